Background: an optimization exercise with open tools, aiming at small area, a short achievable clock period and few clock cycles per item. Do not read the settings as production practice.
At most, simulation tests tie the RTL to the original design; equivalence was not proved.
Order is by start time. A run may have started before the one above it ended, and the first run may already hold edits.
Not every run is shown, and edits may drop behaviour that the tests do not exercise.
Function not checked in run 2: the RTL went through the layout flow alone.

==> design/flow/design.v <==
package ialm_pkg;
  localparam int unsigned CELLS   = 64;
  localparam int unsigned CELL_AW = (CELLS > 1) ? $clog2(CELLS) : 1;
  localparam int unsigned CPR_MAX = (CELLS < 64) ? CELLS : 64;
  localparam int unsigned SUM_W   = 26;
  localparam logic [SUM_W-1:0] SUM_MAX = '1;
  localparam logic [2:0] REG_SOURCE_WIDTH    = 3'd0;
  localparam logic [2:0] REG_IMAGE_HEIGHT    = 3'd1;
  localparam logic [2:0] REG_COMPONENT_COUNT = 3'd2;
  localparam logic [2:0] REG_PIXELS_PER_CELL = 3'd3;
  localparam logic [2:0] REG_LINES_PER_BAND  = 3'd4;
  localparam logic [2:0] REG_CELLS_PER_ROW   = 3'd5;
  localparam logic [2:0] REG_PALETTE_LAST    = 3'd6;
  localparam logic [1:0] LU_IDLE = 2'd0;
  localparam logic [1:0] LU_PREP = 2'd1;
  localparam logic [1:0] LU_STEP = 2'd2;
  localparam logic [1:0] LU_DONE = 2'd3;
endpackage
module image_to_ascii_level_mapper (
  input  logic        clk_i,
  input  logic        rst_ni,
  input  logic        in_valid_i,
  output logic        in_ready_o,
  input  logic [7:0]  sample_a_i,
  input  logic [7:0]  sample_b_i,
  input  logic [7:0]  sample_c_i,
  output logic        out_valid_o,
  input  logic        out_ready_i,
  output logic [9:0]  level_o,
  output logic [5:0]  cell_index_o,
  output logic [11:0] band_index_o,
  output logic        row_end_o,
  input  logic        cfg_valid_i,
  output logic        cfg_ready_o,
  input  logic [2:0]  cfg_index_i,
  input  logic [12:0] cfg_data_i
);
  localparam int unsigned SW = ialm_pkg::SUM_W;
  localparam int unsigned NU = 2;             
  localparam int unsigned RN = 63;            
  logic [12:0] src_w_q, img_h_q;
  logic [1:0]  comps_q;
  logic [8:0]  ppc_q, lpb_q;
  logic [6:0]  cpr_q;
  logic [9:0]  pal_q;
  logic        cfg_wr;
  assign cfg_ready_o = 1'b1;
  assign cfg_wr      = cfg_valid_i;
  always_ff @(posedge clk_i or negedge rst_ni) begin
    if (!rst_ni) begin
      src_w_q <= 13'd640;
      img_h_q <= 13'd480;
      comps_q <= 2'd1;
      ppc_q   <= 9'd8;
      lpb_q   <= 9'd19;
      cpr_q   <= 7'd64;
      pal_q   <= 10'd22;
    end else if (cfg_wr) begin
      unique case (cfg_index_i)
        ialm_pkg::REG_SOURCE_WIDTH:    src_w_q <= cfg_data_i;
        ialm_pkg::REG_IMAGE_HEIGHT:    img_h_q <= cfg_data_i;
        ialm_pkg::REG_COMPONENT_COUNT: comps_q <= cfg_data_i[1:0];
        ialm_pkg::REG_PIXELS_PER_CELL: ppc_q   <= cfg_data_i[8:0];
        ialm_pkg::REG_LINES_PER_BAND:  lpb_q   <= cfg_data_i[8:0];
        ialm_pkg::REG_CELLS_PER_ROW:   cpr_q   <= cfg_data_i[6:0];
        ialm_pkg::REG_PALETTE_LAST:    pal_q   <= cfg_data_i[9:0];
        default: ;
      endcase
    end
  end
  logic [12:0] src_w_m1, img_h_m1;
  logic [11:0] w_last, h_last;
  logic [8:0]  lpb_m1, ppc_c, ppc_m1w;
  logic [7:0]  lpb_last, ppc_last;
  logic [1:0]  comps_c;
  logic [6:0]  cpr_lim, cpr_m1;
  logic [3:0]  q_msb;
  always_comb begin
    src_w_m1 = src_w_q - 13'd1;
    img_h_m1 = img_h_q - 13'd1;
    lpb_m1   = lpb_q - 9'd1;
    w_last   = (src_w_q == '0) ? '0 : (src_w_q > 13'd4096) ? '1 : src_w_m1[11:0];
    h_last   = (img_h_q == '0) ? '0 : (img_h_q > 13'd4096) ? '1 : img_h_m1[11:0];
    lpb_last = (lpb_q == '0) ? '0 : (lpb_q > 9'd256) ? '1 : lpb_m1[7:0];
    ppc_c    = (ppc_q == '0) ? 9'd1 : (ppc_q > 9'd256) ? 9'd256 : ppc_q;
    ppc_m1w  = ppc_c - 9'd1;
    ppc_last = ppc_m1w[7:0];
    comps_c  = (comps_q == '0) ? 2'd1 : comps_q;
    cpr_lim  = (cpr_q == '0) ? 7'd1 :
               (cpr_q > 7'(ialm_pkg::CPR_MAX)) ? 7'(ialm_pkg::CPR_MAX) : cpr_q;
    cpr_m1   = cpr_lim - 7'd1;
    q_msb = 4'd0;
    for (int i = 1; i < 10; i++) begin
      if (pal_q[i]) q_msb = 4'(i);
    end
  end
  logic [11:0] col_q, row_q, band_q;
  logic [7:0]  rib_q, phase_q;
  logic [6:0]  cell_q;                        
  logic        stale_q;                       
  logic        in_ready_q, in_xfer;
  logic        t_row_last, t_img_last, t_band_last, t_ph_last;
  logic        t_inr, t_emit, t_rend;
  assign in_xfer = in_valid_i & in_ready_q;
  always_comb begin
    t_row_last  = col_q >= w_last;
    t_img_last  = row_q >= h_last;
    t_band_last = rib_q >= lpb_last;
    t_ph_last   = phase_q == ppc_last;
    t_inr       = cell_q < cpr_lim;
    t_emit      = t_inr & (t_ph_last | t_row_last) & (t_band_last | t_img_last);
    t_rend      = (cell_q == cpr_m1) | t_row_last;
  end
  logic [1:0]  rb_q;                          
  logic [3:0]  rb_cnt_q;
  logic [8:0]  rb_rem_q;
  logic [11:0] rb_x_q;
  logic [9:0]  rb_t;
  logic [9:0]  rb_sub;
  logic        rb_ge;
  logic [8:0]  rb_rem_nx;
  logic [11:0] rb_x_nx;
  logic [2:0]  lk3_q;                         
  logic [5:0]  kq_min;
  always_comb begin
    rb_t      = {rb_rem_q, rb_x_q[11]};
    rb_sub    = rb_t - {1'b0, ppc_c};
    rb_ge     = rb_t >= {1'b0, ppc_c};
    rb_rem_nx = rb_ge ? rb_sub[8:0] : rb_t[8:0];
    rb_x_nx   = {rb_x_q[10:0], rb_ge};
    kq_min    = (rb_x_nx > {5'd0, cpr_m1}) ? cpr_m1[5:0] : rb_x_nx[5:0];
  end
  always_ff @(posedge clk_i or negedge rst_ni) begin
    if (!rst_ni) begin
      col_q    <= '0;
      row_q    <= '0;
      band_q   <= '0;
      rib_q    <= '0;
      phase_q  <= '0;
      cell_q   <= '0;
      stale_q  <= 1'b0;
      rb_q     <= 2'd0;
      rb_cnt_q <= '0;
      lk3_q    <= 3'd7;
    end else begin
      if (cfg_wr) begin
        stale_q  <= 1'b1;
        rb_q     <= 2'd1;
        rb_cnt_q <= 4'd12;
      end else if (rb_q != 2'd0) begin
        rb_cnt_q <= rb_cnt_q - 4'd1;
        if (rb_cnt_q == 4'd1) begin
          if (rb_q == 2'd1) begin
            lk3_q    <= kq_min[5:3];
            rb_q     <= 2'd2;
            rb_cnt_q <= 4'd12;
          end else begin
            cell_q  <= (rb_x_nx > 12'd63) ? 7'd64 : {1'b0, rb_x_nx[5:0]};
            phase_q <= rb_rem_nx[7:0];
            rb_q    <= 2'd0;
            stale_q <= 1'b0;
          end
        end
      end
      if (in_xfer) begin
        if (t_row_last) begin
          col_q   <= '0;
          cell_q  <= '0;
          phase_q <= '0;
          if (t_img_last) begin
            row_q  <= '0;
            rib_q  <= '0;
            band_q <= '0;
          end else begin
            row_q <= row_q + 12'd1;
            if (t_band_last) begin
              rib_q  <= '0;
              band_q <= band_q + 12'd1;
            end else begin
              rib_q <= rib_q + 8'd1;
            end
          end
        end else begin
          col_q <= col_q + 12'd1;
          if (t_ph_last) begin
            phase_q <= '0;
            cell_q  <= cell_q[6] ? cell_q : cell_q + 7'd1;
          end else begin
            phase_q <= phase_q + 8'd1;
          end
        end
      end
    end
  end
  always_ff @(posedge clk_i) begin
    if (cfg_wr) begin
      rb_rem_q <= '0;
      rb_x_q   <= w_last;
    end else if (rb_q != 2'd0) begin
      if (rb_q == 2'd1 && rb_cnt_q == 4'd1) begin
        rb_rem_q <= '0;
        rb_x_q   <= col_q;
      end else begin
        rb_rem_q <= rb_rem_nx;
        rb_x_q   <= rb_x_nx;
      end
    end
  end
  logic        a_v_q;
  logic [7:0]  a_a_q, a_b_q, a_c_q;
  logic [5:0]  a_s_q;
  logic        a_inr_q, a_emit_q, a_rend_q;
  logic [11:0] a_band_q;
  logic [7:0]  a_p_q, a_r_q;
  always_ff @(posedge clk_i) begin
    if (in_xfer) begin
      a_a_q    <= sample_a_i;
      a_b_q    <= (comps_c >= 2'd2) ? sample_b_i : 8'd0;
      a_c_q    <= (comps_c == 2'd3) ? sample_c_i : 8'd0;
      a_s_q    <= cell_q[5:0];
      a_inr_q  <= t_inr;
      a_emit_q <= t_emit;
      a_rend_q <= t_rend;
      a_band_q <= band_q;
      a_p_q    <= phase_q;
      a_r_q    <= rib_q;
    end
  end
  logic [SW-1:0]          w_q;
  wire [SW-1:0]           ring_q [RN];
  logic [5:0]             h_q, m_q;
  logic [2:0]             lr3_q;
  logic                   rot_q, rv_q, ok_q;
  logic [5:0]    lr_m1, hn;
  logic [SW-1:0] r0m, base, sat, w_d;
  logic [SW:0]   sum;
  logic          cons, acc, emit_now;
  always_comb begin
    lr_m1    = {lr3_q, 3'b111};
    hn       = (h_q == lr_m1) ? 6'd0 : h_q + 6'd1;
    r0m      = rv_q ? ring_q[0] : '0;
    base     = rot_q ? r0m : w_q;
    sum      = {1'b0, base} + {19'd0, a_a_q} + {19'd0, a_b_q} + {19'd0, a_c_q};
    sat      = sum[SW] ? ialm_pkg::SUM_MAX : sum[SW-1:0];
    cons     = ok_q;                          
    acc      = cons & a_inr_q;
    emit_now = cons & a_emit_q;
    w_d      = acc ? (a_emit_q ? '0 : sat) : base;
  end
  always_ff @(posedge clk_i or negedge rst_ni) begin
    if (!rst_ni) begin
      w_q <= '0;
    end else begin
      w_q <= w_d;
    end
  end
  for (genvar j = 0; j < RN; j++) begin : g_ring
    localparam int unsigned G = j / 8;
    logic en;
    logic [SW-1:0] src, q;
    assign ring_q[j] = q;
    if ((j % 8) == 6) begin : g_ins
      if (j + 1 < RN) begin : g_mid
        assign src = (lr3_q == 3'(G)) ? w_q : ring_q[j+1];
      end else begin : g_end
        assign src = w_q;
      end
      assign en = rot_q & (lr3_q >= 3'(G));
    end else if ((j % 8) == 7) begin : g_first
      assign src = ring_q[j+1];
      assign en  = rot_q & (lr3_q > 3'(G));
    end else begin : g_plain
      assign src = ring_q[j+1];
      assign en  = rot_q & (lr3_q >= 3'(G));
    end
    always_ff @(posedge clk_i) begin
      if (en) q <= src;
    end
  end
  wire [NU-1:0]   u_busy_q, u_busy_d, u_done, u_load;
  wire [9:0]      u_quo_q  [NU];
  wire [5:0]      u_cell_q [NU];
  wire [11:0]     u_band_q [NU];
  wire            u_rend_q [NU];
  logic [$clog2(NU)-1:0] ld_ptr_q, ld_ptr_d, out_ptr_q;
  logic          take;
  logic [SW-1:0] d_q;
  logic          dval_q, dval_d;
  logic [15:0]   dkey_q, dkey_d;
  logic [1:0]    dst_q;                       
  logic [3:0]    dcnt_q;
  logic          d_start;
  logic [15:0]   d_want;
  logic          cur_emit;
  logic [15:0]   cur_key;
  logic [8:0]    d_pp1, d_rp1;
  logic [SW:0]   d2;
  assign d2 = {d_q, 1'b0};
  always_comb begin
    cur_emit = a_v_q ? a_emit_q : (t_emit & ~stale_q);
    cur_key  = a_v_q ? {a_p_q, a_r_q} : {phase_q, rib_q};
    d_want   = cur_emit ? cur_key : {ppc_last, lpb_last};
    d_start  = (dst_q == 2'd0) & ~cfg_wr & (~dval_q | (dkey_q != d_want)) &
               (u_busy_q == '0) & ~emit_now;
    d_pp1    = {1'b0, dkey_q[15:8]} + 9'd1;
    d_rp1    = {1'b0, dkey_q[7:0]} + 9'd1;
    dval_d   = dval_q;
    dkey_d   = dkey_q;
    if (cfg_wr) begin
      dval_d = 1'b0;
    end else if (d_start) begin
      dval_d = 1'b0;
      dkey_d = d_want;
    end else if (dst_q == 2'd3) begin
      dval_d = 1'b1;
    end
  end
  always_ff @(posedge clk_i or negedge rst_ni) begin
    if (!rst_ni) begin
      dst_q  <= 2'd0;
      dval_q <= 1'b0;
    end else begin
      dval_q <= dval_d;
      if (cfg_wr) begin
        dst_q <= 2'd0;
      end else if (d_start) begin
        dst_q <= 2'd1;
      end else if (dst_q == 2'd1) begin
        if (dcnt_q == 4'd0) dst_q <= 2'd2;
      end else if (dst_q != 2'd0) begin
        dst_q <= dst_q + 2'd1;
      end
    end
  end
  always_ff @(posedge clk_i) begin
    dkey_q <= dkey_d;
    if (d_start) begin
      d_q    <= '0;
      dcnt_q <= 4'd8;
    end else if (dst_q == 2'd1) begin
      d_q    <= {d_q[SW-2:0], 1'b0} + (d_rp1[dcnt_q] ? {17'd0, d_pp1} : '0);
      dcnt_q <= dcnt_q - 4'd1;
    end else if (dst_q == 2'd2) begin
      d_q    <= (comps_c[1] ? {d_q[SW-2:0], 1'b0} : '0) + (comps_c[0] ? d_q : '0);
    end else if (dst_q == 2'd3) begin
      d_q    <= {d_q[SW-9:0], 8'd0} - d_q;
    end
  end
  for (genvar i = 0; i < NU; i++) begin : g_unit
    logic [1:0]    k_st_q;
    logic [3:0]    k_cnt_q;
    logic [SW-1:0] k_sh_q, k_rem_q;
    logic [9:0]    k_quo_q;
    logic [5:0]    k_cell_q;
    logic [11:0]   k_band_q;
    logic          k_rend_q;
    logic          ge, s_zero;
    assign u_quo_q[i]  = k_quo_q;
    assign u_cell_q[i] = k_cell_q;
    assign u_band_q[i] = k_band_q;
    assign u_rend_q[i] = k_rend_q;
    logic [SW-1:0] short_v;
    logic [SW+1:0] t, t1, t2;
    logic          qbit;
    assign u_load[i] = emit_now & (ld_ptr_q == i);
    assign u_done[i] = (k_st_q == ialm_pkg::LU_DONE);
    always_comb begin
      ge      = k_sh_q >= d_q;
      s_zero  = k_sh_q == '0;
      short_v = ge ? '0 : d_q - k_sh_q;
      qbit    = pal_q[k_cnt_q - 4'd1];
      t       = {1'b0, k_rem_q, 1'b0} + (qbit ? {2'd0, k_sh_q} : '0);
      t1      = t - {2'd0, d_q};
      t2      = t - {1'b0, d2};
    end
    always_ff @(posedge clk_i or negedge rst_ni) begin
      if (!rst_ni) begin
        k_st_q <= ialm_pkg::LU_IDLE;
      end else begin
        unique case (k_st_q)
          ialm_pkg::LU_IDLE: if (u_load[i]) k_st_q <= ialm_pkg::LU_PREP;
          ialm_pkg::LU_PREP: k_st_q <= (q_msb == 4'd0) ? ialm_pkg::LU_DONE : ialm_pkg::LU_STEP;
          ialm_pkg::LU_STEP: if (k_cnt_q == 4'd1) k_st_q <= ialm_pkg::LU_DONE;
          ialm_pkg::LU_DONE: if (take && out_ptr_q == i) k_st_q <= ialm_pkg::LU_IDLE;
          default: k_st_q <= ialm_pkg::LU_IDLE;
        endcase
      end
    end
    always_ff @(posedge clk_i) begin
      if (u_load[i]) begin
        k_sh_q   <= sat;
        k_cell_q <= a_s_q;
        k_band_q <= a_band_q;
        k_rend_q <= a_rend_q;
      end else if (k_st_q == ialm_pkg::LU_PREP) begin
        k_sh_q  <= short_v;
        k_rem_q <= s_zero ? '0 : short_v;
        k_quo_q <= {9'd0, s_zero & (pal_q != '0)};
        k_cnt_q <= q_msb;
      end else if (k_st_q == ialm_pkg::LU_STEP) begin
        if (!t2[SW+1]) begin
          k_rem_q <= t2[SW-1:0];
          k_quo_q <= {k_quo_q[8:0], 1'b0} + 10'd2;
        end else if (!t1[SW+1]) begin
          k_rem_q <= t1[SW-1:0];
          k_quo_q <= {k_quo_q[8:0], 1'b1};
        end else begin
          k_rem_q <= t[SW-1:0];
          k_quo_q <= {k_quo_q[8:0], 1'b0};
        end
        k_cnt_q <= k_cnt_q - 4'd1;
      end
    end
    assign u_busy_q[i] = (k_st_q != ialm_pkg::LU_IDLE);
    assign u_busy_d[i] = (u_busy_q[i] & ~(take & (out_ptr_q == i))) | u_load[i];
  end
  logic        o_v_q;
  logic [9:0]  o_level_q;
  logic [5:0]  o_cell_q;
  logic [11:0] o_band_q;
  logic        o_rend_q;
  assign take = u_done[out_ptr_q] & (~o_v_q | out_ready_i);
  always_ff @(posedge clk_i or negedge rst_ni) begin
    if (!rst_ni) begin
      o_v_q     <= 1'b0;
      out_ptr_q <= '0;
      ld_ptr_q  <= '0;
    end else begin
      o_v_q <= take | (o_v_q & ~out_ready_i);
      if (take) out_ptr_q <= (out_ptr_q == NU - 1) ? '0 : out_ptr_q + 1'b1;
      ld_ptr_q <= ld_ptr_d;
    end
  end
  always_ff @(posedge clk_i) begin
    if (take) begin
      o_level_q <= u_quo_q[out_ptr_q];
      o_cell_q  <= u_cell_q[out_ptr_q];
      o_band_q  <= u_band_q[out_ptr_q];
      o_rend_q  <= u_rend_q[out_ptr_q];
    end
  end
  assign ld_ptr_d = emit_now ? ((ld_ptr_q == NU - 1) ? '0 : ld_ptr_q + 1'b1) : ld_ptr_q;
  logic        a_keep, a_v_d, stale_d;
  logic        tin_d, temit_d;
  logic [5:0]  ts_d, h_d, m_d, hn_d, lrm1_d;
  logic [15:0] tkey_d;
  logic [2:0]  ld3, lr3_d;
  logic        rot_d, rv_d, ring_ok_d, level_ok_d, ok_d;
  always_comb begin
    a_keep  = a_v_q & ~cons;
    a_v_d   = a_keep | in_xfer;
    stale_d = cfg_wr | (stale_q & ~(rb_q == 2'd2 && rb_cnt_q == 4'd1));
    tin_d   = a_keep ? a_inr_q  : (t_inr & ~stale_q);
    temit_d = a_keep ? a_emit_q : (t_emit & ~stale_q);
    ts_d    = a_keep ? a_s_q    : cell_q[5:0];
    tkey_d  = a_keep ? {a_p_q, a_r_q} : {phase_q, rib_q};
    h_d     = rot_q ? hn : h_q;
    m_d     = (rot_q && (hn > m_q)) ? hn : m_q;
    ld3     = (ts_d[5:3] > lk3_q) ? 3'd7 : lk3_q;
    lr3_d   = (tin_d && (h_d == 6'd0)) ? ld3 : lr3_q;
    lrm1_d  = {lr3_d, 3'b111};
    rot_d   = tin_d & ((lr3_d == ld3) ? (h_d != ts_d) : (h_d != 6'd0));
    hn_d    = (h_d == lrm1_d) ? 6'd0 : h_d + 6'd1;
    rv_d    = hn_d <= m_d;
    ring_ok_d  = ~tin_d | (rot_d ? (hn_d == ts_d) : (h_d == ts_d));
    level_ok_d = ~temit_d | (~u_busy_d[ld_ptr_d] & dval_d & (dkey_d == tkey_d));
    ok_d       = ring_ok_d & level_ok_d;
  end
  always_ff @(posedge clk_i or negedge rst_ni) begin
    if (!rst_ni) begin
      a_v_q      <= 1'b0;
      h_q        <= '0;
      m_q        <= '0;
      lr3_q      <= 3'd7;
      rot_q      <= 1'b0;
      rv_q       <= 1'b0;
      ok_q       <= 1'b0;
      in_ready_q <= 1'b0;
    end else begin
      a_v_q      <= a_v_d;
      h_q        <= h_d;
      m_q        <= m_d;
      lr3_q      <= lr3_d;
      rot_q      <= rot_d;
      rv_q       <= rv_d;
      ok_q       <= a_v_d & ok_d;
      in_ready_q <= ~stale_d & (~a_v_d | ok_d);
    end
  end
  assign in_ready_o   = in_ready_q;
  assign out_valid_o  = o_v_q;
  assign level_o      = o_level_q;
  assign cell_index_o = o_cell_q;
  assign band_index_o = o_band_q;
  assign row_end_o    = o_rend_q;
endmodule
==> design/flow/run.sh <==
#!/bin/bash
# synth_recipe.tcl (not shown) runs the flow's synth.tcl, then flattens the netlist and writes it again
# the make line also repeats each setting of config.mk as NAME=value (left out here)
make -C /OpenROAD-flow-scripts/flow DESIGN_CONFIG=/design/flow/config.mk WORK_HOME=/design/flow/orfs CLKGATE_MAP_FILE= SYNTH_SCRIPT=/design/flow/synth_recipe.tcl finish
==> design/flow/config.mk <==
export PLATFORM = sky130hd
export DESIGN_NAME = image_to_ascii_level_mapper
export DESIGN_NICKNAME = image_to_ascii_level_mapper
export VERILOG_FILES = /design/flow/design.v
export SDC_FILE = /design/flow/constraint.sdc
export NUM_CORES = 4
export LEC_CHECK = 0
export CAP_MARGIN = 20
export CORE_MARGIN = 2
export CORE_UTILIZATION = 40
export SLEW_MARGIN = 20
==> design/flow/constraint.sdc <==
create_clock -name core_clock -period 10.0 [get_ports {clk_i}]
set_input_delay 2.0000 -clock core_clock [delete_from_list [all_inputs] [get_ports {clk_i}]]
set_output_delay 2.0000 -clock core_clock [all_outputs]
set_load 0.01 [all_outputs]
==> impl_metrics.json, run 1 <==
{
  "endpoint_kind": "flop",
  "synthTopCellsByArea": "edfxtp_1 61%, ha_1 5.0%, dfrtp_1 4.5%, mux2_2 3.0%, xnor2_1 2.1%",
  "synth-edff-count": 1910,
  "cts_resized": 0,
  "fin_ws_ns": 0.880,
  "place_ws_ns": 1.04,
  "clk_path_buf_depth": 3,
  "grt_max_degree": 183,
  "regToRegSetupSlack_ns": 0.88,
  "fin_cells": 10200,
  "r2r_start": "g_unit[1].k_cnt_q[0]$_DFFE_PP_",
  "firstDrtPassIters": 8,
  "syn_nets": 7163,
  "timing.critical_path.required_ns": 10.53,
  "crit_arrival_ns": 9.65,
  "yosysWarnings": 1,
  "clk_pin_slew_ns": 0.06,
  "post_cts_buffers": 0,
  "hold_path.class": "reg -> reg",
  "synth_flop_cell": "edfxtp_1",
  "relSlewSlack_pct": 20.3,
  "final_common_cell": "edfxtp_1",
  "cp_max_fo": 23,
  "antenna_found_initial": 6,
  "cts-root-buf": "clkbuf_16",
  "critPathLaunchType": "flop",
  "dp.cells": 9819,
  "min_from": "g_ring[12].q[13]$_DFFE_PP_",
  "slowest_delay_ns": 0.69,
  "rsz0062_at_grt": "no",
  "worstMarginPinSlew_ns": 1.19,
  "cts_buffers": 212,
  "grt_pass1_wl_mm": 335,
  "track_usage_pct": 18.3,
  "die-area_sq_um": 238000,
  "dp_hpwl_mm": 150,
  "whs_path_depth": 0,
  "cts_hold_buf": 0,
  "ant_nets": 0,
  "first_iter_violations": 4650,
  "drc": 0,
  "critPathKind": "reg -> reg",
  "ys_seq_area_share_pct": 67.4,
  "viasPerCell": 5.42,
  "ff2ff_path_depth": 37,
  "syn2layout_area_growth_pct": 12.8,
  "clkSinkCount": 2153,
  "cts_tree": "built",
  "grt_pass1_vias": 54500,
  "num_rows": 177,
  "crit_top_cell": "buf_4",
  "vias": 55400,
  "htree_levels": 4,
  "start_util_pct": 40.3,
  "r2r_end": "g_unit[1].k_rem_q[3]$_DFFE_PP_",
  "die_h_microns": 488,
  "fillers": 20300,
  "nets": 7351,
  "gp_congestion": 0.901,
  "wl_per_cell_microns": 21.6,
  "setup_violations": 0,
  "io_buffers": 75,
  "netlist.area_leader.share_pct": 61.2,
  "synth_area_leader_cell": "edfxtp_1",
  "grt_overflow_total": 0,
  "status": "timing/DRC/antenna clean",
  "io-pin-count": 77,
  "slew_viol_final": 0,
  "fin_crit_ns": 9.12,
  "fmax_mhz": 110,
  "clk_latency_ns": 0.88,
  "synthArstFlopShare_pct": 8.73,
  "die_w_microns": 488,
  "utilization_pct": 45.4,
  "synth_area_sq_um": 93800,
  "period_share_pct": 91.2,
  "mostFrequentLayoutCells": "1910 x edfxtp_1, 448 x nor2_1, 437 x nand2_1",
  "syn_inst": 6715,
  "maxCapViolations": 0,
  "hold_viol_final": 0,
  "final.setup_skew_ns": 0.108,
  "whs_endpoint": "g_ring[11].q[13]$_DFFE_PP_",
  "syn_area_per_cell_sq_um": 14.0,
  "core_area_sq_um": 233000,
  "slowest_stage": "a2111oi_0",
  "drive_gt1_share_pct": 10.9,
  "ys_ff_latch": 2153,
  "ys_types": 99,
  "wirelength_mm": 221
}
[synth_stat cells, drive strengths merged, types with 16 or more instances]
master / number
o221ai: 30
mux2i: 69
a211oi: 52
nor2: 456
dfstp: 21
mux2: 253
clkbuf: 176
dfrtp: 167
o31ai: 64
xor2: 151
nor2b: 52
a21oi: 323
and3: 63
a22o: 23
o21a: 51
and2: 89
fa: 27
ha: 376
buf: 24
or2: 25
o211ai: 41
o21ai: 347
o21bai: 21
nand3: 110
dfxtp: 55
nor3b: 16
o22ai: 33
nand2: 437
nand2b: 82
or3: 54
nand4: 52
a21o: 90
xnor2: 223
nor4: 41
a31oi: 39
a22oi: 52
edfxtp: 1910
nor3: 121
inv: 270
[worst max-delay path by stage]
stage	from	endpoint	slack (ns)
finish	g_unit[1].k_cnt_q[0]$_DFFE_PP_	g_unit[1].k_rem_q[3]$_DFFE_PP_	0.88
global route	g_unit[1].k_cnt_q[0]$_DFFE_PP_	g_unit[1].k_rem_q[3]$_DFFE_PP_	0.32
CTS	g_unit[1].k_cnt_q[0]$_DFFE_PP_	g_unit[1].k_rem_q[3]$_DFFE_PP_	0.93
detailed placement	g_unit[1].k_cnt_q[0]$_DFFE_PP_	g_unit[1].k_rem_q[3]$_DFFE_PP_	1.04
global placement	g_unit[1].k_cnt_q[0]$_DFFE_PP_	g_unit[1].k_rem_q[3]$_DFFE_PP_	1.18
floorplan	rot_q$_DFF_PN0_	g_ring[40].q[0]$_DFFE_PP_	-7.73
[metal layers]
| metal | up-vias | GRT usage (%) | share of wire [%] |
|---|---|---|---|
| met1 | 27800 | 25.5 | 45 |
| met2 | 1497 | 28.6 | 45 |
| met3 | 398 | 3.18 | 5.2 |
| li1 | 25800 | - | - |
| met5 | - | 0 | 0 |
| met4 | 0 | 7.21 | 3.9 |
[kinds of logic after synthesis]
| kind of cell | count (synthesis) | share of synthesized area [%] |
|---|---|---|
| AOI/OAI and AO/OA | 1346 | 9.34 |
| xor gates and xnor gates | 374 | 3.50 |
| adders and majority gates | 404 | 5.60 |
| buffers and inverters | 477 | 1.93 |
| DFF | 2153 | 67.4 |
| muxes | 327 | 3.90 |
| other | 1 | 0.00400 |
| and+or+nand+nor | 1633 | 8.35 |
[stage by stage]
| stage | TNS [ns] | hold WS, ns | area [sq um] |
|---|---|---|---|
| final | 0 | 0.365 | 106000 |
| after global routing | 0 | 0.379 | 106000 |
| after floorplan | -1406.97 | 0.400 | 93800 |
| after global placement | 0 | 0.400 | 98600 |
| after detailed placement | 0 | 0.405 | 98700 |
| after CTS | 0 | 0.380 | 106000 |
[registers in the layout, summed over array words and instances, names as in the netlist, 13 cells and up]
signal,flops
d_q,26
dkey_q,16
g_ring.q,1638
g_unit.k_band_q,24
g_unit.k_quo_q,20
g_unit.k_rem_q,52
g_unit.k_sh_q,52
img_h_q,13
src_w_q,13
w_q,26
[final cells by class]
class | instances | area, sq um | area share (%)
Sequential cell | 2153 | 63200 | 59.7
Multi-Input combinational cell | 4085 | 29000 | 27.4
Clock buffer | 279 | 5640 | 5.33
Tap cell | 3132 | 3920 | 3.71
Timing Repair Buffer | 174 | 1590 | 1.50
Clock inverter | 114 | 1380 | 1.31
Inverter | 277 | 1040 | 0.983
Antenna cell | 3 | 7.51 | 0.00710
[worst max-delay path: cells and delay by family, from the launching register on]
| family | cells | cell delay, ns |
|---|---|---|
| compound gates | 19 | 4.78 |
| buf+inv | 7 | 1.34 |
| fa+ha+maj | 3 | 0.94 |
| simple gates | 6 | 0.60 |
| mux | 1 | 0.53 |
| flops | 1 | 0.48 |
| xor+xnor | 1 | 0.14 |
Testbench counts, summed over its fixed seeds: cycles 14,582, items 13,568.
Power of run 1 is not shown: the default activity estimate is doubtful for this run.
==> run 2: changes to the inputs <==
--- a/design/flow/design.v
+++ b/design/flow/design.v
@@ -14,3 +14,2 @@
   localparam logic [1:0] LU_IDLE = 2'd0;
-  localparam logic [1:0] LU_PREP = 2'd1;
   localparam logic [1:0] LU_STEP = 2'd2;
@@ -236,3 +235,8 @@
   logic [SW:0]   sum;
+  logic [9:0]    pix;
+  logic [SW+1:0] nsum;
+  logic [SW-1:0] c_short;
+  logic          c_zero;
   logic          cons, acc, emit_now;
+  logic [SW-1:0] d_q;
   always_comb begin
@@ -242,4 +246,8 @@
     base     = rot_q ? r0m : w_q;
-    sum      = {1'b0, base} + {19'd0, a_a_q} + {19'd0, a_b_q} + {19'd0, a_c_q};
+    pix      = {2'd0, a_a_q} + {2'd0, a_b_q} + {2'd0, a_c_q};
+    sum      = {1'b0, base} + {17'd0, pix};
     sat      = sum[SW] ? ialm_pkg::SUM_MAX : sum[SW-1:0];
+    nsum     = {2'd0, d_q} - {2'd0, base} - {18'd0, pix};
+    c_short  = nsum[SW+1] ? '0 : nsum[SW-1:0];
+    c_zero   = (base == '0) & (pix == '0);
     cons     = ok_q;                          
@@ -279,3 +287,3 @@
   end
-  wire [NU-1:0]   u_busy_q, u_busy_d, u_done, u_load;
+  wire [NU-1:0]   u_busy_q, u_busy_d, u_done, u_load, u_free_d;
   wire [9:0]      u_quo_q  [NU];
@@ -284,5 +292,4 @@
   wire            u_rend_q [NU];
-  logic [$clog2(NU)-1:0] ld_ptr_q, ld_ptr_d, out_ptr_q;
-  logic          take;
-  logic [SW-1:0] d_q;
+  logic [$clog2(NU)-1:0] ld_ptr_q, ld_ptr_d, out_ptr_q, out_ptr_d;
+  logic          take, o_v_d;
   logic          dval_q, dval_d;
@@ -356,3 +363,2 @@
     logic          k_rend_q;
-    logic          ge, s_zero;
     assign u_quo_q[i]  = k_quo_q;
@@ -361,3 +367,2 @@
     assign u_rend_q[i] = k_rend_q;
-    logic [SW-1:0] short_v;
     logic [SW+1:0] t, t1, t2;
@@ -367,5 +372,2 @@
     always_comb begin
-      ge      = k_sh_q >= d_q;
-      s_zero  = k_sh_q == '0;
-      short_v = ge ? '0 : d_q - k_sh_q;
       qbit    = pal_q[k_cnt_q - 4'd1];
@@ -380,4 +382,2 @@
         unique case (k_st_q)
-          ialm_pkg::LU_IDLE: if (u_load[i]) k_st_q <= ialm_pkg::LU_PREP;
-          ialm_pkg::LU_PREP: k_st_q <= (q_msb == 4'd0) ? ialm_pkg::LU_DONE : ialm_pkg::LU_STEP;
           ialm_pkg::LU_STEP: if (k_cnt_q == 4'd1) k_st_q <= ialm_pkg::LU_DONE;
@@ -386,2 +386,3 @@
         endcase
+        if (u_load[i]) k_st_q <= (q_msb == 4'd0) ? ialm_pkg::LU_DONE : ialm_pkg::LU_STEP;
       end
@@ -390,3 +391,6 @@
       if (u_load[i]) begin
-        k_sh_q   <= sat;
+        k_sh_q   <= c_short;
+        k_rem_q  <= c_zero ? '0 : c_short;
+        k_quo_q  <= {9'd0, c_zero & (pal_q != '0)};
+        k_cnt_q  <= q_msb;
         k_cell_q <= a_s_q;
@@ -394,7 +398,2 @@
         k_rend_q <= a_rend_q;
-      end else if (k_st_q == ialm_pkg::LU_PREP) begin
-        k_sh_q  <= short_v;
-        k_rem_q <= s_zero ? '0 : short_v;
-        k_quo_q <= {9'd0, s_zero & (pal_q != '0)};
-        k_cnt_q <= q_msb;
       end else if (k_st_q == ialm_pkg::LU_STEP) begin
@@ -413,4 +412,13 @@
     end
+    logic [1:0] st_d;
     assign u_busy_q[i] = (k_st_q != ialm_pkg::LU_IDLE);
     assign u_busy_d[i] = (u_busy_q[i] & ~(take & (out_ptr_q == i))) | u_load[i];
+    always_comb begin
+      st_d = k_st_q;
+      if (k_st_q == ialm_pkg::LU_STEP && k_cnt_q == 4'd1) st_d = ialm_pkg::LU_DONE;
+      if (k_st_q == ialm_pkg::LU_DONE && take && out_ptr_q == i) st_d = ialm_pkg::LU_IDLE;
+      if (u_load[i]) st_d = (q_msb == 4'd0) ? ialm_pkg::LU_DONE : ialm_pkg::LU_STEP;
+    end
+    assign u_free_d[i] = (st_d == ialm_pkg::LU_IDLE) |
+                         ((st_d == ialm_pkg::LU_DONE) & (out_ptr_d == i) & ~o_v_d);
   end
@@ -428,4 +436,4 @@
     end else begin
-      o_v_q <= take | (o_v_q & ~out_ready_i);
-      if (take) out_ptr_q <= (out_ptr_q == NU - 1) ? '0 : out_ptr_q + 1'b1;
+      o_v_q     <= o_v_d;
+      out_ptr_q <= out_ptr_d;
       ld_ptr_q <= ld_ptr_d;
@@ -441,2 +449,4 @@
   end
+  assign o_v_d     = take | (o_v_q & ~out_ready_i);
+  assign out_ptr_d = take ? ((out_ptr_q == NU - 1) ? '0 : out_ptr_q + 1'b1) : out_ptr_q;
   assign ld_ptr_d = emit_now ? ((ld_ptr_q == NU - 1) ? '0 : ld_ptr_q + 1'b1) : ld_ptr_q;
@@ -465,3 +475,3 @@
     ring_ok_d  = ~tin_d | (rot_d ? (hn_d == ts_d) : (h_d == ts_d));
-    level_ok_d = ~temit_d | (~u_busy_d[ld_ptr_d] & dval_d & (dkey_d == tkey_d));
+    level_ok_d = ~temit_d | (u_free_d[ld_ptr_d] & dval_d & (dkey_d == tkey_d));
     ok_d       = ring_ok_d & level_ok_d;
--- a/design/flow/config.mk
+++ b/design/flow/config.mk
@@ -10,2 +10,3 @@
 export CORE_UTILIZATION = 40
+export SETUP_SLACK_MARGIN = 5
 export SLEW_MARGIN = 20
==> impl_metrics.json, run 2 <==
{
  "fmax_mhz": 148,
  "synth-edff-count": 1892,
  "clk_path_buf_depth": 3,
  "die_h_microns": 484,
  "critPathLaunchType": "flop",
  "start_util_pct": 40.2,
  "yosysWarnings": 1,
  "cts_hold_buf": 0,
  "cts_buffers": 209,
  "gp_congestion": 0.865,
  "core_area_sq_um": 230000,
  "syn2layout_area_growth_pct": 19.8,
  "final.setup_skew_ns": 0.0817,
  "setup_violations": 0,
  "io-pin-count": 77,
  "synth_area_sq_um": 92300,
  "vias": 54400,
  "synth_commonest_cells": "1892 x edfxtp_1, 408 x nor2_1, 360 x ha_1",
  "slowest_delay_ns": 0.50,
  "ys_seq_area_share_pct": 68.2,
  "htree_levels": 4,
  "first_iter_violations": 4378,
  "fin_crit_ns": 6.74,
  "slowest_stage": "mux4_2",
  "nets": 7342,
  "drc": 0,
  "dp_hpwl_mm": 133,
  "io_buffers": 75,
  "ys_types": 100,
  "wirelength_mm": 210,
  "crit_top_cell": "a21oi_2",
  "final_common_cell": "edfxtp_1",
  "die_w_microns": 484,
  "antenna_found_initial": 7,
  "hold_path.class": "reg -> reg",
  "clkSinkCount": 2153,
  "synth_most_common_cell": "edfxtp_1",
  "largest_reg_flops": 1638,
  "grt_pass1_wl_mm": 320,
  "syn_inst": 6434,
  "timing.critical_path.required_ns": 10.59,
  "drive_gt1_share_pct": 22.6,
  "largestRegisters": "g_ring.q (1638), g_unit.k_rem_q (52), g_unit.k_sh_q (52)",
  "num_rows": 176,
  "grt_pass1_vias": 54000,
  "synth_flop_cell": "edfxtp_1",
  "relSlewSlack_pct": 25.1,
  "clk_pin_slew_ns": 0.07,
  "cts-root-buf": "clkbuf_16",
  "fin_tns_setup_ns": 0,
  "syn_area_per_cell_sq_um": 14.4,
  "grt_overflow_total": 0,
  "synthTopCellsByArea": "edfxtp_1 62%, ha_1 4.9%, dfrtp_1 4.5%, mux2_2 3.3%, xnor2_1 2.1%",
  "die-area_sq_um": 235000,
  "endpoint_kind": "flop",
  "grt_max_degree": 186,
  "wl_per_cell_microns": 20.7,
  "regMostFlops": "g_ring.q",
  "viasPerCell": 5.37,
  "synth_area_leader_cell": "edfxtp_1",
  "hold_viol_final": 0,
  "synthArstFlopShare_pct": 8.73,
  "rsz0062_at_grt": "yes",
  "clk_latency_ns": 0.88,
  "netlist.area_leader.share_pct": 61.5,
  "period_share_pct": 67.4,
  "syn_nets": 6860,
  "firstDrtPassIters": 6,
  "ant_nets": 0,
  "ys_ff_latch": 2153,
  "cp_max_fo": 7,
  "status": "timing/DRC/antenna clean",
  "mostFrequentLayoutCells": "1892 x edfxtp_1, 334 x nor2_1, 331 x nand2_1",
  "cts_tree": "built",
  "worstMarginPinSlew_ns": 1.12,
  "critPathKind": "reg -> reg",
  "crit_arrival_ns": 7.33,
  "track_usage_pct": 17.4,
  "maxCapViolations": 0,
  "slew_viol_final": 0
}
-- run 2: cell types whose count changed after synthesis, moves of 23 or more --
cell      before  now
o21ai_0      342  268
nor2b_1       52  112
nor2_1       455  408
a211oi_1      52   75
o31ai_1       61   35
inv_1        269  226
nand2_1      437  357
-- run 2: cell families after synthesis --
| group | count (synthesis) | share of synthesized area (%) |
|---|---|---|
| multiplexers | 350 | 4.23 |
| buffers and inverters | 411 | 1.70 |
| AO/OA/AOI/OAI | 1222 | 8.66 |
| XOR/XNOR | 371 | 3.52 |
| other | 1 | 0.00406 |
| adder cells (fa/ha/maj) | 382 | 5.34 |
| AND/OR/NAND/NOR | 1544 | 8.32 |
| flip-flops | 2153 | 68.2 |
-- run 2: per-layer routing --
metal / part of all wire (%) / GRT usage [%] / vias to the layer above
met5: 0 / 0 / -
li1: - / - / 25300
met3: 4.1 / 2.58 / 350
met2: 48 / 28.8 / 1221
met4: 2.8 / 5.53 / 0
met1: 45 / 23.7 / 27500
-- run 2: worst max-delay path, delay by kind of cell, from the launching register on --
family	cells	cell delay (ns)
muxes	1	0.50
AOI/OAI and AO/OA	13	2.69
DFF	1	0.37
and+or+nand+nor	8	1.03
xor gates and xnor gates	2	0.26
adders and majority gates	4	0.92
buffers and inverters	5	0.70
-- run 2: what timing repair did --
action | 4_1_cts | 5_1_grt
pin swaps | 263 | 169
endpoints found under the hold margin | 0 | 0
setup buffers | 207 | 88
gates cloned | 16 | 0
endpoints found under the setup margin | 225 | 202
resized for setup | 603 | 269
-- run 2: area by class of cell --
class / instances / area, sq um
Fill cell: 19400 / 119000
Sequential cell: 2153 / 63000
Multi-Input combinational cell: 3875 / 31500
Clock buffer: 245 / 5450
Timing Repair Buffer: 449 / 4310
Tap cell: 3026 / 3790
Clock inverter: 149 / 1710
Inverter: 228 / 870
Antenna cell: 4 / 10.0
-- run 2: per-stage QoR --
step	setup WS, ns	std cells	util, %	cell area [sq um]	hold slack (ns)
2_1_floorplan	1.95	6434	-	92400	0.400
3_3_place_gp	1.79	9419	42.2	96900	0.400
3_5_place_dp	1.60	9420	42.2	96900	0.405
4_1_cts	3.28	10000	47.3	109000	0.359
5_1_grt	3.00	10100	48.2	111000	0.364
6_report	3.26	10100	48.2	111000	0.371
-- run 2: worst paths after layout --
| kind | slack [ns] | endpoint | cells after the start | startpoint |
|---|---|---|---|---|
| max | 3.26 | g_unit[0].k_rem_q[21]$_DFFE_PP_ | 33 | g_unit[0].k_cnt_q[1]$_DFFE_PP_ |
| min | 0.37 | g_ring[1].q[3]$_DFFE_PP_ | 0 | g_ring[2].q[3]$_DFFE_PP_ |
| max reg2reg | 3.26 | g_unit[0].k_rem_q[21]$_DFFE_PP_ | 33 | g_unit[0].k_cnt_q[1]$_DFFE_PP_ |
| min reg2reg | 0.37 | g_ring[1].q[3]$_DFFE_PP_ | 0 | g_ring[2].q[3]$_DFFE_PP_ |
| max in group asynchronous | 7.62 | ppc_q[5]$_DFFE_PN0P_ | 2 | rst_ni |
| min in group asynchronous | 1.16 | cell_q[5]$_DFFE_PN0P_ | 1 | rst_ni |
Power of run 2 is not shown: the default activity estimate is doubtful for this run.
==> run 3: changes to the inputs <==
--- a/design/flow/design.v
+++ b/design/flow/design.v
@@ -39,28 +39,48 @@
   localparam int unsigned RN = 63;            
-  logic [12:0] src_w_q, img_h_q;
-  logic [1:0]  comps_q;
-  logic [8:0]  ppc_q, lpb_q;
-  logic [6:0]  cpr_q;
-  logic [9:0]  pal_q;
+  logic [11:0] w_last, h_last;                
+  logic [7:0]  ppc_last, lpb_last;            
+  logic [1:0]  comps_c;                       
+  logic [5:0]  cpr_m1;                        
+  logic [9:0]  pal_q;                         
+  logic [3:0]  q_msb;                         
   logic        cfg_wr;
+  logic [12:0] cd_m1;
+  logic [11:0] cd_w;
+  logic [7:0]  cd_9;
+  logic [5:0]  cd_7;
+  logic [3:0]  cd_msb;
   assign cfg_ready_o = 1'b1;
   assign cfg_wr      = cfg_valid_i;
+  always_comb begin
+    cd_m1 = cfg_data_i - 13'd1;
+    cd_w  = (cfg_data_i == '0) ? '0 : (cfg_data_i > 13'd4096) ? '1 : cd_m1[11:0];
+    cd_9  = (cfg_data_i[8:0] == '0) ? '0 : (cfg_data_i[8:0] > 9'd256) ? '1 : cd_m1[7:0];
+    cd_7  = (cfg_data_i[6:0] == '0) ? '0 : (cfg_data_i[6:0] > 7'd64) ? '1 : cd_m1[5:0];
+    cd_msb = 4'd0;
+    for (int i = 1; i < 10; i++) begin
+      if (cfg_data_i[i]) cd_msb = 4'(i);
+    end
+  end
   always_ff @(posedge clk_i or negedge rst_ni) begin
     if (!rst_ni) begin
-      src_w_q <= 13'd640;
-      img_h_q <= 13'd480;
-      comps_q <= 2'd1;
-      ppc_q   <= 9'd8;
-      lpb_q   <= 9'd19;
-      cpr_q   <= 7'd64;
-      pal_q   <= 10'd22;
+      w_last   <= 12'd639;
+      h_last   <= 12'd479;
+      comps_c  <= 2'd1;
+      ppc_last <= 8'd7;
+      lpb_last <= 8'd18;
+      cpr_m1   <= 6'd63;
+      pal_q    <= 10'd22;
+      q_msb    <= 4'd4;
     end else if (cfg_wr) begin
       unique case (cfg_index_i)
-        ialm_pkg::REG_SOURCE_WIDTH:    src_w_q <= cfg_data_i;
-        ialm_pkg::REG_IMAGE_HEIGHT:    img_h_q <= cfg_data_i;
-        ialm_pkg::REG_COMPONENT_COUNT: comps_q <= cfg_data_i[1:0];
-        ialm_pkg::REG_PIXELS_PER_CELL: ppc_q   <= cfg_data_i[8:0];
-        ialm_pkg::REG_LINES_PER_BAND:  lpb_q   <= cfg_data_i[8:0];
-        ialm_pkg::REG_CELLS_PER_ROW:   cpr_q   <= cfg_data_i[6:0];
-        ialm_pkg::REG_PALETTE_LAST:    pal_q   <= cfg_data_i[9:0];
+        ialm_pkg::REG_SOURCE_WIDTH:    w_last   <= cd_w;
+        ialm_pkg::REG_IMAGE_HEIGHT:    h_last   <= cd_w;
+        ialm_pkg::REG_COMPONENT_COUNT: comps_c  <= (cfg_data_i[1:0] == '0) ? 2'd1 : cfg_data_i[1:0];
+        ialm_pkg::REG_PIXELS_PER_CELL: ppc_last <= cd_9;
+        ialm_pkg::REG_LINES_PER_BAND:  lpb_last <= cd_9;
+        ialm_pkg::REG_CELLS_PER_ROW:   cpr_m1   <= cd_7;
+        ialm_pkg::REG_PALETTE_LAST: begin
+          pal_q <= cfg_data_i[9:0];
+          q_msb <= cd_msb;
+        end
         default: ;
@@ -69,28 +89,2 @@
   end
-  logic [12:0] src_w_m1, img_h_m1;
-  logic [11:0] w_last, h_last;
-  logic [8:0]  lpb_m1, ppc_c, ppc_m1w;
-  logic [7:0]  lpb_last, ppc_last;
-  logic [1:0]  comps_c;
-  logic [6:0]  cpr_lim, cpr_m1;
-  logic [3:0]  q_msb;
-  always_comb begin
-    src_w_m1 = src_w_q - 13'd1;
-    img_h_m1 = img_h_q - 13'd1;
-    lpb_m1   = lpb_q - 9'd1;
-    w_last   = (src_w_q == '0) ? '0 : (src_w_q > 13'd4096) ? '1 : src_w_m1[11:0];
-    h_last   = (img_h_q == '0) ? '0 : (img_h_q > 13'd4096) ? '1 : img_h_m1[11:0];
-    lpb_last = (lpb_q == '0) ? '0 : (lpb_q > 9'd256) ? '1 : lpb_m1[7:0];
-    ppc_c    = (ppc_q == '0) ? 9'd1 : (ppc_q > 9'd256) ? 9'd256 : ppc_q;
-    ppc_m1w  = ppc_c - 9'd1;
-    ppc_last = ppc_m1w[7:0];
-    comps_c  = (comps_q == '0) ? 2'd1 : comps_q;
-    cpr_lim  = (cpr_q == '0) ? 7'd1 :
-               (cpr_q > 7'(ialm_pkg::CPR_MAX)) ? 7'(ialm_pkg::CPR_MAX) : cpr_q;
-    cpr_m1   = cpr_lim - 7'd1;
-    q_msb = 4'd0;
-    for (int i = 1; i < 10; i++) begin
-      if (pal_q[i]) q_msb = 4'(i);
-    end
-  end
   logic [11:0] col_q, row_q, band_q;
@@ -102,2 +96,3 @@
   logic        t_inr, t_emit, t_rend;
+  logic [9:0]  in_pix;
   assign in_xfer = in_valid_i & in_ready_q;
@@ -108,5 +103,8 @@
     t_ph_last   = phase_q == ppc_last;
-    t_inr       = cell_q < cpr_lim;
+    t_inr       = ~cell_q[6] & (cell_q[5:0] <= cpr_m1);
     t_emit      = t_inr & (t_ph_last | t_row_last) & (t_band_last | t_img_last);
-    t_rend      = (cell_q == cpr_m1) | t_row_last;
+    t_rend      = (cell_q == {1'b0, cpr_m1}) | t_row_last;
+    in_pix      = {2'd0, sample_a_i}
+                + ((comps_c >= 2'd2) ? {2'd0, sample_b_i} : 10'd0)
+                + ((comps_c == 2'd3) ? {2'd0, sample_c_i} : 10'd0);
   end
@@ -125,7 +123,7 @@
     rb_t      = {rb_rem_q, rb_x_q[11]};
-    rb_sub    = rb_t - {1'b0, ppc_c};
-    rb_ge     = rb_t >= {1'b0, ppc_c};
+    rb_sub    = rb_t + {2'b11, ~ppc_last};    
+    rb_ge     = rb_t > {2'd0, ppc_last};
     rb_rem_nx = rb_ge ? rb_sub[8:0] : rb_t[8:0];
     rb_x_nx   = {rb_x_q[10:0], rb_ge};
-    kq_min    = (rb_x_nx > {5'd0, cpr_m1}) ? cpr_m1[5:0] : rb_x_nx[5:0];
+    kq_min    = (rb_x_nx > {6'd0, cpr_m1}) ? cpr_m1 : rb_x_nx[5:0];
   end
@@ -208,3 +206,3 @@
   logic        a_v_q;
-  logic [7:0]  a_a_q, a_b_q, a_c_q;
+  logic [9:0]  a_pix_q;
   logic [5:0]  a_s_q;
@@ -215,5 +213,3 @@
     if (in_xfer) begin
-      a_a_q    <= sample_a_i;
-      a_b_q    <= (comps_c >= 2'd2) ? sample_b_i : 8'd0;
-      a_c_q    <= (comps_c == 2'd3) ? sample_c_i : 8'd0;
+      a_pix_q  <= in_pix;
       a_s_q    <= cell_q[5:0];
@@ -228,11 +224,10 @@
   logic [SW-1:0]          w_q;
-  wire [SW-1:0]           ring_q [RN];
-  logic [5:0]             h_q, m_q;
+  wire  [SW-1:0]          ring_q [RN];
+  logic [5:0]             h_q, hn_q, hnn_q, m_q;
   logic [2:0]             lr3_q;
   logic                   rot_q, rv_q, ok_q;
-  logic [5:0]    lr_m1, hn;
+  logic [SW-1:0]          d_q;
   logic [SW-1:0] r0m, base, sat, w_d;
   logic [SW:0]   sum;
-  logic [9:0]    pix;
-  logic [SW+1:0] nsum;
+  logic [SW+1:0] n_a, n_b, n_c, n_s, n_k, nsum;
   logic [SW-1:0] c_short;
@@ -240,14 +235,15 @@
   logic          cons, acc, emit_now;
-  logic [SW-1:0] d_q;
   always_comb begin
-    lr_m1    = {lr3_q, 3'b111};
-    hn       = (h_q == lr_m1) ? 6'd0 : h_q + 6'd1;
     r0m      = rv_q ? ring_q[0] : '0;
     base     = rot_q ? r0m : w_q;
-    pix      = {2'd0, a_a_q} + {2'd0, a_b_q} + {2'd0, a_c_q};
-    sum      = {1'b0, base} + {17'd0, pix};
+    sum      = {1'b0, base} + {17'd0, a_pix_q};
     sat      = sum[SW] ? ialm_pkg::SUM_MAX : sum[SW-1:0];
-    nsum     = {2'd0, d_q} - {2'd0, base} - {18'd0, pix};
+    n_a      = {2'd0, d_q};
+    n_b      = ~{2'd0, base};
+    n_c      = ~{18'd0, a_pix_q};
+    n_s      = n_a ^ n_b ^ n_c;
+    n_k      = (n_a & n_b) | (n_a & n_c) | (n_b & n_c);
+    nsum     = n_s + {n_k[SW:0], 1'b1} + {{(SW+1){1'b0}}, 1'b1};
     c_short  = nsum[SW+1] ? '0 : nsum[SW-1:0];
-    c_zero   = (base == '0) & (pix == '0);
+    c_zero   = (base == '0) & (a_pix_q == '0);
     cons     = ok_q;                          
@@ -287,3 +283,3 @@
   end
-  wire [NU-1:0]   u_busy_q, u_busy_d, u_done, u_load, u_free_d;
+  wire [NU-1:0]   u_busy_q, u_done, u_load, u_free_d;
   wire [9:0]      u_quo_q  [NU];
@@ -295,5 +291,5 @@
   logic          dval_q, dval_d;
-  logic [15:0]   dkey_q, dkey_d;
-  logic [1:0]    dst_q;                       
-  logic [3:0]    dcnt_q;
+  logic [15:0]   dkey_q;
+  logic [2:0]    dst_q;                       
+  logic [2:0]    dcnt_q;
   logic          d_start;
@@ -302,3 +298,3 @@
   logic [15:0]   cur_key;
-  logic [8:0]    d_pp1, d_rp1;
+  logic [8:0]    d_pp1;
   logic [SW:0]   d2;
@@ -309,14 +305,9 @@
     d_want   = cur_emit ? cur_key : {ppc_last, lpb_last};
-    d_start  = (dst_q == 2'd0) & ~cfg_wr & (~dval_q | (dkey_q != d_want)) &
+    d_start  = (dst_q == 3'd0) & ~cfg_wr & (~dval_q | (dkey_q != d_want)) &
                (u_busy_q == '0) & ~emit_now;
     d_pp1    = {1'b0, dkey_q[15:8]} + 9'd1;
-    d_rp1    = {1'b0, dkey_q[7:0]} + 9'd1;
     dval_d   = dval_q;
-    dkey_d   = dkey_q;
-    if (cfg_wr) begin
-      dval_d = 1'b0;
-    end else if (d_start) begin
+    if (cfg_wr || d_start) begin
       dval_d = 1'b0;
-      dkey_d = d_want;
-    end else if (dst_q == 2'd3) begin
+    end else if (dst_q == 3'd4) begin
       dval_d = 1'b1;
@@ -326,3 +317,3 @@
     if (!rst_ni) begin
-      dst_q  <= 2'd0;
+      dst_q  <= 3'd0;
       dval_q <= 1'b0;
@@ -331,9 +322,11 @@
       if (cfg_wr) begin
-        dst_q <= 2'd0;
+        dst_q <= 3'd0;
       end else if (d_start) begin
-        dst_q <= 2'd1;
-      end else if (dst_q == 2'd1) begin
-        if (dcnt_q == 4'd0) dst_q <= 2'd2;
-      end else if (dst_q != 2'd0) begin
-        dst_q <= dst_q + 2'd1;
+        dst_q <= 3'd1;
+      end else if (dst_q == 3'd1) begin
+        if (dcnt_q == 3'd0) dst_q <= 3'd2;
+      end else if (dst_q == 3'd4) begin
+        dst_q <= 3'd0;
+      end else if (dst_q != 3'd0) begin
+        dst_q <= dst_q + 3'd1;
       end
@@ -342,13 +335,17 @@
   always_ff @(posedge clk_i) begin
-    dkey_q <= dkey_d;
     if (d_start) begin
+      dkey_q <= d_want;
       d_q    <= '0;
-      dcnt_q <= 4'd8;
-    end else if (dst_q == 2'd1) begin
-      d_q    <= {d_q[SW-2:0], 1'b0} + (d_rp1[dcnt_q] ? {17'd0, d_pp1} : '0);
-      dcnt_q <= dcnt_q - 4'd1;
-    end else if (dst_q == 2'd2) begin
-      d_q    <= (comps_c[1] ? {d_q[SW-2:0], 1'b0} : '0) + (comps_c[0] ? d_q : '0);
-    end else if (dst_q == 2'd3) begin
-      d_q    <= {d_q[SW-9:0], 8'd0} - d_q;
+      dcnt_q <= 3'd7;
+    end else begin
+      unique case (dst_q)
+        3'd1: begin                           
+          d_q    <= {d_q[SW-2:0], 1'b0} + (dkey_q[dcnt_q] ? {17'd0, d_pp1} : '0);
+          dcnt_q <= dcnt_q - 3'd1;
+        end
+        3'd2: d_q <= d_q + {17'd0, d_pp1};    
+        3'd3: d_q <= (comps_c[1] ? {d_q[SW-2:0], 1'b0} : '0) + (comps_c[0] ? d_q : '0);
+        3'd4: d_q <= {d_q[SW-9:0], 8'd0} - d_q;
+        default: ;
+      endcase
     end
@@ -356,4 +353,5 @@
   for (genvar i = 0; i < NU; i++) begin : g_unit
-    logic [1:0]    k_st_q;
+    logic [1:0]    k_st_q, st_d;
     logic [3:0]    k_cnt_q;
+    logic          k_qb_q;
     logic [SW-1:0] k_sh_q, k_rem_q;
@@ -363,2 +361,4 @@
     logic          k_rend_q;
+    logic [SW+1:0] x_a, x_b, s1, k1, s2, k2, t, t1, t2;
+    logic [3:0]    qi_ld, qi_st;
     assign u_quo_q[i]  = k_quo_q;
@@ -367,11 +367,16 @@
     assign u_rend_q[i] = k_rend_q;
-    logic [SW+1:0] t, t1, t2;
-    logic          qbit;
-    assign u_load[i] = emit_now & (ld_ptr_q == i);
-    assign u_done[i] = (k_st_q == ialm_pkg::LU_DONE);
+    assign u_load[i]   = emit_now & (ld_ptr_q == i);
+    assign u_done[i]   = (k_st_q == ialm_pkg::LU_DONE);
     always_comb begin
-      qbit    = pal_q[k_cnt_q - 4'd1];
-      t       = {1'b0, k_rem_q, 1'b0} + (qbit ? {2'd0, k_sh_q} : '0);
-      t1      = t - {2'd0, d_q};
-      t2      = t - {1'b0, d2};
+      x_a = {1'b0, k_rem_q, 1'b0};
+      x_b = k_qb_q ? {2'd0, k_sh_q} : '0;
+      t   = x_a + x_b;
+      s1  = x_a ^ x_b ^ ~{2'd0, d_q};
+      k1  = (x_a & x_b) | ((x_a | x_b) & ~{2'd0, d_q});
+      t1  = s1 + {k1[SW:0], 1'b1};
+      s2  = x_a ^ x_b ^ ~{1'b0, d2};
+      k2  = (x_a & x_b) | ((x_a | x_b) & ~{1'b0, d2});
+      t2  = s2 + {k2[SW:0], 1'b1};
+      qi_ld = q_msb - 4'd1;
+      qi_st = k_cnt_q - 4'd2;
     end
@@ -381,8 +386,3 @@
       end else begin
-        unique case (k_st_q)
-          ialm_pkg::LU_STEP: if (k_cnt_q == 4'd1) k_st_q <= ialm_pkg::LU_DONE;
-          ialm_pkg::LU_DONE: if (take && out_ptr_q == i) k_st_q <= ialm_pkg::LU_IDLE;
-          default: k_st_q <= ialm_pkg::LU_IDLE;
-        endcase
-        if (u_load[i]) k_st_q <= (q_msb == 4'd0) ? ialm_pkg::LU_DONE : ialm_pkg::LU_STEP;
+        k_st_q <= st_d;
       end
@@ -395,2 +395,3 @@
         k_cnt_q  <= q_msb;
+        k_qb_q   <= pal_q[qi_ld];
         k_cell_q <= a_s_q;
@@ -410,7 +411,5 @@
         k_cnt_q <= k_cnt_q - 4'd1;
+        k_qb_q  <= pal_q[qi_st];
       end
     end
-    logic [1:0] st_d;
-    assign u_busy_q[i] = (k_st_q != ialm_pkg::LU_IDLE);
-    assign u_busy_d[i] = (u_busy_q[i] & ~(take & (out_ptr_q == i))) | u_load[i];
     always_comb begin
@@ -421,2 +420,3 @@
     end
+    assign u_busy_q[i] = (k_st_q != ialm_pkg::LU_IDLE);
     assign u_free_d[i] = (st_d == ialm_pkg::LU_IDLE) |
@@ -429,3 +429,6 @@
   logic        o_rend_q;
-  assign take = u_done[out_ptr_q] & (~o_v_q | out_ready_i);
+  assign take      = u_done[out_ptr_q] & (~o_v_q | out_ready_i);
+  assign o_v_d     = take | (o_v_q & ~out_ready_i);
+  assign out_ptr_d = take ? ((out_ptr_q == NU - 1) ? '0 : out_ptr_q + 1'b1) : out_ptr_q;
+  assign ld_ptr_d  = emit_now ? ((ld_ptr_q == NU - 1) ? '0 : ld_ptr_q + 1'b1) : ld_ptr_q;
   always_ff @(posedge clk_i or negedge rst_ni) begin
@@ -438,3 +441,3 @@
       out_ptr_q <= out_ptr_d;
-      ld_ptr_q <= ld_ptr_d;
+      ld_ptr_q  <= ld_ptr_d;
     end
@@ -449,10 +452,9 @@
   end
-  assign o_v_d     = take | (o_v_q & ~out_ready_i);
-  assign out_ptr_d = take ? ((out_ptr_q == NU - 1) ? '0 : out_ptr_q + 1'b1) : out_ptr_q;
-  assign ld_ptr_d = emit_now ? ((ld_ptr_q == NU - 1) ? '0 : ld_ptr_q + 1'b1) : ld_ptr_q;
   logic        a_keep, a_v_d, stale_d;
   logic        tin_d, temit_d;
-  logic [5:0]  ts_d, h_d, m_d, hn_d, lrm1_d;
-  logic [15:0] tkey_d;
+  logic [5:0]  ts_d, h_d, hn_d, hnn_d, m_d, lrm1_d;
   logic [2:0]  ld3, lr3_d;
+  logic        hz_d, e_h, e_hn, lr_match;
+  logic        e_h_a, e_h_c, e_hn_a, e_hn_c, e_hnn_a, e_hnn_c;
+  logic        key_a, key_c, key_ok;
   logic        rot_d, rv_d, ring_ok_d, level_ok_d, ok_d;
@@ -465,13 +467,26 @@
     ts_d    = a_keep ? a_s_q    : cell_q[5:0];
-    tkey_d  = a_keep ? {a_p_q, a_r_q} : {phase_q, rib_q};
-    h_d     = rot_q ? hn : h_q;
-    m_d     = (rot_q && (hn > m_q)) ? hn : m_q;
-    ld3     = (ts_d[5:3] > lk3_q) ? 3'd7 : lk3_q;
-    lr3_d   = (tin_d && (h_d == 6'd0)) ? ld3 : lr3_q;
-    lrm1_d  = {lr3_d, 3'b111};
-    rot_d   = tin_d & ((lr3_d == ld3) ? (h_d != ts_d) : (h_d != 6'd0));
-    hn_d    = (h_d == lrm1_d) ? 6'd0 : h_d + 6'd1;
-    rv_d    = hn_d <= m_d;
-    ring_ok_d  = ~tin_d | (rot_d ? (hn_d == ts_d) : (h_d == ts_d));
-    level_ok_d = ~temit_d | (u_free_d[ld_ptr_d] & dval_d & (dkey_d == tkey_d));
+    h_d     = rot_q ? hn_q : h_q;
+    hn_d    = rot_q ? hnn_q : hn_q;
+    hz_d    = (h_d == 6'd0);
+    m_d     = (rot_q && (hn_q > m_q)) ? hn_q : m_q;
+    e_h_a   = h_q   == a_s_q;
+    e_h_c   = h_q   == cell_q[5:0];
+    e_hn_a  = hn_q  == a_s_q;
+    e_hn_c  = hn_q  == cell_q[5:0];
+    e_hnn_a = hnn_q == a_s_q;
+    e_hnn_c = hnn_q == cell_q[5:0];
+    e_h     = a_keep ? (rot_q ? e_hn_a  : e_h_a)  : (rot_q ? e_hn_c  : e_h_c);
+    e_hn    = a_keep ? (rot_q ? e_hnn_a : e_hn_a) : (rot_q ? e_hnn_c : e_hn_c);
+    ld3      = (ts_d[5:3] > lk3_q) ? 3'd7 : lk3_q;
+    lr3_d    = (tin_d && hz_d) ? ld3 : lr3_q;
+    lr_match = (tin_d & hz_d) | (lr3_q == ld3);
+    lrm1_d   = {lr3_d, 3'b111};
+    hnn_d    = (hn_d == lrm1_d) ? 6'd0 : hn_d + 6'd1;
+    rot_d    = tin_d & (lr_match ? ~e_h : ~hz_d);
+    ring_ok_d = ~tin_d | (lr_match ? (e_h | e_hn) : e_hn);
+    rv_d     = hn_d <= m_d;
+    key_a    = dkey_q == {a_p_q, a_r_q};
+    key_c    = dkey_q == {phase_q, rib_q};
+    key_ok   = a_keep ? key_a : key_c;
+    level_ok_d = ~temit_d | (u_free_d[ld_ptr_d] & dval_d & key_ok);
     ok_d       = ring_ok_d & level_ok_d;
@@ -481,3 +496,5 @@
       a_v_q      <= 1'b0;
-      h_q        <= '0;
+      h_q        <= 6'd0;
+      hn_q       <= 6'd1;
+      hnn_q      <= 6'd2;
       m_q        <= '0;
@@ -491,2 +508,4 @@
       h_q        <= h_d;
+      hn_q       <= hn_d;
+      hnn_q      <= hnn_d;
       m_q        <= m_d;
--- a/design/flow/config.mk
+++ b/design/flow/config.mk
@@ -9,3 +9,4 @@
 export CORE_MARGIN = 2
-export CORE_UTILIZATION = 40
+export CORE_UTILIZATION = 65
+export CTS_BUF_LIST = sky130_fd_sc_hd__clkbuf_8
 export SETUP_SLACK_MARGIN = 5
==> impl_metrics.json, run 3 <==
{
  "seqCellArea_sq_um": 63100,
  "firstDrtPassIters": 6,
  "endpoint_kind": "flop",
  "final.setup_skew_ns": 0.164,
  "whs_path_depth": 0,
  "critPathKind": "reg -> reg",
  "period_share_pct": 49.0,
  "r2r_end": "g_unit[1].k_rem_q[23]$_DFFE_PP_",
  "die-area_sq_um": 150000,
  "setup_violations": 0,
  "vias": 56700,
  "ys_types": 94,
  "synth_area_leader_cell": "edfxtp_1",
  "regToRegSetupSlack_ns": 5.10,
  "wl_per_cell_microns": 24.3,
  "antenna_found_initial": 12,
  "dp_hpwl_mm": 149,
  "maxCapViolations": 0,
  "ff2ff_path_depth": 13,
  "largestRegisters": "g_ring.q (1638), g_unit.k_rem_q (52), g_unit.k_sh_q (52)",
  "viasPerCell": 6.07,
  "crit_arrival_ns": 5.68,
  "start_util_pct": 65.5,
  "clk_pin_slew_ns": 0.07,
  "worstMarginPinSlew_ns": 1.06,
  "nets": 7773,
  "grt_pass1_vias": 54800,
  "synthTopCellsByArea": "edfxtp_1 60%, ha_1 5.7%, dfrtp_1 4.2%, fa_1 2.7%, mux2_2 2.5%",
  "relSlewSlack_pct": 29.3,
  "clkSinkCount": 2152,
  "crit_top_cell": "inv_1",
  "cts_buffers": 342,
  "synth_most_common_cell": "edfxtp_1",
  "synthArstFlopShare_pct": 9.29,
  "ys_ff_latch": 2152,
  "timing.critical_path.required_ns": 10.77,
  "io_buffers": 75,
  "slowest_stage": "o21ai_0",
  "syn_area_per_cell_sq_um": 14.1,
  "rsz0062_at_grt": "yes",
  "whs_endpoint": "g_ring[13].q[13]$_DFFE_PP_",
  "cts_tree": "built",
  "ant_nets": 0,
  "num_rows": 140,
  "synth-edff-count": 1896,
  "drive_gt1_share_pct": 13.3,
  "slew_viol_final": 0,
  "ys_seq_area_share_pct": 66.1,
  "drc": 0,
  "core_area_sq_um": 146000,
  "hold_path.class": "reg -> reg",
  "min_from": "g_ring[14].q[13]$_DFFE_PP_",
  "htree_levels": 5,
  "final_common_cell": "edfxtp_1",
  "track_usage_pct": 30.0,
  "syn_nets": 7371,
  "largest_reg_flops": 1638,
  "status": "timing/DRC/antenna clean",
  "die_w_microns": 387,
  "cts_hold_buf": 0,
  "io-pin-count": 77,
  "synth_commonest_cells": "1896 x edfxtp_1, 463 x nand2_1, 436 x ha_1",
  "gp_congestion": 0.939,
  "first_iter_violations": 5820,
  "grt_overflow_total": 0,
  "netlist.area_leader.share_pct": 59.6,
  "hold_viol_final": 0,
  "mostFrequentLayoutCells": "1896 x edfxtp_1, 509 x inv_1, 462 x nand2_1",
  "cts-root-buf": "clkbuf_8",
  "wirelength_mm": 226,
  "regMostFlops": "g_ring.q",
  "clk_latency_ns": 1.07,
  "grt_pass1_wl_mm": 336,
  "slowest_delay_ns": 0.80,
  "syn_inst": 6761,
  "yosysWarnings": 1,
  "synth_area_sq_um": 95400,
  "syn2layout_area_growth_pct": 10.9,
  "path_cells": "inv_1 > o21ai_0 > ha_1 > inv_1 > ha_1 > inv_1 > nor2_1 > nand3_1 > o211ai_1 > a211oi_1 > xnor2_1 > o211ai_1 > a221oi_1",
  "critPathLaunchType": "flop",
  "grt_max_degree": 183,
  "multiInputGateArea_sq_um": 30500,
  "fmax_mhz": 204,
  "fin_crit_ns": 4.90,
  "fillers": 9219,
  "die_h_microns": 387,
  "r2r_start": "w_q[19]$_DFF_PN0_",
  "fin_tns_setup_ns": 0,
  "synth_flop_cell": "edfxtp_1",
  "cp_max_fo": 6,
  "clk_path_buf_depth": 4
}
==> run 3: cell families after synthesis <==
logic type | Yosys count | share of synthesized area, %
multiplexers | 301 | 3.54
adder cells (fa/ha/maj) | 565 | 8.42
other | 1 | 0.00393
AO/OA/AOI/OAI | 1279 | 8.47
XOR/XNOR | 368 | 3.38
flip-flops | 2152 | 66.1
buffers and inverters | 608 | 2.44
AND/OR/NAND/NOR | 1487 | 7.62
==> run 3: layout make-up <==
type | instances | share of cell area, %
flip-flops and latches | 2152 | 59.7
multi-input cells | 4005 | 28.8
clock buffers | 352 | 4.58
well taps | 1917 | 2.27
repair buffers | 244 | 2.06
inverters | 417 | 1.53
clock inverters | 232 | 1.08
diodes | 11 | 0.0260
repair inverters | 1 | 0.00473
==> run 3: per-stage QoR <==
stage                     util, %  instances  setup WS, ns  hold slack [ns]  area (sq um)
final                        72.6       9331          5.10            0.336        106000
after global routing         72.6       9322          4.91            0.339        106000
after CTS                    72.4       9298          5.01            0.342        105000
after detailed placement     67.8       8657          3.57            0.405         98700
after global placement       67.8       8657          3.63            0.400         98700
after floorplan                 -       6761          1.50            0.400         95500
==> run 3: worst max path at each step <==
stage | start | end | cells after the start
6_report | w_q[19]$_DFF_PN0_ | g_unit[1].k_rem_q[23]$_DFFE_PP_ | 13
3_3_place_gp | g_unit[1].k_qb_q$_DFFE_PP_ | g_unit[1].k_rem_q[21]$_DFFE_PP_ | 15
2_1_floorplan | rot_q$_DFF_PN0_ | g_ring[40].q[0]$_DFFE_PP_ | 6
3_5_place_dp | g_unit[1].k_qb_q$_DFFE_PP_ | g_unit[1].k_rem_q[21]$_DFFE_PP_ | 15
5_1_grt | rot_q$_DFF_PN0_ | g_unit[0].k_rem_q[14]$_DFFE_PP_ | 17
4_1_cts | rot_q$_DFF_PN0_ | g_unit[0].k_rem_q[14]$_DFFE_PP_ | 18
==> run 3: critical path: cells and delay by family (launching register included) <==
kind / cells / cell delay, ns
xor+xnor: 1 / 0.50
fa+ha+maj: 2 / 0.50
compound gates: 5 / 1.96
flops: 1 / 0.79
simple gates: 2 / 0.46
buf+inv: 3 / 0.47
==> run 3: repair_timing <==
item / CTS / global route
gates cloned: 4 / 1
resized for setup: 65 / 42
setup buffers: 53 / 21
pin swaps: 8 / 12
setup endpoints to repair: 123 / 106
==> run 3: metal layers <==
layer,part of all wire (%),GRT usage (%),vias up
met1,43,43.2,28000
met2,46,45.8,2391
met5,0,0,-
met4,3.7,11.8,0
met3,8.0,5.69,463
li1,-,-,25800
Testbench counts for the RTL of run 3, summed over its fixed seeds: cycles 14,166, items 13,568.
Power of run 3 is not shown: the default activity estimate is doubtful for this run.
==> run 4: changes to the inputs <==
==> design/flow/flow/run.sh (new file) <==
#!/bin/bash
# Layout flow: the standard flow (standard.sh, unchanged synthesis), with
# a larger setup repair margin so timing repair works toward a shorter period.
# The clock period and constraints are the design's (constraint.sdc as given).
set -euo pipefail
cd "$(dirname "$0")/.."
MARGIN=6.2
sed "s/SETUP_SLACK_MARGIN=[0-9.]*/SETUP_SLACK_MARGIN=${MARGIN}/" standard.sh > flow/standard_margin.sh
grep -q "SETUP_SLACK_MARGIN=${MARGIN}" flow/standard_margin.sh
bash flow/standard_margin.sh > flow_make.log 2>&1
==> design/flow/flow/standard_margin.sh (new file) <==
#!/bin/bash
# The standard flow's own layout of this design, on the ORFS make targets given (by default finish). After
# finish it leaves the final layout's DEF at /design/flow/out/final.def.
set -euo pipefail
make -C /OpenROAD-flow-scripts/flow DESIGN_CONFIG=/design/flow/config.mk WORK_HOME=/design/flow/orfs CLKGATE_MAP_FILE= SYNTH_SCRIPT=/design/flow/synth_recipe.tcl CAP_MARGIN=20 CORE_MARGIN=2 CORE_UTILIZATION=65 CTS_BUF_LIST=sky130_fd_sc_hd__clkbuf_8 SETUP_SLACK_MARGIN=6.2 SLEW_MARGIN=20 "${@:-finish}"
if [[ -f /design/flow/orfs/results/sky130hd/image_to_ascii_level_mapper/base/6_final.odb ]]; then
  : # left out here: write the final layout as DEF
fi
==> design/flow/standard.sh (new file) <==
#!/bin/bash
# synth_recipe.tcl (not shown) runs the flow's synth.tcl, then flattens the netlist and writes it again
# the make line also repeats each setting of config.mk as NAME=value (left out here)
make -C /OpenROAD-flow-scripts/flow DESIGN_CONFIG=/design/flow/config.mk WORK_HOME=/design/flow/orfs CLKGATE_MAP_FILE= SYNTH_SCRIPT=/design/flow/synth_recipe.tcl "${@:-finish}"
removed: design/flow/run.sh
==> impl_metrics.json, run 4 <==
{
  "synth_flop_cell": "edfxtp_1",
  "netlist.area_leader.share_pct": 59.6,
  "vias": 59000,
  "clk_latency_ns": 1.06,
  "regMostFlops": "g_ring.q",
  "setup_violations": 0,
  "relSlewSlack_pct": 20.2,
  "final_common_cell": "edfxtp_1",
  "cp_max_fo": 6,
  "synth_most_common_cell": "edfxtp_1",
  "fin_tns_setup_ns": 0,
  "regToRegSetupSlack_ns": 5.46,
  "yosysWarnings": 1,
  "hold_viol_final": 0,
  "wl_per_cell_microns": 24.8,
  "grt_pass1_wl_mm": 350,
  "clkSinkCount": 2152,
  "synth_area_sq_um": 95400,
  "grt_overflow_total": 0,
  "met1_length_mm": 98.1,
  "num_rows": 140,
  "grt_pass1_vias": 56800,
  "synthTopCellsByArea": "edfxtp_1 60%, ha_1 5.7%, dfrtp_1 4.2%, fa_1 2.7%, mux2_2 2.5%",
  "maxCapViolations": 0,
  "final.setup_skew_ns": 0.169,
  "syn_inst": 6761,
  "dp.cells": 8657,
  "endpoint_kind": "flop",
  "worstMarginPinSlew_ns": 1.19,
  "cts-root-buf": "clkbuf_8",
  "start_util_pct": 65.5,
  "wirelength_mm": 239,
  "fin_crit_ns": 4.54,
  "track_usage_pct": 31.3,
  "period_share_pct": 45.4,
  "viasPerCell": 6.13,
  "htree_levels": 5,
  "fin_cells": 9624,
  "synthArstFlopShare_pct": 9.29,
  "slew_viol_final": 0,
  "largestRegisters": "g_ring.q (1638), g_unit.k_rem_q (52), g_unit.k_sh_q (52)",
  "synth-edff-count": 1896,
  "fillers": 8596,
  "timing.critical_path.required_ns": 10.86,
  "syn_nets": 7371,
  "clk_pin_slew_ns": 0.06,
  "syn2layout_area_growth_pct": 16.9,
  "syn_area_per_cell_sq_um": 14.1,
  "mostFrequentLayoutCells": "1896 x edfxtp_1, 471 x inv_1, 430 x nand2_1",
  "hold_path.class": "reg -> reg",
  "ys_ff_latch": 2152,
  "die-area_sq_um": 150000,
  "nets": 8066,
  "rsz0062_at_grt": "yes",
  "die_w_microns": 387,
  "critPathLaunchType": "flop",
  "synth_commonest_cells": "1896 x edfxtp_1, 463 x nand2_1, 436 x ha_1",
  "ys_types": 94,
  "antenna_found_initial": 16,
  "largest_reg_flops": 1638,
  "dp_hpwl_mm": 149,
  "gp_congestion": 0.939,
  "utilization_pct": 76.5,
  "cts_buffers": 342,
  "first_iter_violations": 6232,
  "io_buffers": 75,
  "cts_hold_buf": 0,
  "ys_seq_area_share_pct": 66.1,
  "firstDrtPassIters": 9,
  "grt_max_degree": 183,
  "cts_tree": "built",
  "seqCellArea_sq_um": 63200,
  "wl_met3_mm": 21.3,
  "fmax_mhz": 220,
  "clk_path_buf_depth": 4,
  "die_h_microns": 387,
  "ant_nets": 0,
  "synth_area_leader_cell": "edfxtp_1",
  "multiInputGateArea_sq_um": 33200,
  "status": "timing/DRC/antenna clean",
  "drc": 0,
  "io-pin-count": 77,
  "top_layer_used": "met5",
  "met2WireLength_mm": 108,
  "crit_arrival_ns": 5.40,
  "core_area_sq_um": 146000,
  "drive_gt1_share_pct": 22.2,
  "critPathKind": "reg -> reg"
}
[run 4: cell counts after synthesis]
No cell type changed its count.
[run 4: worst max-delay path, cell delays in order, from the launching register on]
cell	delay (ns)
edfxtp_1	0.44
buf_12	0.18
nand2_8	0.06
inv_4	0.05
fa_1	0.53
ha_4	0.19
or3_1	0.31
o22a_2	0.28
a2111oi_4	0.46
a211oi_4	0.14
o21ai_1	0.15
o211ai_1	0.18
o41ai_4	0.24
buf_4	0.20
buf_8	0.16
xnor2_4	0.21
buf_12	0.17
buf_6	0.09
nand4_1	0.12
xor2_1	0.16
o21ai_0	0.13
[run 4: cell type report]
cell class,instances,area share (%)
sequential,2152,56.6
clock inverter,232,1.02
timing repair buffer,530,4.58
antenna,11,0.0247
multi-input combinational,4012,29.8
clock buffer,352,4.34
tap,1917,2.15
timing repair inverter,1,0.00673
inverter,417,1.47
[run 4: path summary, 6_finish.rpt]
path                                                 start                           endpoint  depth (start not counted)
max in group asynchronous                           rst_ni                out_ptr_q$_DFF_PN0_                          2
min in group asynchronous                           rst_ni             phase_q[4]$_DFFE_PN0P_                          1
worst max register to register  g_unit[0].k_qb_q$_DFFE_PP_  g_unit[0].k_quo_q[9]$_SDFFE_PP0P_                         20
worst max-delay path            g_unit[0].k_qb_q$_DFFE_PP_  g_unit[0].k_quo_q[9]$_SDFFE_PP0P_                         20
worst min register to register  g_ring[14].q[16]$_DFFE_PP_         g_ring[13].q[16]$_DFFE_PP_                          0
worst min-delay path            g_ring[14].q[16]$_DFFE_PP_         g_ring[13].q[16]$_DFFE_PP_                          0
[run 4: kinds of logic after synthesis]
logic type	count (synthesis)	synth area share, %
AO/OA/AOI/OAI	1279	8.47
XOR/XNOR	368	3.38
adder cells (fa/ha/maj)	565	8.42
buffers and inverters	608	2.44
flip-flops	2152	66.1
multiplexers	301	3.54
other	1	0.00393
AND/OR/NAND/NOR	1487	7.62
[run 4: per-layer routing]
metal,vias to the layer above,GRT usage (%)
li1,26500,-
met2,2898,47.5
met4,2,14.3
met5,-,0
met1,29000,44.4
met3,620,5.98
[run 4: metrics by stage]
step	cell area [sq um]	hold WS (ns)	setup WS [ns]
finish	112000	0.329	5.46
floorplan	95500	0.400	1.50
global route	112000	0.336	5.27
detailed placement	98700	0.405	3.57
CTS	109000	0.342	5.44
global placement	98700	0.400	3.63
[run 4: what timing repair did]
item,4_1_cts,5_1_grt
setup endpoints to repair,287,317
gates resized for setup,578,301
gates cloned,23,2
setup buffers,240,107
pin swaps,167,176
Power of run 4 is not shown: the default activity estimate is doubtful for this run.
==> run 5: changes to the inputs <==
==> design/flow/run.sh (new file) <==
#!/bin/bash
# synth_recipe.tcl (not shown) runs the flow's synth.tcl, then flattens the netlist and writes it again
# the make line also repeats each setting of config.mk as NAME=value (left out here)
make -C /OpenROAD-flow-scripts/flow DESIGN_CONFIG=/design/flow/config.mk WORK_HOME=/design/flow/orfs CLKGATE_MAP_FILE= SYNTH_SCRIPT=/design/flow/synth_recipe.tcl finish
--- a/design/flow/config.mk
+++ b/design/flow/config.mk
@@ -9,4 +9,3 @@
 export CORE_MARGIN = 2
-export CORE_UTILIZATION = 65
-export CTS_BUF_LIST = sky130_fd_sc_hd__clkbuf_8
+export CORE_UTILIZATION = 40
 export SETUP_SLACK_MARGIN = 5
removed: design/flow/flow/run.sh
removed: design/flow/flow/standard_margin.sh
removed: design/flow/standard.sh
==> impl_metrics.json, run 5 <==
{
  "status": "timing/DRC/antenna clean",
  "synthTopCellsByArea": "edfxtp_1 60%, ha_1 5.7%, dfrtp_1 4.2%, fa_1 2.7%, mux2_2 2.5%",
  "synth-edff-count": 1896,
  "hold_path.class": "reg -> reg",
  "syn2layout_area_growth_pct": 13.7,
  "fin_tns_setup_ns": 0,
  "dp_hpwl_mm": 150,
  "nets": 7629,
  "ff2ff_path_depth": 16,
  "slowest_delay_ns": 0.53,
  "maxCapViolations": 0,
  "cp_num_buf_inv": 3,
  "cts_tree": "built",
  "track_usage_pct": 18.0,
  "firstDrtPassIters": 6,
  "ys_ff_latch": 2152,
  "viasPerCell": 5.35,
  "cp_max_fo": 11,
  "path_cells": "inv_1 > buf_4 > fa_1 > ha_1 > and3_1 > and2_1 > a221o_1 > a31o_2 > o2111ai_1 > a31oi_2 > mux2_4 > nor2_2 > buf_4 > nor3_1 > a31oi_1 > a221oi_2",
  "syn_nets": 7371,
  "r2r_start": "d_q[14]$_SDFFE_PP0P_",
  "first_iter_violations": 4779,
  "wirelength_mm": 223,
  "min_from": "g_ring[26].q[17]$_DFFE_PP_",
  "final.setup_skew_ns": 0.0848,
  "syn_inst": 6761,
  "die_w_microns": 492,
  "cts-root-buf": "clkbuf_16",
  "netlist.area_leader.share_pct": 59.6,
  "clk_pin_slew_ns": 0.07,
  "grt_pass1_vias": 54200,
  "slew_viol_final": 0,
  "syn_area_per_cell_sq_um": 14.1,
  "relSlewSlack_pct": 24.0,
  "synth_flop_cell": "edfxtp_1",
  "grt_pass1_wl_mm": 335,
  "endpoint_kind": "flop",
  "synth_commonest_cells": "1896 x edfxtp_1, 463 x nand2_1, 436 x ha_1",
  "die_h_microns": 492,
  "mostFrequentLayoutCells": "1896 x edfxtp_1, 462 x nand2_1, 432 x ha_1",
  "ant_nets": 0,
  "antenna_found_initial": 6,
  "crit_arrival_ns": 5.39,
  "rsz0062_at_grt": "yes",
  "io-pin-count": 77,
  "worstMarginPinSlew_ns": 1.14,
  "start_util_pct": 40.2,
  "path_delay_family": "compound AO/OA/AOI/OAI gates",
  "crit_path_start": "d_q[14]$_SDFFE_PP0P_",
  "clk_latency_ns": 0.86,
  "io_buffers": 75,
  "num_rows": 179,
  "vias": 55500,
  "clk_path_buf_depth": 3,
  "drc": 0,
  "fmax_mhz": 205,
  "critPathKind": "reg -> reg",
  "fin_crit_ns": 4.87,
  "r2r_end": "g_unit[0].k_rem_q[22]$_DFFE_PP_",
  "setup_violations": 0,
  "met1_length_mm": 100,
  "period_share_pct": 48.7,
  "ys_types": 94,
  "yosysWarnings": 1,
  "drive_gt1_share_pct": 12.5,
  "grt_max_degree": 183,
  "cts_hold_buf": 0,
  "whs_endpoint": "g_ring[25].q[17]$_DFFE_PP_",
  "final_common_cell": "edfxtp_1",
  "core_area_sq_um": 238000,
  "synth_area_sq_um": 95400,
  "top_layer_used": "met4",
  "wl_met3_mm": 12.6,
  "timing.critical_path.required_ns": 10.52,
  "regToRegSetupSlack_ns": 5.13,
  "clkSinkCount": 2152,
  "synth_most_common_cell": "edfxtp_1",
  "ys_seq_area_share_pct": 66.1,
  "cts_buffers": 211,
  "slowest_stage": "fa_1",
  "met2WireLength_mm": 103,
  "crit_top_cell": "buf_4",
  "htree_levels": 4,
  "synthArstFlopShare_pct": 9.29,
  "whs_path_depth": 0,
  "grt_overflow_total": 0,
  "gp_congestion": 0.932,
  "critPathLaunchType": "flop",
  "synth_area_leader_cell": "edfxtp_1",
  "wl_per_cell_microns": 21.5,
  "die-area_sq_um": 243000,
  "largest_reg_flops": 1638,
  "hold_viol_final": 0,
  "regMostFlops": "g_ring.q",
  "largestRegisters": "g_ring.q (1638), g_unit.k_rem_q (52), g_unit.k_sh_q (52)"
}
==> run 5: cell types whose count changed in the layout (fill, tap and decap cells not counted), moves of 35 or more <==
cell	before	now
buf_4	338	131
clkbuf_8	354	5
a21oi_2	46	2
o21ai_1	51	16
a21oi_1	301	349
ha_4	48	2
ha_1	377	432
clkinv_1	78	34
o21ai_0	284	342
clkbuf_16	2	215
buf_6	61	6
inv_1	471	404
clkbuf_1	0	40
==> run 5: final cells by class <==
cell class / instances / area [sq um]
clock inverters: 129 / 1450
multi-input cells: 4002 / 30500
fillers: 20800 / 129000
inverters: 417 / 1610
diodes: 6 / 15.0
clock buffers: 257 / 5520
flip-flops and latches: 2152 / 63100
repair buffers: 235 / 2290
well taps: 3167 / 3960
==> run 5: per-stage QoR <==
step           hold slack [ns]  cells  setup WS (ns)  util (%)  cell area, sq um
2_1_floorplan            0.400   6761           1.50         -             95500
4_1_cts                  0.359  10300           4.90      45.4            108000
6_report                 0.366  10400           5.13      45.7            109000
3_5_place_dp             0.405   9901           3.88      42.2            100000
3_3_place_gp             0.400   9900           4.06      42.2            100000
5_1_grt                  0.363  10400           4.97      45.7            108000
==> run 5: repair_timing <==
item                       4_1_cts  5_1_grt
resized for setup               60       79
setup buffers                   32       33
cloned                           2        3
pin swaps                        3       16
setup endpoints to repair      128       68
==> run 5: worst register-to-register path, cell delays in order, from the launching register on <==
cell and delay [ns]:
dfxtp_1 0.49, inv_1 0.07, buf_4 0.24, fa_1 0.53, ha_1 0.35, and3_1 0.21
and2_1 0.18, a221o_1 0.33, a31o_2 0.28, o2111ai_1 0.25, a31oi_2 0.17, mux2_4 0.40
nor2_2 0.35, buf_4 0.28, nor3_1 0.08, a31oi_1 0.24, a221oi_2 0.11
==> run 5: logic make-up (layout without fill, tap and decap cells) <==
kind of cell | after synthesis | count (layout) | share of synthesized area (%)
compound gates | 1279 | 1279 | 8.47
other cells | 1 | 7 | 0.00393
simple gates | 1487 | 1488 | 7.62
fa+ha+maj | 565 | 565 | 8.42
buf+inv | 608 | 1038 | 2.44
xor+xnor | 368 | 368 | 3.38
mux | 301 | 301 | 3.54
flops | 2152 | 2152 | 66.1
==> run 5: worst max path at each step <==
stage | depth (start not counted) | slack, ns | end
final | 16 | 5.13 | g_unit[0].k_rem_q[22]$_DFFE_PP_
after detailed placement | 15 | 3.88 | g_unit[1].k_rem_q[21]$_DFFE_PP_
after floorplan | 6 | 1.50 | g_ring[40].q[0]$_DFFE_PP_
after CTS | 16 | 4.90 | g_unit[1].k_rem_q[21]$_DFFE_PP_
after global placement | 15 | 4.06 | g_unit[1].k_rem_q[21]$_DFFE_PP_
after global routing | 17 | 4.97 | g_unit[1].k_rem_q[21]$_DFFE_PP_
==> run 5: per-layer routing <==
layer	up-vias	global-route usage, %
met3	350	2.71
met5	-	0
met2	1592	28.4
met4	0	6.08
met1	28000	25.5
li1	25500	-
Power of run 5 is not shown: the default activity estimate is doubtful for this run.
==> run 6: changes to the inputs <==
==> design/flow/flow/run.sh (new file) <==
#!/bin/bash
# Layout flow: the standard flow (standard.sh, unchanged synthesis), with
# a larger setup repair margin so timing repair works toward a shorter period.
# The clock period and constraints are the design's (constraint.sdc as given).
set -euo pipefail
cd "$(dirname "$0")/.."
MARGIN=6.2
sed "s/SETUP_SLACK_MARGIN=[0-9.]*/SETUP_SLACK_MARGIN=${MARGIN}/" standard.sh > flow/standard_margin.sh
grep -q "SETUP_SLACK_MARGIN=${MARGIN}" flow/standard_margin.sh
bash flow/standard_margin.sh > flow_make.log 2>&1
==> design/flow/standard.sh (new file) <==
#!/bin/bash
# synth_recipe.tcl (not shown) runs the flow's synth.tcl, then flattens the netlist and writes it again
# the make line also repeats each setting of config.mk as NAME=value (left out here)
make -C /OpenROAD-flow-scripts/flow DESIGN_CONFIG=/design/flow/config.mk WORK_HOME=/design/flow/orfs CLKGATE_MAP_FILE= SYNTH_SCRIPT=/design/flow/synth_recipe.tcl "${@:-finish}"
--- a/design/flow/config.mk
+++ b/design/flow/config.mk
@@ -9,3 +9,4 @@
 export CORE_MARGIN = 2
-export CORE_UTILIZATION = 40
+export CORE_UTILIZATION = 65
+export CTS_BUF_LIST = sky130_fd_sc_hd__clkbuf_8
 export SETUP_SLACK_MARGIN = 5
removed: design/flow/run.sh
==> impl_metrics.json, run 6 <==
{
  "grt_max_degree": 183,
  "endpoint_kind": "flop",
  "synth_flop_cell": "edfxtp_1",
  "cts-root-buf": "clkbuf_8",
  "grt_pass1_wl_mm": 350,
  "viasPerCell": 6.13,
  "regMostFlops": "g_ring.q",
  "hold_viol_final": 0,
  "largestRegisters": "g_ring.q (1638), g_unit.k_rem_q (52), g_unit.k_sh_q (52)",
  "clkSinkCount": 2152,
  "yosysWarnings": 1,
  "synth_commonest_cells": "1896 x edfxtp_1, 463 x nand2_1, 436 x ha_1",
  "ys_types": 94,
  "cts_buffers": 342,
  "path_delay_family": "compound AO/OA/AOI/OAI gates",
  "whs_ns": 0.329,
  "timing.critical_path.required_ns": 10.86,
  "slowest_stage": "fa_1",
  "synth_area_sq_um": 95400,
  "die_w_microns": 387,
  "clk_pin_slew_ns": 0.06,
  "fin_crit_ns": 4.54,
  "gp_congestion": 0.939,
  "fmax_mhz": 220,
  "dp_hpwl_mm": 149,
  "cts_hold_buf": 0,
  "setup_violations": 0,
  "synthTopCellsByArea": "edfxtp_1 60%, ha_1 5.7%, dfrtp_1 4.2%, fa_1 2.7%, mux2_2 2.5%",
  "crit_top_cell": "buf_12",
  "synth_comb_area_leader": "compound AO/OA/AOI/OAI gates",
  "wl_per_cell_microns": 24.8,
  "io-pin-count": 77,
  "clk_path_buf_depth": 4,
  "fin_cells": 9624,
  "vias": 59000,
  "track_usage_pct": 31.3,
  "num_rows": 140,
  "cts_tree": "built",
  "slowest_delay_ns": 0.53,
  "final.setup_skew_ns": 0.169,
  "synth_area_leader_cell": "edfxtp_1",
  "path_cells": "buf_12 > nand2_8 > inv_4 > fa_1 > ha_4 > or3_1 > o22a_2 > a2111oi_4 > a211oi_4 > o21ai_1 > o211ai_1 > o41ai_4 > buf_4 > buf_8 > xnor2_4 > buf_12 > buf_6 > nand4_1 > xor2_1 > o21ai_0",
  "final_cell_area_sq_um": 112000,
  "drc": 0,
  "fin_tns_setup_ns": 0,
  "io_buffers": 75,
  "crit_arrival_ns": 5.40,
  "hold_path.class": "reg -> reg",
  "nets": 8066,
  "wirelength_mm": 239,
  "grt_pass1_vias": 56800,
  "status": "timing/DRC/antenna clean",
  "yosys.area_share.simple_pct": 7.62,
  "synth_compound_area_share_pct": 8.47,
  "firstDrtPassIters": 9,
  "drive_gt1_share_pct": 22.2,
  "syn_nets": 7371,
  "rsz0062_at_grt": "yes",
  "period_share_pct": 45.4,
  "syn2layout_area_growth_pct": 16.9,
  "htree_levels": 5,
  "final_common_cell": "edfxtp_1",
  "cp_max_fo": 6,
  "synth_xor_area_share_pct": 3.38,
  "mostFrequentLayoutCells": "1896 x edfxtp_1, 471 x inv_1, 430 x nand2_1",
  "synthAdderAreaFrac_pct": 8.42,
  "synthArstFlopShare_pct": 9.29,
  "cp_num_buf_inv": 6,
  "core_area_sq_um": 146000,
  "ys_ff_latch": 2152,
  "slew_viol_final": 0,
  "netlist.area_leader.share_pct": 59.6,
  "die_h_microns": 387,
  "largest_reg_flops": 1638,
  "maxCapViolations": 0,
  "syn_inst": 6761,
  "grt_overflow_total": 0,
  "placed_cell_area_sq_um": 98700,
  "critPathLaunchType": "flop",
  "worstMarginPinSlew_ns": 1.19,
  "ys_seq_area_share_pct": 66.1,
  "antenna_found_initial": 16,
  "muxShareOfSynthArea_pct": 3.54,
  "synth_most_common_cell": "edfxtp_1",
  "dp.cells": 8657,
  "first_iter_violations": 6232,
  "clk_latency_ns": 1.06,
  "die-area_sq_um": 150000,
  "relSlewSlack_pct": 20.2,
  "ant_nets": 0,
  "start_util_pct": 65.5,
  "synth-edff-count": 1896,
  "syn_area_per_cell_sq_um": 14.1,
  "critPathKind": "reg -> reg"
}
[run 6: cell counts after synthesis]
No cell type changed its count.
[run 6: worst paths after layout]
check | end | cells past startpoint | slack [ns] | from
min in group asynchronous | phase_q[4]$_DFFE_PN0P_ | 1 | 1.03 | rst_ni
max | g_unit[0].k_quo_q[9]$_SDFFE_PP0P_ | 20 | 5.46 | g_unit[0].k_qb_q$_DFFE_PP_
min | g_ring[13].q[16]$_DFFE_PP_ | 0 | 0.33 | g_ring[14].q[16]$_DFFE_PP_
max reg2reg | g_unit[0].k_quo_q[9]$_SDFFE_PP0P_ | 20 | 5.46 | g_unit[0].k_qb_q$_DFFE_PP_
max in group asynchronous | out_ptr_q$_DFF_PN0_ | 2 | 7.46 | rst_ni
min reg2reg | g_ring[13].q[16]$_DFFE_PP_ | 0 | 0.33 | g_ring[14].q[16]$_DFFE_PP_
[run 6: per-layer routing]
metal	track usage [%]	up-vias	routed length (microns)
met3	5.98	620	21300
li1	-	26500	-
met4	14.3	2	11700
met5	0	-	9
met1	44.4	29000	98100
met2	47.5	2898	108000
[run 6: area by class of cell]
cell class | count | area, sq um
inverter | 417 | 1650
antenna | 11 | 27.5
sequential | 2152 | 63200
tap | 1917 | 2400
fill | 8596 | 34200
clock inverter | 232 | 1140
multi-input combinational | 4012 | 33200
clock buffer | 352 | 4840
timing repair inverter | 1 | 7.51
timing repair buffer | 530 | 5110
[run 6: cells by family after synthesis]
group / count (synthesis)
DFF: 2152
and+or+nand+nor: 1487
AOI/OAI and AO/OA: 1279
buffers and inverters: 608
adders and majority gates: 565
xor gates and xnor gates: 368
muxes: 301
other: 1
[run 6: worst reg2reg max path, stage by stage, from the launching register on]
cell and delay [ns]:
edfxtp_1 0.44, buf_12 0.18, nand2_8 0.07, inv_4 0.05, fa_1 0.53, ha_4 0.19, or3_1 0.31, o22a_2 0.28
a2111oi_4 0.46, a211oi_4 0.14, o21ai_1 0.15, o211ai_1 0.18, o41ai_4 0.24, buf_4 0.20, buf_8 0.17, xnor2_4 0.21
buf_12 0.17, buf_6 0.10, nand4_1 0.12, xor2_1 0.16, o21ai_0 0.13
[run 6: stage by stage]
stage | utilization [%] | setup WS [ns]
2_1_floorplan | - | 1.50
3_3_place_gp | 67.8 | 3.63
3_5_place_dp | 67.8 | 3.57
4_1_cts | 75.0 | 5.44
5_1_grt | 76.5 | 5.27
6_report | 76.5 | 5.46
[run 6: what timing repair did]
action / CTS / global route
gates cloned: 23 / 2
setup buffers: 240 / 107
resized for setup: 578 / 301
endpoints found under the setup margin: 287 / 317
pin swaps: 167 / 176
Power of run 6 is not shown: the default activity estimate is doubtful for this run.
==> run 7: changes to the inputs <==
--- a/design/flow/design.v
+++ b/design/flow/design.v
@@ -292,4 +292,5 @@
   logic [15:0]   dkey_q;
-  logic [2:0]    dst_q;                       
-  logic [2:0]    dcnt_q;
+  logic [1:0]    dst_q;                       
+  logic [4:0]    dcnt_q;
+  logic [26:0]   dr_q;
   logic          d_start;
@@ -298,5 +299,9 @@
   logic [15:0]   cur_key;
-  logic [8:0]    d_pp1;
+  logic [8:0]    d_pp1, d_rp1;
+  logic [9:0]    c255;
+  logic [9:0]    d_s1;
+  logic [10:0]   d_s2;
   logic [SW:0]   d2;
-  assign d2 = {d_q, 1'b0};
+  assign d_q = dr_q[SW-1:0];
+  assign d2  = {d_q, 1'b0};
   always_comb begin
@@ -305,5 +310,9 @@
     d_want   = cur_emit ? cur_key : {ppc_last, lpb_last};
-    d_start  = (dst_q == 3'd0) & ~cfg_wr & (~dval_q | (dkey_q != d_want)) &
+    d_start  = (dst_q == 2'd0) & (~dval_q | (dkey_q != d_want)) &
                (u_busy_q == '0) & ~emit_now;
     d_pp1    = {1'b0, dkey_q[15:8]} + 9'd1;
+    d_rp1    = {1'b0, d_want[7:0]} + 9'd1;
+    c255     = {comps_c, 8'd0} - {8'd0, comps_c};
+    d_s1     = {1'b0, dr_q[17:9]} + (dr_q[0] ? {1'b0, d_pp1} : 10'd0);
+    d_s2     = {1'b0, dr_q[26:17]} + (dr_q[0] ? {1'b0, c255} : 11'd0);
     dval_d   = dval_q;
@@ -311,3 +320,3 @@
       dval_d = 1'b0;
-    end else if (dst_q == 3'd4) begin
+    end else if (dst_q == 2'd2 && dcnt_q == 5'd0) begin
       dval_d = 1'b1;
@@ -317,3 +326,3 @@
     if (!rst_ni) begin
-      dst_q  <= 3'd0;
+      dst_q  <= 2'd0;
       dval_q <= 1'b0;
@@ -322,11 +331,9 @@
       if (cfg_wr) begin
-        dst_q <= 3'd0;
+        dst_q <= 2'd0;
       end else if (d_start) begin
-        dst_q <= 3'd1;
-      end else if (dst_q == 3'd1) begin
-        if (dcnt_q == 3'd0) dst_q <= 3'd2;
-      end else if (dst_q == 3'd4) begin
-        dst_q <= 3'd0;
-      end else if (dst_q != 3'd0) begin
-        dst_q <= dst_q + 3'd1;
+        dst_q <= 2'd1;
+      end else if (dst_q == 2'd1) begin
+        if (dcnt_q == 5'd0) dst_q <= 2'd2;
+      end else if (dst_q == 2'd2) begin
+        if (dcnt_q == 5'd0) dst_q <= 2'd0;
       end
@@ -337,15 +344,10 @@
       dkey_q <= d_want;
-      d_q    <= '0;
-      dcnt_q <= 3'd7;
-    end else begin
-      unique case (dst_q)
-        3'd1: begin                           
-          d_q    <= {d_q[SW-2:0], 1'b0} + (dkey_q[dcnt_q] ? {17'd0, d_pp1} : '0);
-          dcnt_q <= dcnt_q - 3'd1;
-        end
-        3'd2: d_q <= d_q + {17'd0, d_pp1};    
-        3'd3: d_q <= (comps_c[1] ? {d_q[SW-2:0], 1'b0} : '0) + (comps_c[0] ? d_q : '0);
-        3'd4: d_q <= {d_q[SW-9:0], 8'd0} - d_q;
-        default: ;
-      endcase
+      dr_q   <= {18'd0, d_rp1};
+      dcnt_q <= 5'd8;
+    end else if (dst_q == 2'd1) begin
+      dr_q[17:0] <= {d_s1, dr_q[8:1]};
+      dcnt_q     <= (dcnt_q == 5'd0) ? 5'd16 : dcnt_q - 5'd1;
+    end else if (dst_q == 2'd2) begin
+      dr_q   <= {d_s2, dr_q[16:1]};
+      dcnt_q <= dcnt_q - 5'd1;
     end
@@ -363,2 +365,3 @@
     logic [3:0]    qi_ld, qi_st;
+    logic [8:0]    quo_inc;
     assign u_quo_q[i]  = k_quo_q;
@@ -379,2 +382,3 @@
       t2  = s2 + {k2[SW:0], 1'b1};
+      quo_inc = k_quo_q[8:0] + 9'd1;           
       qi_ld = q_msb - 4'd1;
@@ -399,12 +403,9 @@
         k_rend_q <= a_rend_q;
-      end else if (k_st_q == ialm_pkg::LU_STEP) begin
+      end else begin
         if (!t2[SW+1]) begin
           k_rem_q <= t2[SW-1:0];
-          k_quo_q <= {k_quo_q[8:0], 1'b0} + 10'd2;
         end else if (!t1[SW+1]) begin
           k_rem_q <= t1[SW-1:0];
-          k_quo_q <= {k_quo_q[8:0], 1'b1};
         end else begin
           k_rem_q <= t[SW-1:0];
-          k_quo_q <= {k_quo_q[8:0], 1'b0};
         end
@@ -412,2 +413,11 @@
         k_qb_q  <= pal_q[qi_st];
+        if (k_st_q == ialm_pkg::LU_STEP) begin
+          if (!t2[SW+1]) begin
+            k_quo_q <= {quo_inc, 1'b0};
+          end else if (!t1[SW+1]) begin
+            k_quo_q <= {k_quo_q[8:0], 1'b1};
+          end else begin
+            k_quo_q <= {k_quo_q[8:0], 1'b0};
+          end
+        end
       end
--- a/design/flow/flow/run.sh
+++ b/design/flow/flow/run.sh
@@ -6,3 +6,3 @@
 cd "$(dirname "$0")/.."
-MARGIN=6.2
+MARGIN=5.6
 sed "s/SETUP_SLACK_MARGIN=[0-9.]*/SETUP_SLACK_MARGIN=${MARGIN}/" standard.sh > flow/standard_margin.sh
--- a/design/flow/config.mk
+++ b/design/flow/config.mk
@@ -9,4 +9,5 @@
 export CORE_MARGIN = 2
-export CORE_UTILIZATION = 65
-export CTS_BUF_LIST = sky130_fd_sc_hd__clkbuf_8
+export CORE_UTILIZATION = 70
+export CTS_BUF_LIST = sky130_fd_sc_hd__clkbuf_16
+export CTS_CLUSTER_SIZE = 30
 export SETUP_SLACK_MARGIN = 5
==> impl_metrics.json, run 7 <==
{
  "seqCellArea_sq_um": 62700,
  "syn_area_per_cell_sq_um": 14.6,
  "synth-edff-count": 1843,
  "grt_overflow_total": 0,
  "multiInputGateArea_sq_um": 27800,
  "netlist.area_leader.share_pct": 60.6,
  "synthAdderAreaFrac_pct": 8.26,
  "clk_latency_ns": 0.89,
  "num_rows": 132,
  "synth_comb_area_leader": "adder cells",
  "use_met1_pct": 50.6,
  "track_usage_pct": 37.0,
  "fillers": 6591,
  "io_buffers": 75,
  "grt_pass1_vias": 55000,
  "period_share_pct": 46.3,
  "final_common_cell": "edfxtp_1",
  "nets": 7133,
  "core_area_sq_um": 129000,
  "cts_tree": "built",
  "die_w_microns": 365,
  "regToRegSetupSlack_ns": 5.37,
  "grt_most_used_layer": "met2",
  "yosysWarnings": 1,
  "grt.met3_usage_pct": 8.29,
  "first_iter_violations": 8946,
  "vias": 56100,
  "synth_commonest_cells": "1843 x edfxtp_1, 434 x inv_1, 429 x nand2_1",
  "fin_crit_ns": 4.63,
  "die_h_microns": 365,
  "die-area_sq_um": 133000,
  "synthArstFlopShare_pct": 9.24,
  "relSlewSlack_pct": -0.730,
  "fmax_mhz": 216,
  "timing.critical_path.required_ns": 10.72,
  "slowest_delay_ns": 0.50,
  "cp_max_fo": 6,
  "drc": 0,
  "final.setup_skew_ns": 0.0954,
  "placed_cell_area_sq_um": 94200,
  "firstDrtPassIters": 12,
  "critPathKind": "reg -> reg",
  "crit_arrival_ns": 5.35,
  "grt_max_degree": 183,
  "maxCapViolations": 1,
  "start_util_pct": 70.5,
  "clk_pin_slew_ns": 0.10,
  "final_cell_area_sq_um": 104000,
  "hold_path.class": "reg -> reg",
  "htree_levels": 4,
  "yosys.area_share.simple_pct": 6.31,
  "clkSinkCount": 2154,
  "ys_types": 93,
  "fin_cells": 8492,
  "syn2layout_area_growth_pct": 14.0,
  "ant_nets": 0,
  "status": "failed layout checks",
  "setup_violations": 0,
  "slew_viol_final": 11,
  "path_cells": "clkinvlp_4 > buf_12 > a22oi_2 > inv_1 > ha_1 > inv_1 > fa_1 > nor2b_1 > o21ai_0 > a21boi_1 > o21ai_2 > a21oi_2 > o21ai_1 > a21boi_1 > o21a_1 > o211ai_1 > buf_4 > nor2b_2 > nand3_1 > and3_1",
  "critPathLaunchType": "flop",
  "slowest_stage": "dfrtp_4",
  "synthTopCellsByArea": "edfxtp_1 61%, ha_1 5.5%, dfrtp_1 4.4%, fa_1 2.8%, dfxtp_1 2.5%",
  "ys_ff_latch": 2154,
  "synth_most_common_cell": "edfxtp_1",
  "hold_viol_final": 0,
  "drive_gt1_share_pct": 15.8,
  "muxShareOfSynthArea_pct": 3.37,
  "io-pin-count": 77,
  "grt_pass1_wl_mm": 359,
  "synth_xor_area_share_pct": 3.03,
  "so_faults": "capacitance limit, slew limit",
  "syn_inst": 6233,
  "dp.cells": 7948,
  "dp_hpwl_mm": 134,
  "synth_area_sq_um": 91300,
  "endpoint_kind": "flop",
  "antenna_found_initial": 17,
  "wl_per_cell_microns": 29.8,
  "wirelength_mm": 253,
  "ys_seq_area_share_pct": 68.6,
  "regMostFlops": "g_ring.q",
  "cts-root-buf": "clkbuf_16",
  "clk_path_buf_depth": 3,
  "mostFrequentLayoutCells": "1843 x edfxtp_1, 436 x inv_1, 426 x nand2_1",
  "fin_tns_setup_ns": 0,
  "synth_flop_cell": "edfxtp_1",
  "viasPerCell": 6.61,
  "largest_reg_flops": 1638,
  "syn_nets": 6804,
  "worstMarginPinSlew_ns": 1.51,
  "largestRegisters": "g_ring.q (1638), g_unit.k_rem_q (52), g_unit.k_sh_q (52)",
  "cts_buffers": 193,
  "grt.met2_usage_pct": 57.5,
  "rsz0062_at_grt": "yes",
  "synth_compound_area_share_pct": 7.88,
  "synth_area_leader_cell": "edfxtp_1",
  "gp_congestion": 0.940
}
[run 7: changes by cell type after synthesis, moves of 26 or more]
| cell | delta |
|---|---|
| dfxtp_1 | +56 |
| nand4_1 | -30 |
| and2_1 | -70 |
| nand2_1 | -34 |
| a21oi_1 | -30 |
| nor3_1 | -36 |
| ha_1 | -38 |
| xor2_1 | -27 |
| a221oi_1 | -26 |
| nand3_1 | -28 |
| edfxtp_1 | -53 |
| o21ai_0 | -54 |
[run 7: layer usage]
layer	wire (microns)	part of all wire (%)	vias up
met5	52	0.021	-
met4	13400	5.3	8
met3	27400	11	906
met2	118000	47	4030
met1	94300	37	27500
li1	-	-	23600
[run 7: worst paths after layout]
path,start,endpoint,cells past startpoint
worst max-delay path,rot_q$_DFF_PN0_,w_q[23]$_DFF_PN0_,20
worst min-delay path,g_ring[28].q[20]$_DFFE_PP_,g_ring[27].q[20]$_DFFE_PP_,0
worst max register to register,rot_q$_DFF_PN0_,w_q[23]$_DFF_PN0_,20
worst min register to register,g_ring[28].q[20]$_DFFE_PP_,g_ring[27].q[20]$_DFFE_PP_,0
max in group asynchronous,rst_ni,w_q[1]$_DFF_PN0_,2
min in group asynchronous,rst_ni,rb_q[0]$_DFFE_PN0P_,1
[run 7: worst max-delay path, delay by kind of cell, from the launching register on]
family | cells | cell delay (ns)
buffers and inverters | 5 | 0.78
and+or+nand+nor | 4 | 0.91
AOI/OAI and AO/OA | 9 | 1.91
DFF | 1 | 0.50
adders and majority gates | 2 | 0.43
[run 7: what timing repair did]
action,4_1_cts,5_1_grt
setup buffers,92,53
hold buffers,0,0
endpoints found under the setup margin,538,355
cloned,13,2
gates resized for setup,197,182
pin swaps,46,74
[run 7: layout make-up]
class	instances	share of cell area, %
antenna	24	0.0577
inverter	436	1.65
sequential	2154	60.2
timing repair buffer	300	2.96
tap	1742	2.10
multi-input combinational	3477	26.7
clock buffer	194	4.67
clock inverter	165	1.62
[run 7: logic make-up after synthesis]
| family | after synthesis |
|---|---|
| AOI/OAI and AO/OA | 1132 |
| xor gates and xnor gates | 316 |
| adders and majority gates | 526 |
| buffers and inverters | 606 |
| DFF | 2154 |
| muxes | 275 |
| other | 1 |
| and+or+nand+nor | 1223 |
[run 7: metrics by stage]
step,hold slack (ns),utilization [%],setup slack (ns)
2_1_floorplan,0.400,-,1.59
3_3_place_gp,0.400,72.8,4.01
3_5_place_dp,0.405,72.8,3.94
4_1_cts,0.385,79.3,5.52
5_1_grt,0.403,80.3,5.25
6_report,0.382,80.3,5.37
Testbench counts for the RTL of run 7, summed over its fixed seeds: cycles 14,166, items 13,568.
Power of run 7 is not shown: the default activity estimate is doubtful for this run.
==> run 8: changes to the inputs <==
==> design/flow/flow/standard_margin.sh (new file) <==
#!/bin/bash
# The standard flow's own layout of this design, on the ORFS make targets given (by default finish). After
# finish it leaves the final layout's DEF at /design/flow/out/final.def.
set -euo pipefail
make -C /OpenROAD-flow-scripts/flow DESIGN_CONFIG=/design/flow/config.mk WORK_HOME=/design/flow/orfs CLKGATE_MAP_FILE= SYNTH_SCRIPT=/design/flow/synth_recipe.tcl CAP_MARGIN=20 CORE_MARGIN=2 CORE_UTILIZATION=65 CTS_BUF_LIST=sky130_fd_sc_hd__clkbuf_8 SETUP_SLACK_MARGIN=5.6 SLEW_MARGIN=20 "${@:-finish}"
if [[ -f /design/flow/orfs/results/sky130hd/image_to_ascii_level_mapper/base/6_final.odb ]]; then
  : # left out here: write the final layout as DEF
fi
--- a/design/flow/config.mk
+++ b/design/flow/config.mk
@@ -9,5 +9,4 @@
 export CORE_MARGIN = 2
-export CORE_UTILIZATION = 70
-export CTS_BUF_LIST = sky130_fd_sc_hd__clkbuf_16
-export CTS_CLUSTER_SIZE = 30
+export CORE_UTILIZATION = 65
+export CTS_BUF_LIST = sky130_fd_sc_hd__clkbuf_8
 export SETUP_SLACK_MARGIN = 5
==> impl_metrics.json, run 8 <==
{
  "clk_pin_slew_ns": 0.06,
  "ys_types": 93,
  "regMostFlops": "g_ring.q",
  "synth_flop_cell": "edfxtp_1",
  "synth_most_common_cell": "edfxtp_1",
  "syn_nets": 6804,
  "antenna_found_initial": 4,
  "ys_ff_latch": 2154,
  "wirelength_mm": 202,
  "cts_tree": "built",
  "ant_nets": 0,
  "period_share_pct": 43.9,
  "grt_pass1_wl_mm": 301,
  "final_cell_area_sq_um": 104000,
  "cts-root-buf": "clkbuf_8",
  "synth_area_leader_cell": "edfxtp_1",
  "synthArstFlopShare_pct": 9.24,
  "final_common_cell": "edfxtp_1",
  "dp_hpwl_mm": 130,
  "clk_latency_ns": 1.03,
  "largest_reg_flops": 1638,
  "setup_violations": 0,
  "relSlewSlack_pct": 26.0,
  "cp_max_fo": 6,
  "syn_inst": 6233,
  "first_iter_violations": 4905,
  "hold_path.class": "reg -> reg",
  "grt_pass1_vias": 50300,
  "status": "timing/DRC/antenna clean",
  "timing.critical_path.required_ns": 10.82,
  "htree_levels": 5,
  "vias": 51900,
  "synthTopCellsByArea": "edfxtp_1 61%, ha_1 5.5%, dfrtp_1 4.4%, fa_1 2.8%, dfxtp_1 2.5%",
  "mostFrequentLayoutCells": "1843 x edfxtp_1, 529 x inv_1, 422 x nand2_1",
  "cts_hold_buf": 0,
  "worstMarginPinSlew_ns": 1.11,
  "fmax_mhz": 228,
  "core_area_sq_um": 140000,
  "gp_congestion": 0.921,
  "maxCapViolations": 0,
  "critPathKind": "reg -> reg",
  "syn2layout_area_growth_pct": 13.6,
  "firstDrtPassIters": 8,
  "num_rows": 137,
  "wl_per_cell_microns": 22.8,
  "start_util_pct": 65.4,
  "rsz0062_at_grt": "yes",
  "io-pin-count": 77,
  "crit_arrival_ns": 5.21,
  "largestRegisters": "g_ring.q (1638), g_unit.k_rem_q (52), g_unit.k_sh_q (52)",
  "drive_gt1_share_pct": 17.2,
  "io_buffers": 75,
  "track_usage_pct": 28.2,
  "slew_viol_final": 0,
  "viasPerCell": 5.86,
  "cts_buffers": 345,
  "final.setup_skew_ns": 0.0944,
  "nets": 7292,
  "clk_path_buf_depth": 4,
  "synth_commonest_cells": "1843 x edfxtp_1, 434 x inv_1, 429 x nand2_1",
  "utilization_pct": 74.3,
  "die-area_sq_um": 143000,
  "grt_overflow_total": 0,
  "clkSinkCount": 2154,
  "critPathLaunchType": "flop",
  "die_w_microns": 379,
  "drc": 0,
  "synth-edff-count": 1843,
  "fin_crit_ns": 4.39,
  "synth_area_sq_um": 91300,
  "grt_max_degree": 183,
  "yosysWarnings": 1,
  "hold_viol_final": 0,
  "netlist.area_leader.share_pct": 60.6,
  "endpoint_kind": "flop",
  "ys_seq_area_share_pct": 68.6,
  "fillers": 8774,
  "fin_tns_setup_ns": 0,
  "die_h_microns": 379,
  "syn_area_per_cell_sq_um": 14.6,
  "regToRegSetupSlack_ns": 5.61,
  "placed_cell_area_sq_um": 94400
}
## run 8: routing by layer
layer	routed length [microns]	vias to the layer above	GRT usage, %	part of all wire (%)
met4	6450	0	9.20	3.2
met1	88500	25900	41.0	44
li1	-	23900	-	-
met3	12800	358	4.66	6.3
met2	94200	1729	44.0	47
met5	0	-	0	0
## run 8: repair_timing
item,4_1_cts,5_1_grt
pin swaps,43,93
setup buffers,80,74
setup endpoints to repair,385,264
gates cloned,12,6
resized for setup,185,202
## run 8: cell families after synthesis
| kind of cell | share of synthesized area [%] |
|---|---|
| muxes | 3.37 |
| DFF | 68.6 |
| AOI/OAI and AO/OA | 7.88 |
| xor gates and xnor gates | 3.03 |
| and+or+nand+nor | 6.31 |
| other | 0.00411 |
| adders and majority gates | 8.26 |
| buffers and inverters | 2.55 |
## run 8: per-stage QoR
| stage | setup slack (ns) | hold WS, ns | instances |
|---|---|---|---|
| after CTS | 5.55 | 0.368 | 8778 |
| after global placement | 3.27 | 0.400 | 8075 |
| after floorplan | 1.59 | 0.400 | 6233 |
| final | 5.61 | 0.369 | 8860 |
| after detailed placement | 3.10 | 0.405 | 8077 |
| after global routing | 5.46 | 0.379 | 8860 |
## run 8: worst max-delay path: stages (launching register included)
cell and delay, ns:
dfxtp_4 0.41, buf_6 0.17, nand2_1 0.09, inv_1 0.14
fa_1 0.44, ha_1 0.35, a21oi_1 0.18, o21ai_1 0.12
o21bai_1 0.21, a221oi_2 0.28, o32ai_1 0.13, buf_4 0.17
a311o_1 0.30, a21oi_4 0.21, xnor2_4 0.20, buf_6 0.15
clkbuf_16 0.14, buf_8 0.13, o21ai_0 0.11, a21oi_2 0.23
a211oi_2 0.05
## run 8: path summary, 6_finish.rpt
kind | from | to | cells past startpoint
hold reg to reg | g_ring[33].q[1]$_DFFE_PP_ | g_ring[32].q[1]$_DFFE_PP_ | 0
max in group asynchronous | rst_ni | band_q[9]$_DFFE_PN0P_ | 3
min in group asynchronous | rst_ni | rb_cnt_q[3]$_DFFE_PN0P_ | 1
setup reg to reg | g_unit[1].k_qb_q$_DFF_P_ | g_unit[1].k_rem_q[25]$_DFF_P_ | 20
hold / removal | g_ring[33].q[1]$_DFFE_PP_ | g_ring[32].q[1]$_DFFE_PP_ | 0
setup / recovery | g_unit[1].k_qb_q$_DFF_P_ | g_unit[1].k_rem_q[25]$_DFF_P_ | 20
## run 8: area by class of cell
cell class,count,area [sq um],area share (%)
Antenna cell,1,2.50,0.00241
Clock buffer,364,5010,4.83
Clock inverter,245,1110,1.07
Inverter,436,1710,1.64
Multi-Input combinational cell,3477,27700,26.8
Sequential cell,2154,62700,60.4
Tap cell,1876,2350,2.26
Timing Repair Buffer,307,3140,3.02
Power of run 8 is not shown: the default activity estimate is doubtful for this run.
==> run 9: changes to the inputs <==
removed: design/flow/flow/standard_margin.sh
==> impl_metrics.json, run 9 <==
{
  "status": "timing/DRC/antenna clean",
  "mostFrequentLayoutCells": "1843 x edfxtp_1, 529 x inv_1, 422 x nand2_1",
  "io-pin-count": 77,
  "fillers": 8774,
  "ant_nets": 0,
  "fin_tns_setup_ns": 0,
  "dp_hpwl_mm": 130,
  "cts_hold_buf": 0,
  "die_h_microns": 379,
  "setup_violations": 0,
  "largest_reg_flops": 1638,
  "synthAdderAreaFrac_pct": 8.26,
  "synth_flop_cell": "edfxtp_1",
  "synth_comb_area_leader": "adder cells",
  "syn_inst": 6233,
  "multiInputGateArea_sq_um": 27700,
  "nets": 7292,
  "slowest_delay_ns": 0.44,
  "maxCapViolations": 0,
  "placed_cell_area_sq_um": 94400,
  "path_cells": "buf_6 > nand2_1 > inv_1 > fa_1 > ha_1 > a21oi_1 > o21ai_1 > o21bai_1 > a221oi_2 > o32ai_1 > buf_4 > a311o_1 > a21oi_4 > xnor2_4 > buf_6 > clkbuf_16 > buf_8 > o21ai_0 > a21oi_2 > a211oi_2",
  "yosys.area_share.simple_pct": 6.31,
  "crit_arrival_ns": 5.21,
  "timing.critical_path.required_ns": 10.82,
  "clkSinkCount": 2154,
  "synth_most_common_cell": "edfxtp_1",
  "final_cell_area_sq_um": 104000,
  "critPathKind": "reg -> reg",
  "crit_top_cell": "buf_6",
  "relSlewSlack_pct": 26.0,
  "synth_area_sq_um": 91300,
  "synthArstFlopShare_pct": 9.24,
  "netlist.area_leader.share_pct": 60.6,
  "use_met1_pct": 41.0,
  "regMostFlops": "g_ring.q",
  "muxShareOfSynthArea_pct": 3.37,
  "ys_ff_latch": 2154,
  "ys_types": 93,
  "drc": 0,
  "period_share_pct": 43.9,
  "grt_overflow_total": 0,
  "fin_ws_ns": 5.61,
  "syn2layout_area_growth_pct": 13.6,
  "synth_area_leader_cell": "edfxtp_1",
  "clk_pin_slew_ns": 0.06,
  "hold_path.class": "reg -> reg",
  "final.setup_skew_ns": 0.0944,
  "track_usage_pct": 28.2,
  "place_ws_ns": 3.10,
  "core_area_sq_um": 140000,
  "grt_max_degree": 183,
  "slowest_stage": "fa_1",
  "dp.cells": 8077,
  "syn_nets": 6804,
  "firstDrtPassIters": 8,
  "final_common_cell": "edfxtp_1",
  "htree_levels": 5,
  "synth_xor_area_share_pct": 3.03,
  "ys_seq_area_share_pct": 68.6,
  "grt.met3_usage_pct": 4.66,
  "yosysWarnings": 1,
  "endpoint_kind": "flop",
  "grt_pass1_vias": 50300,
  "die_w_microns": 379,
  "cts_tree": "built",
  "worstMarginPinSlew_ns": 1.11,
  "largestRegisters": "g_ring.q (1638), g_unit.k_rem_q (52), g_unit.k_sh_q (52)",
  "gp_congestion": 0.921,
  "grt_most_used_layer": "met2",
  "io_buffers": 75,
  "grt_pass1_wl_mm": 301,
  "fin_cells": 8860,
  "num_rows": 137,
  "clk_latency_ns": 1.03,
  "die-area_sq_um": 143000,
  "synth-edff-count": 1843,
  "slew_viol_final": 0,
  "cp_max_fo": 6,
  "syn_area_per_cell_sq_um": 14.6,
  "clk_path_buf_depth": 4,
  "wl_per_cell_microns": 22.8,
  "synth_compound_area_share_pct": 7.88,
  "wirelength_mm": 202,
  "fin_crit_ns": 4.39,
  "synthTopCellsByArea": "edfxtp_1 61%, ha_1 5.5%, dfrtp_1 4.4%, fa_1 2.8%, dfxtp_1 2.5%",
  "cts_buffers": 345,
  "seqCellArea_sq_um": 62700,
  "viasPerCell": 5.86,
  "hold_viol_final": 0,
  "drive_gt1_share_pct": 17.2,
  "first_iter_violations": 4905,
  "critPathLaunchType": "flop",
  "vias": 51900,
  "antenna_found_initial": 4,
  "cts-root-buf": "clkbuf_8",
  "start_util_pct": 65.4,
  "fmax_mhz": 228,
  "rsz0062_at_grt": "yes",
  "synth_commonest_cells": "1843 x edfxtp_1, 434 x inv_1, 429 x nand2_1",
  "grt.met2_usage_pct": 44.0
}
[run 9: cell type report]
type,instances,share of cell area [%]
Tap cell,1876,2.26
Antenna cell,1,0.00241
Multi-Input combinational cell,3477,26.8
Clock buffer,364,4.83
Timing Repair Buffer,307,3.02
Inverter,436,1.64
Sequential cell,2154,60.4
Clock inverter,245,1.07
[run 9: logic make-up (layout without fill, tap and decap cells)]
logic type | Yosys count | count (layout)
xor gates and xnor gates | 316 | 316
AOI/OAI and AO/OA | 1132 | 1132
buffers and inverters | 606 | 1352
DFF | 2154 | 2154
adders and majority gates | 526 | 526
other | 1 | 2
muxes | 275 | 275
and+or+nand+nor | 1223 | 1227
[run 9: metrics by stage]
stage	hold WS (ns)	util [%]
finish	0.369	74.3
global route	0.379	74.3
CTS	0.368	73.2
detailed placement	0.405	67.6
global placement	0.400	67.6
floorplan	0.400	-
[run 9: final timing paths]
kind                                           startpoint                             to  slack [ns]  depth (start not counted)
worst max-delay path             g_unit[1].k_qb_q$_DFF_P_  g_unit[1].k_rem_q[25]$_DFF_P_        5.61                         20
worst min-delay path            g_ring[33].q[1]$_DFFE_PP_      g_ring[32].q[1]$_DFFE_PP_        0.37                          0
worst max register to register   g_unit[1].k_qb_q$_DFF_P_  g_unit[1].k_rem_q[25]$_DFF_P_        5.61                         20
worst min register to register  g_ring[33].q[1]$_DFFE_PP_      g_ring[32].q[1]$_DFFE_PP_        0.37                          0
max in group asynchronous                          rst_ni          band_q[9]$_DFFE_PN0P_        6.99                          3
min in group asynchronous                          rst_ni        rb_cnt_q[3]$_DFFE_PN0P_        1.06                          1
[run 9: what timing repair did]
item                       in CTS  in global routing
setup endpoints to repair     385                264
setup buffers                  80                 74
pin swaps                      43                 93
gates resized for setup       185                202
gates cloned                   12                  6
[run 9: per-layer routing]
metal | routed length, microns | up-vias | share of wire, %
met5 | 0 | - | 0
met2 | 94200 | 1729 | 47
met3 | 12800 | 358 | 6.3
met4 | 6450 | 0 | 3.2
li1 | - | 23900 | -
met1 | 88500 | 25900 | 44
[run 9: worst max-delay path, delay by kind of cell, from the launching register on]
family	cells	cell delay, ns
XOR/XNOR	1	0.20
flip-flops	1	0.41
AND/OR/NAND/NOR	1	0.09
buffers and inverters	6	0.90
adder cells (fa/ha/maj)	2	0.79
AO/OA/AOI/OAI	10	1.82
Power of run 9 is not shown: the default activity estimate is doubtful for this run.
==> run 10: changes to the inputs <==
==> design/flow/flow/standard_margin.sh (new file) <==
#!/bin/bash
# The standard flow's own layout of this design, on the ORFS make targets given (by default finish). After
# finish it leaves the final layout's DEF at /design/flow/out/final.def.
set -euo pipefail
make -C /OpenROAD-flow-scripts/flow DESIGN_CONFIG=/design/flow/config.mk WORK_HOME=/design/flow/orfs CLKGATE_MAP_FILE= SYNTH_SCRIPT=/design/flow/synth_recipe.tcl CAP_MARGIN=20 CORE_MARGIN=2 CORE_UTILIZATION=65 CTS_BUF_LIST=sky130_fd_sc_hd__clkbuf_4 SETUP_SLACK_MARGIN=5.6 SLEW_MARGIN=20 "${@:-finish}"
if [[ -f /design/flow/orfs/results/sky130hd/image_to_ascii_level_mapper/base/6_final.odb ]]; then
  : # left out here: write the final layout as DEF
fi
--- a/design/flow/config.mk
+++ b/design/flow/config.mk
@@ -10,3 +10,3 @@
 export CORE_UTILIZATION = 65
-export CTS_BUF_LIST = sky130_fd_sc_hd__clkbuf_8
+export CTS_BUF_LIST = sky130_fd_sc_hd__clkbuf_4
 export SETUP_SLACK_MARGIN = 5
==> impl_metrics.json, run 10 <==
{
  "dp.cells": 8077,
  "drive_gt1_share_pct": 22.3,
  "path_cells": "buf_16 > and2_4 > buf_6 > a22oi_2 > fa_1 > ha_4 > nor2b_4 > o21ai_2 > a21boi_2 > o21ai_2 > a21oi_2 > o21a_2 > a21oi_4 > o31ai_2 > buf_4 > a21oi_4 > buf_12 > nor2_2 > a221o_1",
  "fin_crit_ns": 4.38,
  "r2r_end": "g_unit[1].k_rem_q[12]$_DFF_P_",
  "syn2layout_area_growth_pct": 14.3,
  "fin_tns_setup_ns": 0,
  "final.setup_skew_ns": 0.0824,
  "firstDrtPassIters": 6,
  "fin_ws_ns": 5.62,
  "viasPerCell": 5.78,
  "place_ws_ns": 3.10,
  "whs_ns": 0.379,
  "first_iter_violations": 5062,
  "die_h_microns": 379,
  "whs_path_depth": 0,
  "maxCapViolations": 0,
  "clk_path_buf_depth": 4,
  "dp_hpwl_mm": 130,
  "die-area_sq_um": 143000,
  "critPathKind": "reg -> reg",
  "cts_buffers": 542,
  "ys_ff_latch": 2154,
  "ant_nets": 0,
  "cp_max_fo": 7,
  "yosysWarnings": 1,
  "regToRegSetupSlack_ns": 5.62,
  "syn_inst": 6233,
  "cp_num_buf_inv": 4,
  "slowest_delay_ns": 0.53,
  "start_util_pct": 65.4,
  "ys_types": 93,
  "fmax_mhz": 228,
  "core_area_sq_um": 140000,
  "gp_congestion": 0.921,
  "synthArstFlopShare_pct": 9.24,
  "wirelength_mm": 203,
  "relSlewSlack_pct": 24.6,
  "grt_max_degree": 183,
  "synth_area_sq_um": 91300,
  "rsz0062_at_grt": "yes",
  "nets": 7475,
  "grt_overflow_total": 0,
  "clk_latency_ns": 1.31,
  "final_common_cell": "edfxtp_1",
  "synth_commonest_cells": "1843 x edfxtp_1, 434 x inv_1, 429 x nand2_1",
  "fin_cells": 9186,
  "cts-root-buf": "clkbuf_4",
  "clkSinkCount": 2154,
  "min_from": "g_ring[25].q[24]$_DFFE_PP_",
  "status": "timing/DRC/antenna clean",
  "period_share_pct": 43.8,
  "io_buffers": 75,
  "worstMarginPinSlew_ns": 1.13,
  "grt_pass1_wl_mm": 305,
  "synth-edff-count": 1843,
  "drc": 0,
  "largest_reg_flops": 1638,
  "syn_nets": 6804,
  "crit_arrival_ns": 5.47,
  "syn_area_per_cell_sq_um": 14.6,
  "ys_seq_area_share_pct": 68.6,
  "whs_endpoint": "g_ring[24].q[24]$_DFFE_PP_",
  "io-pin-count": 77,
  "slowest_stage": "dfrtp_4",
  "track_usage_pct": 28.5,
  "grt_pass1_vias": 52200,
  "antenna_found_initial": 8,
  "path_delay_family": "compound AO/OA/AOI/OAI gates",
  "synth_most_common_cell": "edfxtp_1",
  "regMostFlops": "g_ring.q",
  "synthTopCellsByArea": "edfxtp_1 61%, ha_1 5.5%, dfrtp_1 4.4%, fa_1 2.8%, dfxtp_1 2.5%",
  "htree_levels": 6,
  "num_rows": 137,
  "endpoint_kind": "flop",
  "cts_tree": "built",
  "die_w_microns": 379,
  "largestRegisters": "g_ring.q (1638), g_unit.k_rem_q (52), g_unit.k_sh_q (52)",
  "synth_area_leader_cell": "edfxtp_1",
  "timing.critical_path.required_ns": 11.09,
  "synth_flop_cell": "edfxtp_1",
  "critPathLaunchType": "flop",
  "slew_viol_final": 0,
  "setup_violations": 0,
  "netlist.area_leader.share_pct": 60.6,
  "ff2ff_path_depth": 19,
  "hold_path.class": "reg -> reg",
  "mostFrequentLayoutCells": "1843 x edfxtp_1, 804 x clkbuf_4, 424 x nand2_1",
  "wl_per_cell_microns": 22.1,
  "vias": 53100,
  "clk_pin_slew_ns": 0.06,
  "hold_viol_final": 0,
  "r2r_start": "rot_q$_DFF_PN0_"
}
## run 10: cell counts after synthesis
Identical to the previous run, type by type.
## run 10: how the worst max path moves through the flow
stage	start	to	slack (ns)	cells after the start
final	rot_q$_DFF_PN0_	g_unit[1].k_rem_q[12]$_DFF_P_	5.62	19
after global routing	cpr_m1[4]$_DFFE_PN1P_	dr_q[7]$_DFFE_PP_	5.47	15
after CTS	w_last[5]$_DFFE_PN1P_	band_q[9]$_DFFE_PN0P_	5.58	11
after floorplan	rot_q$_DFF_PN0_	g_ring[40].q[0]$_DFFE_PP_	1.59	5
after detailed placement	rot_q$_DFF_PN0_	g_unit[0].k_rem_q[4]$_DFF_P_	3.10	20
after global placement	rot_q$_DFF_PN0_	g_unit[1].k_rem_q[4]$_DFF_P_	3.27	20
## run 10: timing repair
action                                  in CTS  in global routing
pin swaps                                   43                 87
cloned                                      12                  5
setup buffers                               76                 65
hold buffers                                 0                  0
endpoints found under the setup margin     404                263
hold endpoints to repair                     0                  0
gates resized for setup                    181                199
## run 10: through the flow
| stage | util (%) | cell area (sq um) |
|---|---|---|
| 4_1_cts | 73.7 | 103000 |
| 2_1_floorplan | - | 91400 |
| 3_3_place_gp | 67.6 | 94300 |
| 5_1_grt | 74.8 | 104000 |
| 6_report | 74.8 | 104000 |
| 3_5_place_dp | 67.6 | 94400 |
## run 10: cells by family (layout without fill, tap and decap cells)
family	Yosys count	in the layout	synth area share, %
DFF	2154	2154	68.6
adders and majority gates	526	526	8.26
buffers and inverters	606	1669	2.55
xor gates and xnor gates	316	316	3.03
muxes	275	275	3.37
other	1	11	0.00411
AOI/OAI and AO/OA	1132	1132	7.88
and+or+nand+nor	1223	1227	6.31
## run 10: metal layers
layer	wire length (microns)	up-vias	global-route usage, %
li1	-	24600	-
met1	88600	26200	40.6
met2	96100	1855	44.6
met3	13000	337	5.18
met4	5580	0	9.82
met5	0	-	0
## run 10: final cells by class
type / count / area, sq um
antenna: 10 / 25.0
sequential: 2154 / 62700
multi-input combinational: 3477 / 27800
fill: 8974 / 35200
timing repair buffer: 293 / 3000
tap: 1876 / 2350
inverter: 436 / 1710
clock buffer: 804 / 6040
clock inverter: 136 / 782
Power of run 10 is not shown: the default activity estimate is doubtful for this run.
==> run 11: changes to the inputs <==
--- a/design/flow/design.v
+++ b/design/flow/design.v
@@ -363,3 +363,4 @@
     logic          k_rend_q;
-    logic [SW+1:0] x_a, x_b, s1, k1, s2, k2, t, t1, t2;
+    logic          k_neg_q;
+    logic [SW+1:0] x_a, x_b, y1, y2, s1, k1, s2, k2, t1, t2;
     logic [3:0]    qi_ld, qi_st;
@@ -373,11 +374,12 @@
     always_comb begin
-      x_a = {1'b0, k_rem_q, 1'b0};
+      x_a = {k_neg_q, k_rem_q, 1'b0};          
       x_b = k_qb_q ? {2'd0, k_sh_q} : '0;
-      t   = x_a + x_b;
-      s1  = x_a ^ x_b ^ ~{2'd0, d_q};
-      k1  = (x_a & x_b) | ((x_a | x_b) & ~{2'd0, d_q});
-      t1  = s1 + {k1[SW:0], 1'b1};
-      s2  = x_a ^ x_b ^ ~{1'b0, d2};
-      k2  = (x_a & x_b) | ((x_a | x_b) & ~{1'b0, d2});
-      t2  = s2 + {k2[SW:0], 1'b1};
+      y1  = k_neg_q ? {2'd0, d_q} : ~{2'd0, d_q};    
+      y2  = k_neg_q ? '0 : ~{1'b0, d2};              
+      s1  = x_a ^ x_b ^ y1;
+      k1  = (x_a & x_b) | ((x_a | x_b) & y1);
+      t1  = s1 + {k1[SW:0], ~k_neg_q};
+      s2  = x_a ^ x_b ^ y2;
+      k2  = (x_a & x_b) | ((x_a | x_b) & y2);
+      t2  = s2 + {k2[SW:0], ~k_neg_q};
       quo_inc = k_quo_q[8:0] + 9'd1;           
@@ -397,2 +399,3 @@
         k_rem_q  <= c_zero ? '0 : c_short;
+        k_neg_q  <= 1'b0;
         k_quo_q  <= {9'd0, c_zero & (pal_q != '0)};
@@ -404,9 +407,4 @@
       end else begin
-        if (!t2[SW+1]) begin
-          k_rem_q <= t2[SW-1:0];
-        end else if (!t1[SW+1]) begin
-          k_rem_q <= t1[SW-1:0];
-        end else begin
-          k_rem_q <= t[SW-1:0];
-        end
+        k_rem_q <= !t2[SW+1] ? t2[SW-1:0] : t1[SW-1:0];
+        k_neg_q <= t2[SW+1] & t1[SW+1];
         k_cnt_q <= k_cnt_q - 4'd1;
--- a/design/flow/config.mk
+++ b/design/flow/config.mk
@@ -10,3 +10,3 @@
 export CORE_UTILIZATION = 65
-export CTS_BUF_LIST = sky130_fd_sc_hd__clkbuf_4
+export CTS_BUF_LIST = sky130_fd_sc_hd__clkbuf_8
 export SETUP_SLACK_MARGIN = 5
removed: design/flow/flow/standard_margin.sh
==> impl_metrics.json, run 11 <==
{
  "status": "timing/DRC/antenna clean",
  "num_rows": 136,
  "grt.met3_usage_pct": 5.56,
  "ys_types": 87,
  "ys_ff_latch": 2156,
  "maxCapViolations": 0,
  "period_share_pct": 44.8,
  "regMostFlops": "g_ring.q",
  "grt.met2_usage_pct": 42.7,
  "clk_path_buf_depth": 4,
  "grt_overflow_total": 0,
  "synth_commonest_cells": "1843 x edfxtp_1, 510 x inv_1, 385 x nand2_1",
  "io-pin-count": 77,
  "viasPerCell": 5.91,
  "hold_path.class": "reg -> reg",
  "drc": 0,
  "path_depth": 15,
  "ff2ff_path_depth": 15,
  "grt_most_used_layer": "met2",
  "synth_flop_cell": "edfxtp_1",
  "rsz0062_at_grt": "yes",
  "endpoint_kind": "flop",
  "cp_max_fo": 5,
  "cts-root-buf": "clkbuf_8",
  "grt_max_degree": 183,
  "syn_area_per_cell_sq_um": 14.9,
  "synth_most_common_cell": "edfxtp_1",
  "final.setup_skew_ns": 0.0811,
  "ys_seq_area_share_pct": 70.0,
  "nets": 7004,
  "cp_num_buf_inv": 2,
  "wirelength_mm": 201,
  "synth_area_sq_um": 89500,
  "syn_nets": 6539,
  "cts_tree": "built",
  "clk_pin_slew_ns": 0.07,
  "syn_inst": 6008,
  "cts_hold_buf": 0,
  "synthTopCellsByArea": "edfxtp_1 62%, ha_1 5.0%, dfrtp_1 4.4%, fa_1 2.8%, dfxtp_1 2.5%",
  "start_util_pct": 65.3,
  "grt_pass1_wl_mm": 295,
  "first_iter_violations": 5313,
  "firstDrtPassIters": 6,
  "cts_buffers": 347,
  "gp_congestion": 0.927,
  "vias": 50300,
  "track_usage_pct": 28.4,
  "setup_violations": 0,
  "whs_path_depth": 0,
  "slew_viol_final": 0,
  "mostFrequentLayoutCells": "1843 x edfxtp_1, 603 x inv_1, 381 x nand2_1",
  "die_w_microns": 375,
  "fin_tns_setup_ns": 0,
  "synthArstFlopShare_pct": 9.23,
  "use_met1_pct": 42.1,
  "wl_per_cell_microns": 23.7,
  "worstMarginPinSlew_ns": 1.24,
  "hold_viol_final": 0,
  "netlist.area_leader.share_pct": 61.8,
  "die-area_sq_um": 141000,
  "largest_reg_flops": 1638,
  "fillers": 8592,
  "drive_gt1_share_pct": 17.1,
  "clk_latency_ns": 1.04,
  "critPathLaunchType": "flop",
  "slowest_delay_ns": 0.49,
  "yosysWarnings": 1,
  "critPathKind": "reg -> reg",
  "syn2layout_area_growth_pct": 13.6,
  "htree_levels": 5,
  "grt_pass1_vias": 48700,
  "clkSinkCount": 2156,
  "fin_crit_ns": 4.48,
  "path_cells": "clkinvlp_4 > ha_4 > fa_1 > inv_2 > ha_4 > a21o_1 > a21o_1 > a21o_1 > a21o_1 > a221o_1 > a311o_2 > a2111oi_4 > o31ai_2 > xnor2_2 > o31ai_1",
  "antenna_found_initial": 12,
  "ant_nets": 0,
  "crit_arrival_ns": 5.17,
  "fmax_mhz": 223,
  "die_h_microns": 375,
  "slowest_stage": "fa_1",
  "synth-edff-count": 1843,
  "relSlewSlack_pct": 16.2,
  "timing.critical_path.required_ns": 10.69,
  "largestRegisters": "g_ring.q (1638), g_unit.k_rem_q (52), g_unit.k_sh_q (52)",
  "io_buffers": 75,
  "path_delay_family": "compound AO/OA/AOI/OAI gates",
  "dp_hpwl_mm": 131,
  "crit_top_cell": "a21o_1",
  "synth_area_leader_cell": "edfxtp_1",
  "core_area_sq_um": 137000,
  "final_common_cell": "edfxtp_1"
}
## run 11: cells by family after synthesis
| family | after synthesis | share of synthesized area, % |
|---|---|---|
| AO/OA/AOI/OAI | 962 | 6.74 |
| multiplexers | 300 | 3.71 |
| adder cells (fa/ha/maj) | 486 | 7.85 |
| AND/OR/NAND/NOR | 1162 | 6.20 |
| flip-flops | 2156 | 70.0 |
| other | 1 | 0.00419 |
| XOR/XNOR | 275 | 2.69 |
| buffers and inverters | 666 | 2.82 |
## run 11: cell type report
cell class	count	area [sq um]	share of cell area [%]
Multi-Input combinational cell	3188	25800	25.4
Inverter	512	1960	1.93
Timing Repair Buffer	266	2650	2.61
Timing Repair inverter	2	17.5	0.0172
Antenna cell	7	17.5	0.0172
Sequential cell	2156	62700	61.7
Clock inverter	224	1240	1.22
Clock buffer	366	5040	4.95
Tap cell	1794	2240	2.21
## run 11: worst paths after layout
kind / from / end / slack, ns
setup / recovery: dr_q[14]$_SDFFE_PN0N_ / g_unit[1].k_quo_q[0]$_DFFE_PP_ / 5.52
hold reg to reg: g_ring[28].q[13]$_DFFE_PP_ / g_ring[27].q[13]$_DFFE_PP_ / 0.37
min in group asynchronous: rst_ni / col_q[6]$_DFFE_PN0P_ / 1.04
setup reg to reg: dr_q[14]$_SDFFE_PN0N_ / g_unit[1].k_quo_q[0]$_DFFE_PP_ / 5.52
hold / removal: g_ring[28].q[13]$_DFFE_PP_ / g_ring[27].q[13]$_DFFE_PP_ / 0.37
max in group asynchronous: rst_ni / cell_q[2]$_DFFE_PN0P_ / 7.57
## run 11: stage by stage
stage	hold WS, ns	cell area (sq um)	instances	worst slack (ns)	utilization (%)
floorplan	0.400	89600	6008	1.33	-
global placement	0.400	92700	7798	4.12	67.6
detailed placement	0.405	92700	7798	4.14	67.6
CTS	0.376	100000	8458	5.47	73.2
global route	0.376	102000	8509	5.45	74.1
finish	0.374	102000	8515	5.52	74.1
## run 11: per-layer routing
| layer | wire (microns) | vias up |
|---|---|---|
| met1 | 87900 | 25000 |
| met2 | 91500 | 1996 |
| met3 | 16000 | 377 |
| met4 | 6010 | 2 |
| met5 | 13 | - |
| li1 | - | 23000 |
## run 11: what timing repair did
action / CTS / global route
setup buffers: 59 / 42
gates cloned: 11 / 8
pin swaps: 51 / 86
resized for setup: 183 / 164
setup endpoints to repair: 233 / 207
Testbench counts for the RTL of run 11, summed over its fixed seeds: cycles 14,166, items 13,568.
Power of run 11 is not shown: the default activity estimate is doubtful for this run.

==> separate check: timing with driven ports <==
The results above use ideal ports. As a check the final layouts listed here were re-extracted and re-timed, cells and wires unchanged.
Step 1: set_driving_cell puts a clkbuf_16 on clk_i and a buf_2 on each other input, an assumption about the parent block.
Step 2 moves the port delays by t, midway between the first and last clock arrival at a register: inputs arrive t later, outputs are due t later. That takes back most of the time a late clock gives input paths.
Slacks: ideal / step 1 / step 2; pairs: ideal / step 1.
| run | t, ns | setup slack, ns | worst setup path after step 2 | worst slew at a driven data input, ns | cell pins on the clock port's net |
|---|---|---|---|---|---|
| run 1 | 0.918 | 0.880 / 0.880 / 0.880 | register to register | 0.04 | 1 |
| run 2 | 0.928 | 3.260 / 3.260 / 3.260 | register to register | 0.05 | 1 |
| run 3 | 1.075 | 5.095 / 5.095 / 4.527 | input to register | 0.04 | 1 |
| run 4 | 1.060 | 5.458 / 5.458 / 5.133 | input to register | 0.04 | 1 |
| run 5 | 0.906 | 5.130 / 5.130 / 4.480 | input to register | 0.06 | 1 |
| run 6 | 1.060 | 5.458 / 5.458 / 5.133 | input to register | 0.04 | 1 |
| run 7 | 0.929 | 5.371 / 5.371 / 4.829 | input to register | 0.07 | 1 |
| run 8 | 1.054 | 5.614 / 5.614 / 4.898 | input to register | 0.06 | 1 |
| run 9 | 1.054 | 5.614 / 5.614 / 4.898 | input to register | 0.06 | 1 |
| run 10 | 1.324 | 5.619 / 5.619 / 4.767 | input to register | 0.06 | 1 |
| run 11 | 1.057 | 5.522 / 5.522 / 4.693 | input to register | 0.05 | 1 |
The setup slack of run 10, which loses most, moves by 0.000 ns with the drivers and by -0.852 ns with both steps.
